This design comes from an exercise in tuning for small area and a short achievable clock period on the open sky130 flow, not from production work. Where RTL was checked, it was by simulation tests only, not by an equivalence proof against the original. The runs stand in the order in which they began. Some may have run side by side, so a run need not build on the results above it, and the first need not be the original design. Not every run is shown, and edits may drop behaviour that the tests do not exercise. No functional check of the RTL was part of runs 2 to 4. No activity file was given, so power comes from the tool's default toggle rates.

File: design/flow/run.sh
#!/bin/bash
# synth_recipe.tcl (not shown) runs the flow's synth.tcl, then flattens the netlist and writes it again
# the make line also repeats each setting of config.mk as NAME=value (left out here)
make -C /OpenROAD-flow-scripts/flow DESIGN_CONFIG=/design/flow/config.mk WORK_HOME=/design/flow/orfs CLKGATE_MAP_FILE= SYNTH_SCRIPT=/design/flow/synth_recipe.tcl finish
File: design/flow/constraint.sdc
create_clock -name core_clock -period 8.0 [get_ports {clk}]
set_input_delay 1.6000 -clock core_clock [delete_from_list [all_inputs] [get_ports {clk}]]
set_output_delay 1.6000 -clock core_clock [all_outputs]
set_load 0.01 [all_outputs]
File: design/flow/design.v
`default_nettype none
package exe_pkg;
   localparam int XLEN          = 32;
   localparam int RF_AWIDTH     = 5;
   localparam int SHAMT_W       = 5;
   localparam int PC_ALIGN_BITS = 2;
   typedef logic [XLEN-1:0]      xlen_t;
   typedef logic [RF_AWIDTH-1:0] reg_addr_t;
   typedef logic [SHAMT_W-1:0]   shamt_t;
   typedef logic [XLEN:0]        cmp_t;
endpackage
`default_nettype wire
`default_nettype none
package exe_ops_pkg;
   localparam int ALU_OP_W = 4;
   localparam int BR_OP_W  = 3;
   typedef enum logic [ALU_OP_W-1:0] {
      ALU_OP_ADD       = 4'd0,
      ALU_OP_SUB       = 4'd1,
      ALU_OP_AND       = 4'd2,
      ALU_OP_OR        = 4'd3,
      ALU_OP_XOR       = 4'd4,
      ALU_OP_SLL       = 4'd5,
      ALU_OP_SRL       = 4'd6,
      ALU_OP_SRA       = 4'd7,
      ALU_OP_COPY_OPR1 = 4'd8,
      ALU_OP_COPY_OPR2 = 4'd9,
      ALU_OP_SLT       = 4'd10,
      ALU_OP_SLTU      = 4'd11
   } alu_op_e;
   typedef enum logic [BR_OP_W-1:0] {
      BR_OP_NONE = 3'd0,
      BR_OP_EQ   = 3'd1,
      BR_OP_NE   = 3'd2,
      BR_OP_LT   = 3'd3,
      BR_OP_GE   = 3'd4,
      BR_OP_LTU  = 3'd5,
      BR_OP_GEU  = 3'd6
   } br_op_e;
   typedef enum logic {
      OPR1_SEL_REG = 1'b0,
      OPR1_SEL_PC  = 1'b1
   } opr1_sel_e;
   typedef enum logic {
      OPR2_SEL_REG = 1'b0,
      OPR2_SEL_IMM = 1'b1
   } opr2_sel_e;
   typedef enum logic {
      CMP_OPR2_SEL_REG = 1'b0,
      CMP_OPR2_SEL_IMM = 1'b1
   } cmp_opr2_sel_e;
endpackage
`default_nettype wire
`timescale 1ns/1ps
`default_nettype none
module exe_operand_select (
   input  exe_pkg::xlen_t                pc_i,
   input  exe_pkg::xlen_t                imm_i,
   input  exe_pkg::xlen_t                rs1_data_i,
   input  exe_pkg::xlen_t                rs2_data_i,
   input  exe_pkg::xlen_t                wrb_rd_data_i,
   input  logic                          fwd_wrb_rs1_i,
   input  logic                          fwd_wrb_rs2_i,
   input  exe_ops_pkg::opr1_sel_e        opr1_sel_i,
   input  exe_ops_pkg::opr2_sel_e        opr2_sel_i,
   input  exe_ops_pkg::cmp_opr2_sel_e    cmp_opr2_sel_i,
   output exe_pkg::xlen_t                opr1_o,
   output exe_pkg::xlen_t                opr2_o,
   output exe_pkg::xlen_t                cmp_opr1_o,
   output exe_pkg::xlen_t                cmp_opr2_o,
   output exe_pkg::xlen_t                rs2_fwd_o
);
   exe_pkg::xlen_t rs1_fwd;
   exe_pkg::xlen_t rs2_fwd;
   assign rs1_fwd = fwd_wrb_rs1_i ? wrb_rd_data_i : rs1_data_i;
   assign rs2_fwd = fwd_wrb_rs2_i ? wrb_rd_data_i : rs2_data_i;
   assign opr1_o = (opr1_sel_i == exe_ops_pkg::OPR1_SEL_PC) ? pc_i : rs1_fwd;
   assign opr2_o = (opr2_sel_i == exe_ops_pkg::OPR2_SEL_IMM) ? imm_i : rs2_fwd;
   assign cmp_opr1_o = rs1_fwd;
   assign cmp_opr2_o = (cmp_opr2_sel_i == exe_ops_pkg::CMP_OPR2_SEL_IMM) ? imm_i : rs2_fwd;
   assign rs2_fwd_o = rs2_fwd;
endmodule
`default_nettype wire
`timescale 1ns/1ps
`default_nettype none
module exe_alu (
   input  exe_pkg::xlen_t         opr1_i,
   input  exe_pkg::xlen_t         opr2_i,
   input  exe_pkg::xlen_t         cmp_opr1_i,
   input  exe_pkg::xlen_t         cmp_opr2_i,
   input  exe_ops_pkg::alu_op_e   alu_op_i,
   input  exe_ops_pkg::br_op_e    br_op_i,
   output exe_pkg::xlen_t         alu_result_o,
   output logic                   branch_taken_o
);
   localparam int MSB = exe_pkg::XLEN - 1;
   exe_pkg::xlen_t  adder_opr2;
   exe_pkg::xlen_t  adder_out;
   logic            is_sub;
   exe_pkg::shamt_t shamt;
   exe_pkg::cmp_t   cmp_diff;
   logic            cmp_zero;
   logic            cmp_neg;
   logic            cmp_ovf;
   logic            cmp_borrow;
   logic            cmp_lt;
   assign is_sub     = (alu_op_i == exe_ops_pkg::ALU_OP_SUB);
   assign adder_opr2 = is_sub ? ~opr2_i : opr2_i;
   assign adder_out  = opr1_i + adder_opr2 + exe_pkg::xlen_t'(is_sub);
   assign shamt = opr2_i[exe_pkg::SHAMT_W-1:0];
   assign cmp_diff   = {1'b0, cmp_opr1_i} - {1'b0, cmp_opr2_i};
   assign cmp_zero   = ~|cmp_diff[MSB:0];
   assign cmp_neg    = cmp_diff[MSB];
   assign cmp_borrow = cmp_diff[exe_pkg::XLEN];
   assign cmp_ovf = (cmp_opr1_i[MSB] ^ cmp_opr2_i[MSB]) & (cmp_neg ^ cmp_opr1_i[MSB]);
   assign cmp_lt  = cmp_neg ^ cmp_ovf;
   always_comb begin
      case (br_op_i)
         exe_ops_pkg::BR_OP_EQ:  branch_taken_o = cmp_zero;
         exe_ops_pkg::BR_OP_NE:  branch_taken_o = ~cmp_zero;
         exe_ops_pkg::BR_OP_LT:  branch_taken_o = cmp_lt;
         exe_ops_pkg::BR_OP_GE:  branch_taken_o = ~cmp_lt;
         exe_ops_pkg::BR_OP_LTU: branch_taken_o = cmp_borrow;
         exe_ops_pkg::BR_OP_GEU: branch_taken_o = ~cmp_borrow;
         default:                branch_taken_o = 1'b0;
      endcase
   end
   always_comb begin
      case (alu_op_i)
         exe_ops_pkg::ALU_OP_ADD,
         exe_ops_pkg::ALU_OP_SUB: begin
            alu_result_o = adder_out;
         end
         exe_ops_pkg::ALU_OP_AND:       alu_result_o = opr1_i & opr2_i;
         exe_ops_pkg::ALU_OP_OR:        alu_result_o = opr1_i | opr2_i;
         exe_ops_pkg::ALU_OP_XOR:       alu_result_o = opr1_i ^ opr2_i;
         exe_ops_pkg::ALU_OP_SLL:       alu_result_o = opr1_i << shamt;
         exe_ops_pkg::ALU_OP_SRL:       alu_result_o = opr1_i >> shamt;
         exe_ops_pkg::ALU_OP_SRA: begin
            alu_result_o = exe_pkg::xlen_t'($signed(opr1_i) >>> shamt);
         end
         exe_ops_pkg::ALU_OP_COPY_OPR1: alu_result_o = opr1_i;
         exe_ops_pkg::ALU_OP_COPY_OPR2: alu_result_o = opr2_i;
         exe_ops_pkg::ALU_OP_SLT:       alu_result_o = exe_pkg::xlen_t'(cmp_lt);
         exe_ops_pkg::ALU_OP_SLTU:      alu_result_o = exe_pkg::xlen_t'(cmp_borrow);
         default:                       alu_result_o = '0;
      endcase
   end
endmodule
`default_nettype wire
`timescale 1ns/1ps
`default_nettype none
module exe_result_stage (
   input  logic                  clk,
   input  logic                  reset_i,
   input  logic                  valid_i,
   input  exe_pkg::xlen_t        alu_result_i,
   input  exe_pkg::xlen_t        rs2_fwd_i,
   input  exe_pkg::reg_addr_t    rd_addr_i,
   input  logic                  rd_wr_req_i,
   input  logic                  jump_req_i,
   input  logic                  branch_req_i,
   input  logic                  branch_taken_i,
   output logic                  valid_o,
   output exe_pkg::xlen_t        alu_result_o,
   output exe_pkg::xlen_t        store_data_o,
   output exe_pkg::reg_addr_t    rd_addr_o,
   output logic                  rd_wr_req_o,
   output logic                  redirect_o,
   output exe_pkg::xlen_t        pc_new_o
);
   logic           redirect_req;
   exe_pkg::xlen_t pc_target;
   assign redirect_req = valid_i & (jump_req_i | (branch_req_i & branch_taken_i));
   assign pc_target = {alu_result_i[exe_pkg::XLEN-1:exe_pkg::PC_ALIGN_BITS],
                       {exe_pkg::PC_ALIGN_BITS{1'b0}}};
   always_ff @(posedge clk) begin
      if (reset_i) begin
         valid_o     <= 1'b0;
         rd_wr_req_o <= 1'b0;
         redirect_o  <= 1'b0;
      end else begin
         valid_o     <= valid_i;
         rd_wr_req_o <= valid_i & rd_wr_req_i;
         redirect_o  <= redirect_req;
      end
   end
   always_ff @(posedge clk) begin
      if (valid_i) begin
         alu_result_o <= alu_result_i;
         store_data_o <= rs2_fwd_i;
         rd_addr_o    <= rd_addr_i;
         pc_new_o     <= pc_target;
      end
   end
endmodule
`default_nettype wire
`timescale 1ns/1ps
`default_nettype none
module exe_top (
   input  logic                          clk,
   input  logic                          reset_i,
   input  logic                          valid_i,
   input  exe_pkg::xlen_t                pc_i,
   input  exe_pkg::xlen_t                imm_i,
   input  exe_pkg::xlen_t                rs1_data_i,
   input  exe_pkg::xlen_t                rs2_data_i,
   input  exe_pkg::xlen_t                wrb_rd_data_i,
   input  logic                          fwd_wrb_rs1_i,
   input  logic                          fwd_wrb_rs2_i,
   input  exe_ops_pkg::alu_op_e          alu_op_i,
   input  exe_ops_pkg::br_op_e           br_op_i,
   input  exe_ops_pkg::opr1_sel_e        opr1_sel_i,
   input  exe_ops_pkg::opr2_sel_e        opr2_sel_i,
   input  exe_ops_pkg::cmp_opr2_sel_e    cmp_opr2_sel_i,
   input  logic                          jump_req_i,
   input  logic                          branch_req_i,
   input  exe_pkg::reg_addr_t            rd_addr_i,
   input  logic                          rd_wr_req_i,
   output logic                          valid_o,
   output exe_pkg::xlen_t                alu_result_o,
   output exe_pkg::xlen_t                store_data_o,
   output exe_pkg::reg_addr_t            rd_addr_o,
   output logic                          rd_wr_req_o,
   output logic                          redirect_o,
   output exe_pkg::xlen_t                pc_new_o
);
   exe_pkg::xlen_t rs2_fwd;
   exe_pkg::xlen_t alu_result;
   logic           branch_taken;
   exe_pkg::xlen_t opr1;
   exe_pkg::xlen_t opr2;
   exe_pkg::xlen_t cmp_opr1;
   exe_pkg::xlen_t cmp_opr2;
   exe_operand_select operand_select_i (
      .pc_i           (pc_i),
      .imm_i          (imm_i),
      .rs1_data_i     (rs1_data_i),
      .rs2_data_i     (rs2_data_i),
      .wrb_rd_data_i  (wrb_rd_data_i),
      .fwd_wrb_rs1_i  (fwd_wrb_rs1_i),
      .fwd_wrb_rs2_i  (fwd_wrb_rs2_i),
      .opr1_sel_i     (opr1_sel_i),
      .opr2_sel_i     (opr2_sel_i),
      .cmp_opr2_sel_i (cmp_opr2_sel_i),
      .opr1_o         (opr1),
      .opr2_o         (opr2),
      .cmp_opr1_o     (cmp_opr1),
      .cmp_opr2_o     (cmp_opr2),
      .rs2_fwd_o      (rs2_fwd)
   );
   exe_alu alu_i (
      .opr1_i         (opr1),
      .opr2_i         (opr2),
      .cmp_opr1_i     (cmp_opr1),
      .cmp_opr2_i     (cmp_opr2),
      .alu_op_i       (alu_op_i),
      .br_op_i        (br_op_i),
      .alu_result_o   (alu_result),
      .branch_taken_o (branch_taken)
   );
   exe_result_stage result_stage_i (
      .clk            (clk),
      .reset_i        (reset_i),
      .valid_i        (valid_i),
      .alu_result_i   (alu_result),
      .rs2_fwd_i      (rs2_fwd),
      .rd_addr_i      (rd_addr_i),
      .rd_wr_req_i    (rd_wr_req_i),
      .jump_req_i     (jump_req_i),
      .branch_req_i   (branch_req_i),
      .branch_taken_i (branch_taken),
      .valid_o        (valid_o),
      .alu_result_o   (alu_result_o),
      .store_data_o   (store_data_o),
      .rd_addr_o      (rd_addr_o),
      .rd_wr_req_o    (rd_wr_req_o),
      .redirect_o     (redirect_o),
      .pc_new_o       (pc_new_o)
   );
endmodule
`default_nettype wire
File: design/flow/config.mk
export PLATFORM = sky130hd
export DESIGN_NAME = exe_top
export DESIGN_NICKNAME = exe_top
export VERILOG_FILES = /design/flow/design.v
export SDC_FILE = /design/flow/constraint.sdc
export NUM_CORES = 4
export LEC_CHECK = 0
export CAP_MARGIN = 20
export CORE_MARGIN = 2
export CORE_UTILIZATION = 40
export SLEW_MARGIN = 20
==> results of run 1 <==
[cells in the final DEF, fill, tap and decap left out, types with 6 or more instances in the layout]
master           instances
a2111oi_0                9
a211oi_1                35
a21boi_0                 6
a21o_1                  24
a21oi_1                138
a221oi_1                34
a31oi_1                 14
and2_1                   8
and3_1                   7
buf_4                   44
clkbuf_16                9
clkdlybuf4s50_1        279
edfxtp_1                69
ha_1                   127
inv_1                   88
mux2_2                  77
mux2i_1                129
nand2_1                171
nand2b_1                15
nand3_1                 30
nand4_1                 13
nor2_1                 167
nor2b_1                  7
nor3_1                  30
nor4_1                   9
o211ai_1                30
o21a_1                  13
o21ai_0                124
o221ai_1                34
o22ai_1                 14
o31ai_1                 10
or3_1                    9
xnor2_1                 44
xor2_1                  12
[area by class of cell]
class                           instances  area [um^2]
Clock buffer                           11          243
Clock inverter                          5         57.6
Fill cell                            3264        16500
Inverter                               92          345
Multi-Input combinational cell       1452        10500
Sequential cell                        72         2130
Tap cell                              448          561
Timing Repair Buffer                  329         3180
[cell families (layout without fill, tap and decap cells)]
group | Yosys count | after routing | synth area share
buf+inv | 244 | 437 | 0.0781
other cells | 1 | 2 | 0.000276
mux | 218 | 218 | 0.171
flops | 72 | 72 | 0.157
xor+xnor | 56 | 56 | 0.0361
simple gates | 489 | 489 | 0.159
fa+ha+maj | 130 | 130 | 0.121
compound gates | 557 | 557 | 0.277
[registers in the layout, summed over array words and instances, names as in the netlist]
register and flops:
result_stage_i.alu_result_o 32, result_stage_i.rd_wr_req_o 1, result_stage_i.valid_o 1, result_stage_i.rd_addr_o 5, result_stage_i.redirect_o 1, result_stage_i.store_data_o 32
[how the worst min path moves through the flow]
stage,from,slack [ns],endpoint,cells after the start
floorplan,rd_addr_i[0],1.70,result_stage_i.rd_addr_o[0],0
CTS,valid_i,1.65,result_stage_i.alu_result_o[24],1
global placement,valid_i,2.04,result_stage_i.alu_result_o[29],1
global route,valid_i,1.67,result_stage_i.alu_result_o[29],1
finish,valid_i,1.66,result_stage_i.alu_result_o[24],1
detailed placement,valid_i,2.05,result_stage_i.alu_result_o[29],1
[cells in the mapped netlist (14+ instances only)]
library cell | number | share of area
o211ai_1 | 30 | 0.017
nand3_1 | 31 | 0.011
a221oi_1 | 34 | 0.022
ha_1 | 127 | 0.12
a21o_1 | 24 | 0.013
nand2_1 | 171 | 0.047
mux2_2 | 77 | 0.064
buf_2 | 15 | 0.0055
o221ai_1 | 34 | 0.022
a21oi_1 | 138 | 0.051
a211oi_1 | 35 | 0.019
inv_1 | 88 | 0.024
edfxtp_1 | 69 | 0.15
nor2_1 | 168 | 0.046
a31oi_1 | 14 | 0.0064
nor3_1 | 33 | 0.012
o21ai_0 | 124 | 0.046
xnor2_1 | 44 | 0.028
nand2b_1 | 15 | 0.0069
clkbuf_1 | 89 | 0.025
buf_1 | 15 | 0.0041
mux2i_1 | 132 | 0.097
buf_4 | 32 | 0.018
o22ai_1 | 14 | 0.0064
[where the power goes]
part / leakage, nW / internal [W] / switching [W] / total [W]
combinational: 6.17 / 0.000639 / 0.000932 / 0.00157
clock: 0.138 / 0.000250 / 0.000192 / 0.000442
sequential: 0.697 / 0.000468 / 0.0000169 / 0.000485
[per-stage QoR]
step                      setup slack (ns)  instances   util
final                                0.680       2409  0.506
after global routing                 0.202       2409  0.506
after CTS                            0.751       2409  0.506
after detailed placement             0.374       2393  0.497
after global placement               0.501       2393  0.497
after floorplan                       1.07       1768      -
[layer usage]
metal / global-route usage / part of all wire
met1: 0.445 / 0.43
met2: 0.530 / 0.44
met3: 0.0581 / 0.084
met4: 0.148 / 0.046
met5: 0 / 0
==> results_dict.tcl, run 1 <==
set metrics [dict create \
    drtPass1Iterations 7 \
    clock_tree.buffer_depth 2 \
    proportion_of_register_bits_with_asynchronous_set_or_reset_after_synthesis 0 \
    setup.worst_path.start "cmp_opr2_sel_i" \
    fp.dieH_um 188 \
    vias 15003 \
    cp-endpoint "result_stage_i.redirect_o" \
    total_power_w 0.00250 \
    maxSlewViolCount 0 \
    synth_warnings 2 \
    maxCapViolations 0 \
    rows 67 \
    path_buf_inv 3 \
    htreeDepth 3 \
    drtIter0Drc 1556 \
    critical-path-top-cell-by-count "nand2_1" \
    global_route.overflow_total 0 \
    hold_slack_ns 1.66 \
    cts_hold_buffers 0 \
    final_area_mm2 0.0170 \
    tritoncts "built" \
    synth_edf_count 69 \
    power_leakage_nw 7.00 \
    cp-start-kind "input pin" \
    fmaxAchievable_mhz 137 \
    ios 287 \
    max_stage_delay_ns 0.63 \
    synth_cell_type_count 87 \
    crit_path_max_fanout 22 \
    vias_per_cell 6.23 \
    critical_path.slowest_cell "fa_1" \
    startpoint_to_endpoint_class_of_the_critical_path "in2reg" \
    initial_antenna_violation_count 0 \
    cts-root-buf "clkbuf_16" \
    synth-seq-cells 72 \
    area_growth_syn_to_layout_pct 24.9 \
    post_synth_inst_count 1767 \
    outcome "timing/DRC/antenna clean" \
    wl_per_cell_um 25.2 \
    tritoncts_num_sinks 72 \
    routed_wirelength_mm 60.8 \
    setup_viols_final 0 \
    detailed_place.area_mm2 0.0167 \
    worst_ir_drop_vdd_uv 109 \
    cp-end-kind "flop" \
    grt_setup_unrepaired "false" \
    path_delay_family "simple AND/OR/NAND/NOR gates" \
    post_synth.cell_area_avg_um2 7.69 \
    antenna_cells_inserted 0 \
    cp_num_cells 26 \
    tightestPinTransition_ns 1.13 \
    tns_ns 0 \
    cts_buffers 9 \
    drive_above_1_share 0.0892 \
    hpwlAfterDp_mm 48.5 \
    cts_setup_buffers 0 \
    grt_usage 0.334 \
    hold_path.class "in2reg" \
    drc 0 \
    first_global_vias 14164 \
    dieArea_mm2 0.0355 \
    final.period_utilization 0.915 \
    clkTransAtPathRegs_ns 0.06 \
    timing.slew.headroom 0.229 \
    globalplace.congestion 0.988 \
    cts-resized-gates 0 \
    worst-endpoint-required_ns 8.27 \
    pwrdens_mw_per_mm2 147 \
    initial_core_util 0.405 \
    final_hold_viol_count 0 \
    synthesized_area_mm2 0.0136 \
    largest_net_degree_at_the_start_of_global_routing 82 \
    route.antenna.remaining_nets 0 \
    min_period_ns 7.32 \
    yosysSeqAreaShare 0.157 \
    grt_first_pass_wirelength_mm 89.7 \
    layout.nets 2269 \
    worst-endpoint-arrival_ns 7.59 \
    floorplan.die.width_um 188 \
    port-buffer-count 284 \
    coreArea_mm2 0.0335 \
    ys.flop_type "edfxtp_1" \
]
==> inputs of run 2 (changes only) <==
--- a/design/flow/design.v
+++ b/design/flow/design.v
@@ -93,59 +93,65 @@
    output exe_pkg::xlen_t         alu_result_o,
    output logic                   branch_taken_o
 );
-   localparam int MSB = exe_pkg::XLEN - 1;
-   exe_pkg::xlen_t  adder_opr2;
-   exe_pkg::xlen_t  adder_out;
-   logic            is_sub;
-   exe_pkg::shamt_t shamt;
-   exe_pkg::cmp_t   cmp_diff;
-   logic            cmp_zero;
-   logic            cmp_neg;
-   logic            cmp_ovf;
-   logic            cmp_borrow;
-   logic            cmp_lt;
-   assign is_sub     = (alu_op_i == exe_ops_pkg::ALU_OP_SUB);
-   assign adder_opr2 = is_sub ? ~opr2_i : opr2_i;
-   assign adder_out  = opr1_i + adder_opr2 + exe_pkg::xlen_t'(is_sub);
-   assign shamt = opr2_i[exe_pkg::SHAMT_W-1:0];
-   assign cmp_diff   = {1'b0, cmp_opr1_i} - {1'b0, cmp_opr2_i};
-   assign cmp_zero   = ~|cmp_diff[MSB:0];
-   assign cmp_neg    = cmp_diff[MSB];
-   assign cmp_borrow = cmp_diff[exe_pkg::XLEN];
-   assign cmp_ovf = (cmp_opr1_i[MSB] ^ cmp_opr2_i[MSB]) & (cmp_neg ^ cmp_opr1_i[MSB]);
-   assign cmp_lt  = cmp_neg ^ cmp_ovf;
+   localparam int XLEN = exe_pkg::XLEN;
+   localparam int MSB  = XLEN - 1;
+   logic op_add, op_sub, op_and, op_or, op_xor, op_sll, op_srl, op_sra;
+   logic op_cp1, op_cp2, op_slt, op_sltu;
+   always_comb begin
+      op_add  = (alu_op_i == exe_ops_pkg::ALU_OP_ADD);
+      op_sub  = (alu_op_i == exe_ops_pkg::ALU_OP_SUB);
+      op_and  = (alu_op_i == exe_ops_pkg::ALU_OP_AND);
+      op_or   = (alu_op_i == exe_ops_pkg::ALU_OP_OR);
+      op_xor  = (alu_op_i == exe_ops_pkg::ALU_OP_XOR);
+      op_sll  = (alu_op_i == exe_ops_pkg::ALU_OP_SLL);
+      op_srl  = (alu_op_i == exe_ops_pkg::ALU_OP_SRL);
+      op_sra  = (alu_op_i == exe_ops_pkg::ALU_OP_SRA);
+      op_cp1  = (alu_op_i == exe_ops_pkg::ALU_OP_COPY_OPR1);
+      op_cp2  = (alu_op_i == exe_ops_pkg::ALU_OP_COPY_OPR2);
+      op_slt  = (alu_op_i == exe_ops_pkg::ALU_OP_SLT);
+      op_sltu = (alu_op_i == exe_ops_pkg::ALU_OP_SLTU);
+   end
+   exe_pkg::xlen_t adder_out;
+   assign adder_out = opr1_i + (opr2_i ^ {XLEN{op_sub}}) + exe_pkg::xlen_t'(op_sub);
+   exe_pkg::xlen_t opr1_rev;
+   exe_pkg::xlen_t sh_in;
+   exe_pkg::xlen_t sh_out;
+   logic           sh_fill;
+   always_comb begin
+      for (int i = 0; i < XLEN; i++) opr1_rev[i] = opr1_i[MSB-i];
+   end
+   assign sh_in   = op_sll ? opr1_rev : opr1_i;
+   assign sh_fill = op_sra & opr1_i[MSB];
+   assign sh_out  = exe_pkg::xlen_t'($signed({sh_fill, sh_in}) >>> opr2_i[exe_pkg::SHAMT_W-1:0]);
+   exe_pkg::xlen_t sh_rev;
+   always_comb begin
+      for (int i = 0; i < XLEN; i++) sh_rev[i] = sh_out[MSB-i];
+   end
+   logic cmp_eq, cmp_ltu, cmp_lt;
+   assign cmp_eq  = (cmp_opr1_i == cmp_opr2_i);
+   assign cmp_ltu = (cmp_opr1_i < cmp_opr2_i);
+   assign cmp_lt  = cmp_ltu ^ cmp_opr1_i[MSB] ^ cmp_opr2_i[MSB];
    always_comb begin
       case (br_op_i)
-         exe_ops_pkg::BR_OP_EQ:  branch_taken_o = cmp_zero;
-         exe_ops_pkg::BR_OP_NE:  branch_taken_o = ~cmp_zero;
+         exe_ops_pkg::BR_OP_EQ:  branch_taken_o = cmp_eq;
+         exe_ops_pkg::BR_OP_NE:  branch_taken_o = ~cmp_eq;
          exe_ops_pkg::BR_OP_LT:  branch_taken_o = cmp_lt;
          exe_ops_pkg::BR_OP_GE:  branch_taken_o = ~cmp_lt;
-         exe_ops_pkg::BR_OP_LTU: branch_taken_o = cmp_borrow;
-         exe_ops_pkg::BR_OP_GEU: branch_taken_o = ~cmp_borrow;
+         exe_ops_pkg::BR_OP_LTU: branch_taken_o = cmp_ltu;
+         exe_ops_pkg::BR_OP_GEU: branch_taken_o = ~cmp_ltu;
          default:                branch_taken_o = 1'b0;
       endcase
    end
-   always_comb begin
-      case (alu_op_i)
-         exe_ops_pkg::ALU_OP_ADD,
-         exe_ops_pkg::ALU_OP_SUB: begin
-            alu_result_o = adder_out;
-         end
-         exe_ops_pkg::ALU_OP_AND:       alu_result_o = opr1_i & opr2_i;
-         exe_ops_pkg::ALU_OP_OR:        alu_result_o = opr1_i | opr2_i;
-         exe_ops_pkg::ALU_OP_XOR:       alu_result_o = opr1_i ^ opr2_i;
-         exe_ops_pkg::ALU_OP_SLL:       alu_result_o = opr1_i << shamt;
-         exe_ops_pkg::ALU_OP_SRL:       alu_result_o = opr1_i >> shamt;
-         exe_ops_pkg::ALU_OP_SRA: begin
-            alu_result_o = exe_pkg::xlen_t'($signed(opr1_i) >>> shamt);
-         end
-         exe_ops_pkg::ALU_OP_COPY_OPR1: alu_result_o = opr1_i;
-         exe_ops_pkg::ALU_OP_COPY_OPR2: alu_result_o = opr2_i;
-         exe_ops_pkg::ALU_OP_SLT:       alu_result_o = exe_pkg::xlen_t'(cmp_lt);
-         exe_ops_pkg::ALU_OP_SLTU:      alu_result_o = exe_pkg::xlen_t'(cmp_borrow);
-         default:                       alu_result_o = '0;
-      endcase
-   end
+   assign alu_result_o =
+        ({XLEN{op_add | op_sub}}  & adder_out)
+      | ({XLEN{op_and}}           & (opr1_i & opr2_i))
+      | ({XLEN{op_or}}            & (opr1_i | opr2_i))
+      | ({XLEN{op_xor}}           & (opr1_i ^ opr2_i))
+      | ({XLEN{op_sll}}           & sh_rev)
+      | ({XLEN{op_srl | op_sra}}  & sh_out)
+      | ({XLEN{op_cp1}}           & opr1_i)
+      | ({XLEN{op_cp2}}           & opr2_i)
+      | exe_pkg::xlen_t'((op_slt & cmp_lt) | (op_sltu & cmp_ltu));
 endmodule
 `default_nettype wire
 `timescale 1ns/1ps
@@ -169,11 +175,6 @@
    output logic                  redirect_o,
    output exe_pkg::xlen_t        pc_new_o
 );
-   logic           redirect_req;
-   exe_pkg::xlen_t pc_target;
-   assign redirect_req = valid_i & (jump_req_i | (branch_req_i & branch_taken_i));
-   assign pc_target = {alu_result_i[exe_pkg::XLEN-1:exe_pkg::PC_ALIGN_BITS],
-                       {exe_pkg::PC_ALIGN_BITS{1'b0}}};
    always_ff @(posedge clk) begin
       if (reset_i) begin
          valid_o     <= 1'b0;
@@ -182,17 +183,16 @@
       end else begin
          valid_o     <= valid_i;
          rd_wr_req_o <= valid_i & rd_wr_req_i;
-         redirect_o  <= redirect_req;
+         redirect_o  <= valid_i & (jump_req_i | (branch_req_i & branch_taken_i));
       end
    end
    always_ff @(posedge clk) begin
-      if (valid_i) begin
-         alu_result_o <= alu_result_i;
-         store_data_o <= rs2_fwd_i;
-         rd_addr_o    <= rd_addr_i;
-         pc_new_o     <= pc_target;
-      end
-   end
+      alu_result_o <= alu_result_i;
+      store_data_o <= rs2_fwd_i;
+      rd_addr_o    <= rd_addr_i;
+   end
+   assign pc_new_o = {alu_result_o[exe_pkg::XLEN-1:exe_pkg::PC_ALIGN_BITS],
+                      {exe_pkg::PC_ALIGN_BITS{1'b0}}};
 endmodule
 `default_nettype wire
 `timescale 1ns/1ps
==> run 2 against run 1 <==
Effect of this change:
- sequential cell count did not move
- largest power group unchanged
- largest cell class unchanged
- sequential power fell by 12%
- routed wire length fell by 18%
- non-clock buffer count fell by 21
- fmax rose by 15%
==> results_dict.tcl, run 2 <==
set metrics [dict create \
    outcome "timing/DRC/antenna clean" \
    area_growth_syn_to_layout_pct 28.5 \
    pwrdens_mw_per_mm2 150 \
    yosysSeqAreaShare 0.128 \
    cts_buffers 9 \
    tightestPinTransition_ns 1.04 \
    drive_above_1_share 0.119 \
    cts_hold_buffers 0 \
    synth.most_common_cell "mux2i_1" \
    layout_commonest_cell "clkdlybuf4s50_1" \
    clkTransAtPathRegs_ns 0.07 \
    largest_registers "result_stage_i.alu_result_o x32, result_stage_i.store_data_o x32, result_stage_i.rd_addr_o x5" \
    drc 0 \
    finalWorstSetupSlack_ns 1.65 \
    drtIter0Drc 1230 \
    cp-start-kind "input pin" \
    grt_usage 0.334 \
    top_cell_type_s_share_of_synthesized_area 0.140 \
    fmaxAchievable_mhz 157 \
    port-buffer-count 284 \
    initial_antenna_violation_count 3 \
    cp-end-kind "flop" \
    timing.slew.headroom 0.306 \
    final.period_utilization 0.794 \
    clock_tree.buffer_depth 2 \
    fp.dieH_um 172 \
    startpoint_to_endpoint_class_of_the_critical_path "in2reg" \
    drtPass1Iterations 9 \
    hold_path.class "in2reg" \
    worst-endpoint-required_ns 8.21 \
    regArea_mm2 0.00144 \
    globalplace.congestion 0.965 \
    route.antenna.remaining_nets 0 \
    worst_ir_drop_vdd_uv 103 \
    floorplan.die.width_um 172 \
    first_global_vias 11140 \
    initial_core_util 0.407 \
    grt_setup_unrepaired "false" \
    vias 11684 \
    sequentialPowerShare 0.197 \
    min_delay_worst_endpoint "result_stage_i.rd_addr_o[4]" \
    netSwitchingPower_w 0.000960 \
    grt_first_pass_wirelength_mm 72.0 \
    setup_viols_final 0 \
    synth-seq-cells 72 \
    maxCapViolations 0 \
    crit_path_max_fanout 32 \
    hp-start "rd_addr_i[4]" \
    global_route.overflow_total 0 \
    power_leakage_nw 6.23 \
    post_synth_most_frequent_cells "mux2i_1 (142), ha_1 (126), nor2_1 (98)" \
    min_period_ns 6.35 \
    dieArea_mm2 0.0296 \
    synth_warnings 2 \
    most-common-layout-cells "clkdlybuf4s50_1 (282), mux2i_1 (137), ha_1 (126), nor2_1 (98), a21oi_1 (84)" \
    rows 61 \
    num-fill-cells 2703 \
    final_hold_viol_count 0 \
    worst-endpoint-arrival_ns 6.56 \
    hold_depth 1 \
    synth_edf_count 0 \
    synthesized_area_mm2 0.0113 \
    cts-resized-gates 0 \
    tritoncts "built" \
    synth_cell_type_count 75 \
    pre_cts_ws_ns 1.45 \
    share_clk_of_total_power 0.202 \
    cts_setup_buffers 0 \
    hold_slack_ns 1.68 \
    htreeDepth 3 \
    internal_power_w 0.00122 \
    cts-root-buf "clkbuf_16" \
    vias_per_cell 6.09 \
    proportion_of_register_bits_with_asynchronous_set_or_reset_after_synthesis 0 \
    post_synth_inst_count 1340 \
    combinationalPowerShare 0.602 \
    tritoncts_num_sinks 72 \
    hpwlAfterDp_mm 40.9 \
    routed_wirelength_mm 50.1 \
    largest_net_degree_at_the_start_of_global_routing 44 \
    netlist.top_cell.by_area "ha_1" \
    footprint_of_the_multi_input_gates_mm2 0.00902 \
    wl_per_cell_um 26.1 \
    post_synth.cell_area_avg_um2 8.43 \
    ios 287 \
    ys.flop_type "dfxtp_1" \
    layout.nets 1844 \
    maxSlewViolCount 0 \
    tns_ns 0 \
    synth_area_leaders "ha_1 (14%), dfxtp_1 (13%), mux2i_1 (13%)" \
    sw_frac_of_total 0.440 \
    coreArea_mm2 0.0278 \
]
run 2: changes by cell type in the layout (fill, tap and decap cells not counted), sizes merged, moves of 34 or more:
cell and delta:
nor2 -70, dfxtp +69, mux4 +34, o21ai -63
a21oi -54, nand2 -101, edfxtp -69
run 2: cells by family after synthesis:
group | count (synthesis) | synth area share
xor gates and xnor gates | 57 | 0.0442
adders and majority gates | 127 | 0.141
muxes | 263 | 0.282
DFF | 72 | 0.128
and+or+nand+nor | 261 | 0.106
buffers and inverters | 202 | 0.0825
other | 1 | 0.000332
AOI/OAI and AO/OA | 357 | 0.217
run 2: area by class of cell:
cell class | instances | area share
multi-input cells | 1067 | 0.621
repair buffers | 308 | 0.207
flip-flops and latches | 72 | 0.0992
well taps | 378 | 0.0326
inverters | 76 | 0.0196
clock buffers | 9 | 0.0155
clock inverters | 6 | 0.00422
diodes | 3 | 0.000517
run 2: stage by stage:
stage | instance area (um^2) | power [W] | util | cells
2_1_floorplan | 11300 | 0.00121 | - | 1341
3_3_place_gp | 14200 | 0.00171 | 0.512 | 1901
3_5_place_dp | 14200 | 0.00171 | 0.512 | 1901
4_1_cts | 14500 | 0.00215 | 0.522 | 1916
5_1_grt | 14500 | 0.00229 | 0.523 | 1918
6_report | 14500 | 0.00218 | 0.523 | 1919
run 2: metal layers:
metal,share of wire,global-route usage,wire length (um),up-vias
met5,0,0,0,-
met4,0.045,0.143,2250,0
met3,0.087,0.0744,4360,104
met2,0.46,0.536,22800,555
met1,0.41,0.430,20700,5633
li1,-,-,-,5392
run 2: critical path: stages:
cell	delay, ns
clkdlybuf4s50_1	0.88
inv_1	0.14
nor4_2	0.17
buf_4	0.54
mux2i_1	0.28
inv_1	0.17
fa_1	0.23
a21oi_1	0.10
o21ai_0	0.19
a21oi_1	0.15
o211ai_1	0.24
nand3_1	0.22
o31ai_1	0.86
a21boi_0	0.35
xor2_1	0.28
o211ai_1	0.11
run 2: worst max-delay path by stage:
stage | start | endpoint | slack [ns] | cells after the start
detailed placement | alu_op_i[0] | result_stage_i.alu_result_o[28] | 1.45 | 16
global route | alu_op_i[0] | result_stage_i.alu_result_o[28] | 1.53 | 16
finish | alu_op_i[0] | result_stage_i.alu_result_o[28] | 1.65 | 16
CTS | alu_op_i[0] | result_stage_i.alu_result_o[28] | 1.82 | 16
floorplan | opr1_sel_i | result_stage_i.alu_result_o[28] | 2.28 | 18
global placement | alu_op_i[0] | result_stage_i.alu_result_o[28] | 1.54 | 16
run 2: power by group through the flow:
stage / combinational, W / sequential [W] / clock, W
2_1_floorplan: 0.000760 / 0.000453 / 0
3_3_place_gp: 0.00128 / 0.000436 / 0
3_5_place_dp: 0.00128 / 0.000437 / 0
4_1_cts: 0.00128 / 0.000429 / 0.000441
5_1_grt: 0.00140 / 0.000433 / 0.000452
6_report: 0.00131 / 0.000429 / 0.000440
==> inputs of run 3 (changes only) <==
--- a/design/flow/config.mk
+++ b/design/flow/config.mk
@@ -5,6 +5,7 @@
 export SDC_FILE = /design/flow/constraint.sdc
 export NUM_CORES = 4
 export LEC_CHECK = 0
+export ABC_AREA = 1
 export CAP_MARGIN = 20
 export CORE_MARGIN = 2
 export CORE_UTILIZATION = 40
==> run 3 against run 2 <==
Effect of this change:
- still clean on timing, DRC and antenna
- non-clock buffer count decreased by 7
- combinational power decreased by 7%
- sequential power is 1% lower
- utilization down 0.27 points
- power down 2.6%
- sequential cell count is the same
- critical path depth grew 5
- clock-buffer cell count rose by 2
- final cell count grew 31%
- critical path type unchanged
- critical endpoint is now result_stage_i.alu_result_o[20]
==> results_dict.tcl, run 3 <==
set metrics [dict create \
    synth_area_leaders "nand3_1 (21%), nand2_1 (17%), ha_1 (14%)" \
    hold_path.class "in2reg" \
    cts-root-buf "clkbuf_16" \
    share_clk_of_total_power 0.225 \
    final_hold_viol_count 0 \
    layout_commonest_cell "nand2_1" \
    netSwitchingPower_w 0.000969 \
    route.antenna.remaining_nets 0 \
    hold_slack_ns 1.68 \
    cts-resized-gates 0 \
    htreeDepth 3 \
    power_leakage_nw 6.83 \
    clkTransAtPathRegs_ns 0.07 \
    outcome "timing/DRC/antenna clean" \
    post_synth.cell_area_avg_um2 5.89 \
    routed_wirelength_mm 56.9 \
    grt_setup_unrepaired "false" \
    synth_warnings 2 \
    synth-seq-cells 72 \
    synthesized_area_mm2 0.0114 \
    crit_path_max_fanout 35 \
    tritoncts_num_sinks 72 \
    ios 287 \
    sw_frac_of_total 0.456 \
    hpwlAfterDp_mm 46.5 \
    fmaxAchievable_mhz 177 \
    grt_first_pass_wirelength_mm 83.8 \
    drtPass1Iterations 6 \
    final_area_mm2 0.0145 \
    largest_net_degree_at_the_start_of_global_routing 65 \
    min_period_ns 5.67 \
    yosysSeqAreaShare 0.126 \
    final.period_utilization 0.708 \
    port-buffer-count 284 \
    worst_ir_drop_vdd_uv 120 \
    tightestPinTransition_ns 1.07 \
    drtIter0Drc 1644 \
    setup_viols_final 0 \
    post_synth_inst_count 1939 \
    sequentialPowerShare 0.199 \
    coreArea_mm2 0.0279 \
    synth_edf_count 0 \
    synth_cell_type_count 49 \
    footprint_of_the_multi_input_gates_mm2 0.00884 \
    timing.slew.headroom 0.269 \
    largest_registers "result_stage_i.alu_result_o x32, result_stage_i.store_data_o x32, result_stage_i.rd_addr_o x5" \
    detailed_place.area_mm2 0.0142 \
    rows 61 \
    startpoint_to_endpoint_class_of_the_critical_path "in2reg" \
    worst-endpoint-required_ns 8.29 \
    dieArea_mm2 0.0299 \
    cp-end-kind "flop" \
    synth.most_common_cell "nand2_1" \
    vias 14902 \
    global_route.overflow_total 0 \
    initial_core_util 0.409 \
    first_global_vias 14015 \
    vias_per_cell 5.93 \
    post_synth_most_frequent_cells "nand2_1 (506), nand3_1 (480), ha_1 (126)" \
    globalplace.congestion 0.994 \
    cts_setup_buffers 0 \
    internal_power_w 0.00115 \
    combinationalPowerShare 0.576 \
    drive_above_1_share 0.0460 \
    pwrdens_mw_per_mm2 146 \
    layout.nets 2437 \
    proportion_of_register_bits_with_asynchronous_set_or_reset_after_synthesis 0 \
    floorplan.die.width_um 173 \
    cp-start-kind "input pin" \
    drc 0 \
    tritoncts "built" \
    top_cell_type_s_share_of_synthesized_area 0.210 \
    num-fill-cells 2933 \
    worst-endpoint-arrival_ns 5.95 \
    maxCapViolations 0 \
    grt_usage 0.366 \
    ys.flop_type "dfxtp_1" \
    cts_hold_buffers 0 \
    clock_tree.buffer_depth 2 \
    initial_antenna_violation_count 1 \
    fp.dieH_um 173 \
    area_growth_syn_to_layout_pct 27.3 \
    netlist.top_cell.by_area "nand3_1" \
    cts_buffers 9 \
    regArea_mm2 0.00144 \
    maxSlewViolCount 0 \
    most-common-layout-cells "nand2_1 (505), nand3_1 (480), clkdlybuf4s50_1 (284), ha_1 (126), inv_1 (116)" \
    tns_ns 0 \
    wl_per_cell_um 22.7 \
]
[run 3: cell types whose count changed after synthesis, moves of 31 or more]
cell and change:
o21ai_0 +43, mux2i_1 -142, mux2_2 -82, nand3_1 +460
xnor2_1 -45, mux4_2 -34, inv_1 +43, or2_2 +36
nand2_1 +437, o221ai_1 -31
[run 3: final cells by class]
cell class / count / share of cell area
flip-flops and latches: 72 / 0.0992
inverters: 127 / 0.0328
diodes: 1 / 0.000172
multi-input cells: 1616 / 0.609
well taps: 378 / 0.0325
clock buffers: 11 / 0.0167
clock inverters: 5 / 0.00551
repair buffers: 301 / 0.204
[run 3: kinds of logic after synthesis]
family	synth area share
xor gates and xnor gates	0.0261
other	0.000329
buffers and inverters	0.0997
and+or+nand+nor	0.453
AOI/OAI and AO/OA	0.155
adders and majority gates	0.140
DFF	0.126
[run 3: power by group through the flow]
| stage | combinational [W] | sequential (W) | clock, W |
|---|---|---|---|
| after floorplan | 0.000699 | 0.000448 | 0 |
| after global placement | 0.00119 | 0.000431 | 0 |
| after detailed placement | 0.00119 | 0.000431 | 0 |
| after CTS | 0.00120 | 0.000424 | 0.000480 |
| after global routing | 0.00133 | 0.000428 | 0.000491 |
| final | 0.00122 | 0.000423 | 0.000477 |
[run 3: path summary, 6_finish.rpt]
path / endpoint / depth (start not counted) / from
worst min-delay path: result_stage_i.rd_addr_o[0] / 1 / rd_addr_i[0]
worst max-delay path: result_stage_i.alu_result_o[20] / 21 / fwd_wrb_rs2_i
[run 3: metal layers]
metal	GRT usage	part of all wire	up-vias
li1	-	-	7023
met1	0.460	0.40	6995
met2	0.608	0.46	742
met3	0.0591	0.082	142
met4	0.182	0.056	0
met5	0	0	-
[run 3: through the flow]
| step | cells | utilization | total power [W] | setup WS (ns) |
|---|---|---|---|---|
| final | 2511 | 0.520 | 0.00212 | 2.33 |
| after global placement | 2494 | 0.508 | 0.00162 | 2.22 |
| after global routing | 2511 | 0.520 | 0.00225 | 1.96 |
| after detailed placement | 2494 | 0.508 | 0.00162 | 2.11 |
| after floorplan | 1940 | - | 0.00115 | 3.78 |
| after CTS | 2510 | 0.520 | 0.00210 | 2.47 |
[run 3: worst max-delay path: stages]
cell and delay, ns:
clkdlybuf4s50_1 0.46, buf_4 0.35, inv_2 0.36, nand2_1 0.17
nand2_2 0.11, nand2_1 0.11, nand2_2 0.41, nand2_1 0.26
and2_1 0.19, fa_1 0.24, inv_1 0.07, o31ai_1 0.52
nand3_1 0.14, nand2_1 0.17, nand2_1 0.10, o21ai_0 0.22
or2_2 0.15, nand3_1 0.06, nand2_1 0.11, inv_1 0.04
nand3_1 0.06
==> inputs of run 4 (changes only) <==
==> design/flow/flow/run.sh (new file) <==
#!/bin/bash
# Standard layout, with the port buffers made from the smallest plain buffer
# instead of the delay buffer buffer_ports would pick on its own.
set -euo pipefail
export BUFFER_PORTS_ARGS="-buffer_cell sky130_fd_sc_hd__buf_1"
bash standard.sh finish > standard_flow.log 2>&1
==> design/flow/standard.sh (new file) <==
#!/bin/bash
# synth_recipe.tcl (not shown) runs the flow's synth.tcl, then flattens the netlist and writes it again
# the make line also repeats each setting of config.mk as NAME=value (left out here)
make -C /OpenROAD-flow-scripts/flow DESIGN_CONFIG=/design/flow/config.mk WORK_HOME=/design/flow/orfs CLKGATE_MAP_FILE= SYNTH_SCRIPT=/design/flow/synth_recipe.tcl "${@:-finish}"
removed: design/flow/run.sh
==> run 4 against run 3 <==
Effect of this change:
- still clean on timing, DRC and antenna
- global-route usage is 1.9 points lower
- hold slack worse by 0.36 ns
- power is 8.5% lower
- via count is 0.61% lower
- synthesized area stayed put
- sequential cell count stayed put
- non-clock buffer count stayed put
- die area stayed put
- critical path type unchanged
- largest cell class unchanged
- largest power group unchanged
==> results_dict.tcl, run 4 <==
set metrics [dict create \
    outcome "timing/DRC/antenna clean" \
    timing.slew.headroom 0.280 \
    first_global_vias 13524 \
    tritoncts_num_sinks 72 \
    area_growth_syn_to_layout_pct 11.6 \
    power_leakage_nw 6.06 \
    synth-seq-cells 72 \
    grt_usage 0.348 \
    routed_wirelength_mm 53.9 \
    startpoint_to_endpoint_class_of_the_critical_path "in2reg" \
    cts-resized-gates 0 \
    initial_antenna_violation_count 0 \
    fmaxAchievable_mhz 190 \
    cts_setup_buffers 0 \
    hpwlAfterDp_mm 43.9 \
    proportion_of_register_bits_with_asynchronous_set_or_reset_after_synthesis 0 \
    largest_registers "result_stage_i.alu_result_o x32, result_stage_i.store_data_o x32, result_stage_i.rd_addr_o x5" \
    vias 14811 \
    htreeDepth 3 \
    min_period_ns 5.27 \
    clkTransAtPathRegs_ns 0.06 \
    globalplace.congestion 0.994 \
    numPlacedInstances 2494 \
    num-fill-cells 3194 \
    tightestPinTransition_ns 1.05 \
    synth_cell_type_count 49 \
    netlist.top_cell.by_area "nand3_1" \
    cp-start-kind "input pin" \
    finalWorstSetupSlack_ns 2.73 \
    share_clk_of_total_power 0.229 \
    synth_edf_count 0 \
    total_power_w 0.00194 \
    worst_ir_drop_vdd_uv 92.1 \
    synth_area_leaders "nand3_1 (21%), nand2_1 (17%), ha_1 (14%)" \
    grt_setup_unrepaired "false" \
    largest_net_degree_at_the_start_of_global_routing 65 \
    route.antenna.remaining_nets 0 \
    post_synth_inst_count 1939 \
    top_cell_type_s_share_of_synthesized_area 0.210 \
    drive_above_1_share 0.0464 \
    fp.dieH_um 173 \
    synth_warnings 2 \
    global_route.overflow_total 0 \
    ys.flop_type "dfxtp_1" \
    dieArea_mm2 0.0299 \
    setup_viols_final 0 \
    crit_path_max_fanout 35 \
    rows 61 \
    layoutNonFillerInstCount 2511 \
    coreArea_mm2 0.0279 \
    most-common-layout-cells "nand2_1 (505), nand3_1 (480), buf_1 (284), ha_1 (126), inv_1 (116)" \
    drtIter0Drc 1897 \
    drc 0 \
    layout_commonest_cell "nand2_1" \
    drtPass1Iterations 6 \
    hold_path.class "in2reg" \
    combinationalPowerShare 0.554 \
    clock_tree.buffer_depth 2 \
    sequentialPowerShare 0.217 \
    tns_ns 0 \
    vias_per_cell 5.90 \
    pre_cts_ws_ns 2.43 \
    sw_frac_of_total 0.494 \
    cts_buffers 9 \
    floorplan.die.width_um 173 \
    cts_hold_buffers 0 \
    post_synth.cell_area_avg_um2 5.89 \
    yosysSeqAreaShare 0.126 \
    worst-endpoint-required_ns 8.24 \
    ios 287 \
    netSwitchingPower_w 0.000960 \
    final_hold_viol_count 0 \
    maxCapViolations 0 \
    footprint_of_the_multi_input_gates_mm2 0.00884 \
    layout.nets 2437 \
    initial_core_util 0.409 \
    wl_per_cell_um 21.5 \
    maxSlewViolCount 0 \
    port-buffer-count 284 \
    internal_power_w 0.000982 \
    final.period_utilization 0.659 \
    synth.most_common_cell "nand2_1" \
    grt_first_pass_wirelength_mm 79.7 \
    cp-end-kind "flop" \
    regArea_mm2 0.00144 \
    worst-endpoint-arrival_ns 5.51 \
    post_synth_most_frequent_cells "nand2_1 (506), nand3_1 (480), ha_1 (126)" \
    hold_slack_ns 1.32 \
    cts-root-buf "clkbuf_16" \
    pwrdens_mw_per_mm2 152 \
    tritoncts "built" \
    synthesized_area_mm2 0.0114 \
]
run 4: cells by family after synthesis:
group                    share of synthesized area
AND/OR/NAND/NOR                              0.453
AO/OA/AOI/OAI                                0.155
buffers and inverters                       0.0997
adder cells (fa/ha/maj)                      0.140
flip-flops                                   0.126
XOR/XNOR                                    0.0261
other                                     0.000329
run 4: power groups by stage:
stage	Sequential [W]	Combinational, W	Clock (W)
final	0.000421	0.00108	0.000444
after global routing	0.000426	0.00118	0.000463
after CTS	0.000422	0.00105	0.000448
after detailed placement	0.000430	0.00104	0
after global placement	0.000429	0.00104	0
after floorplan	0.000448	0.000699	0
run 4: through the flow:
stage                      util  cell area (um^2)
after floorplan               -             11400
after global placement    0.445             12400
after detailed placement  0.445             12400
after CTS                 0.456             12700
after global routing      0.456             12700
final                     0.456             12700
run 4: final timing paths:
check / start / end / depth (start not counted)
worst max-delay path: fwd_wrb_rs2_i / result_stage_i.alu_result_o[20] / 21
worst min-delay path: rd_addr_i[4] / result_stage_i.rd_addr_o[4] / 1
run 4: final cells by class:
class,instances,area share
Multi-Input combinational cell,1616,0.694
Sequential cell,72,0.113
Timing Repair Buffer,301,0.0937
Inverter,127,0.0374
Tap cell,378,0.0371
Clock buffer,10,0.0188
Clock inverter,6,0.00530
Antenna cell,1,0.000196
run 4: worst max-delay path: stages:
cell	delay, ns
buf_1	0.07
buf_4	0.25
inv_2	0.51
nand2_1	0.13
nand2_2	0.14
nand2_1	0.10
nand2_2	0.55
nand2_1	0.21
and2_1	0.21
fa_1	0.48
inv_1	0.10
o31ai_1	0.13
nand3_1	0.11
nand2_1	0.13
nand2_1	0.11
o21ai_0	0.10
or2_2	0.29
nand3_1	0.07
nand2_1	0.07
inv_1	0.06
nand3_1	0.07
run 4: layer usage:
metal / track usage / vias to the layer above / wire length (um)
li1: - / 7011 / -
met5: 0 / - / 0
met1: 0.441 / 6856 / 21700
met2: 0.568 / 796 / 24500
met3: 0.0563 / 148 / 4530
met4: 0.179 / 0 / 3130
==> inputs of run 5 (changes only) <==
--- a/design/flow/design.v
+++ b/design/flow/design.v
@@ -111,11 +111,286 @@
       op_slt  = (alu_op_i == exe_ops_pkg::ALU_OP_SLT);
       op_sltu = (alu_op_i == exe_ops_pkg::ALU_OP_SLTU);
    end
-   exe_pkg::xlen_t adder_out;
-   assign adder_out = opr1_i + (opr2_i ^ {XLEN{op_sub}}) + exe_pkg::xlen_t'(op_sub);
+   exe_pkg::xlen_t add_b, add_g, add_p, add_c, adder_out;
+   logic [135-1:0] pg_g, pg_p;
+   assign add_b = opr2_i ^ {XLEN{op_sub}};
+   assign add_g = opr1_i & add_b;
+   assign add_p = opr1_i ^ add_b;
+   assign pg_g[0] = add_g[0] | (add_p[0] & op_sub);
+   assign pg_g[1] = add_g[1] | (add_p[1] & add_g[0]);
+   assign pg_p[1] = add_p[1] & add_p[0];
+   assign pg_g[2] = add_g[2] | (add_p[2] & add_g[1]);
+   assign pg_p[2] = add_p[2] & add_p[1];
+   assign pg_g[3] = add_g[3] | (add_p[3] & add_g[2]);
+   assign pg_p[3] = add_p[3] & add_p[2];
+   assign pg_g[4] = add_g[4] | (add_p[4] & add_g[3]);
+   assign pg_p[4] = add_p[4] & add_p[3];
+   assign pg_g[5] = add_g[5] | (add_p[5] & add_g[4]);
+   assign pg_p[5] = add_p[5] & add_p[4];
+   assign pg_g[6] = add_g[6] | (add_p[6] & add_g[5]);
+   assign pg_p[6] = add_p[6] & add_p[5];
+   assign pg_g[7] = add_g[7] | (add_p[7] & add_g[6]);
+   assign pg_p[7] = add_p[7] & add_p[6];
+   assign pg_g[8] = add_g[8] | (add_p[8] & add_g[7]);
+   assign pg_p[8] = add_p[8] & add_p[7];
+   assign pg_g[9] = add_g[9] | (add_p[9] & add_g[8]);
+   assign pg_p[9] = add_p[9] & add_p[8];
+   assign pg_g[10] = add_g[10] | (add_p[10] & add_g[9]);
+   assign pg_p[10] = add_p[10] & add_p[9];
+   assign pg_g[11] = add_g[11] | (add_p[11] & add_g[10]);
+   assign pg_p[11] = add_p[11] & add_p[10];
+   assign pg_g[12] = add_g[12] | (add_p[12] & add_g[11]);
+   assign pg_p[12] = add_p[12] & add_p[11];
+   assign pg_g[13] = add_g[13] | (add_p[13] & add_g[12]);
+   assign pg_p[13] = add_p[13] & add_p[12];
+   assign pg_g[14] = add_g[14] | (add_p[14] & add_g[13]);
+   assign pg_p[14] = add_p[14] & add_p[13];
+   assign pg_g[15] = add_g[15] | (add_p[15] & add_g[14]);
+   assign pg_p[15] = add_p[15] & add_p[14];
+   assign pg_g[16] = add_g[16] | (add_p[16] & add_g[15]);
+   assign pg_p[16] = add_p[16] & add_p[15];
+   assign pg_g[17] = add_g[17] | (add_p[17] & add_g[16]);
+   assign pg_p[17] = add_p[17] & add_p[16];
+   assign pg_g[18] = add_g[18] | (add_p[18] & add_g[17]);
+   assign pg_p[18] = add_p[18] & add_p[17];
+   assign pg_g[19] = add_g[19] | (add_p[19] & add_g[18]);
+   assign pg_p[19] = add_p[19] & add_p[18];
+   assign pg_g[20] = add_g[20] | (add_p[20] & add_g[19]);
+   assign pg_p[20] = add_p[20] & add_p[19];
+   assign pg_g[21] = add_g[21] | (add_p[21] & add_g[20]);
+   assign pg_p[21] = add_p[21] & add_p[20];
+   assign pg_g[22] = add_g[22] | (add_p[22] & add_g[21]);
+   assign pg_p[22] = add_p[22] & add_p[21];
+   assign pg_g[23] = add_g[23] | (add_p[23] & add_g[22]);
+   assign pg_p[23] = add_p[23] & add_p[22];
+   assign pg_g[24] = add_g[24] | (add_p[24] & add_g[23]);
+   assign pg_p[24] = add_p[24] & add_p[23];
+   assign pg_g[25] = add_g[25] | (add_p[25] & add_g[24]);
+   assign pg_p[25] = add_p[25] & add_p[24];
+   assign pg_g[26] = add_g[26] | (add_p[26] & add_g[25]);
+   assign pg_p[26] = add_p[26] & add_p[25];
+   assign pg_g[27] = add_g[27] | (add_p[27] & add_g[26]);
+   assign pg_p[27] = add_p[27] & add_p[26];
+   assign pg_g[28] = add_g[28] | (add_p[28] & add_g[27]);
+   assign pg_p[28] = add_p[28] & add_p[27];
+   assign pg_g[29] = add_g[29] | (add_p[29] & add_g[28]);
+   assign pg_p[29] = add_p[29] & add_p[28];
+   assign pg_g[30] = add_g[30] | (add_p[30] & add_g[29]);
+   assign pg_p[30] = add_p[30] & add_p[29];
+   assign pg_g[31] = add_g[31] | (add_p[31] & add_g[30]);
+   assign pg_p[31] = add_p[31] & add_p[30];
+   assign pg_g[32] = pg_g[1] | (pg_p[1] & op_sub);
+   assign pg_g[33] = pg_g[2] | (pg_p[2] & pg_g[0]);
+   assign pg_g[34] = pg_g[3] | (pg_p[3] & pg_g[1]);
+   assign pg_p[34] = pg_p[3] & pg_p[1];
+   assign pg_g[35] = pg_g[4] | (pg_p[4] & pg_g[2]);
+   assign pg_p[35] = pg_p[4] & pg_p[2];
+   assign pg_g[36] = pg_g[5] | (pg_p[5] & pg_g[3]);
+   assign pg_p[36] = pg_p[5] & pg_p[3];
+   assign pg_g[37] = pg_g[6] | (pg_p[6] & pg_g[4]);
+   assign pg_p[37] = pg_p[6] & pg_p[4];
+   assign pg_g[38] = pg_g[7] | (pg_p[7] & pg_g[5]);
+   assign pg_p[38] = pg_p[7] & pg_p[5];
+   assign pg_g[39] = pg_g[8] | (pg_p[8] & pg_g[6]);
+   assign pg_p[39] = pg_p[8] & pg_p[6];
+   assign pg_g[40] = pg_g[9] | (pg_p[9] & pg_g[7]);
+   assign pg_p[40] = pg_p[9] & pg_p[7];
+   assign pg_g[41] = pg_g[10] | (pg_p[10] & pg_g[8]);
+   assign pg_p[41] = pg_p[10] & pg_p[8];
+   assign pg_g[42] = pg_g[11] | (pg_p[11] & pg_g[9]);
+   assign pg_p[42] = pg_p[11] & pg_p[9];
+   assign pg_g[43] = pg_g[12] | (pg_p[12] & pg_g[10]);
+   assign pg_p[43] = pg_p[12] & pg_p[10];
+   assign pg_g[44] = pg_g[13] | (pg_p[13] & pg_g[11]);
+   assign pg_p[44] = pg_p[13] & pg_p[11];
+   assign pg_g[45] = pg_g[14] | (pg_p[14] & pg_g[12]);
+   assign pg_p[45] = pg_p[14] & pg_p[12];
+   assign pg_g[46] = pg_g[15] | (pg_p[15] & pg_g[13]);
+   assign pg_p[46] = pg_p[15] & pg_p[13];
+   assign pg_g[47] = pg_g[16] | (pg_p[16] & pg_g[14]);
+   assign pg_p[47] = pg_p[16] & pg_p[14];
+   assign pg_g[48] = pg_g[17] | (pg_p[17] & pg_g[15]);
+   assign pg_p[48] = pg_p[17] & pg_p[15];
+   assign pg_g[49] = pg_g[18] | (pg_p[18] & pg_g[16]);
+   assign pg_p[49] = pg_p[18] & pg_p[16];
+   assign pg_g[50] = pg_g[19] | (pg_p[19] & pg_g[17]);
+   assign pg_p[50] = pg_p[19] & pg_p[17];
+   assign pg_g[51] = pg_g[20] | (pg_p[20] & pg_g[18]);
+   assign pg_p[51] = pg_p[20] & pg_p[18];
+   assign pg_g[52] = pg_g[21] | (pg_p[21] & pg_g[19]);
+   assign pg_p[52] = pg_p[21] & pg_p[19];
+   assign pg_g[53] = pg_g[22] | (pg_p[22] & pg_g[20]);
+   assign pg_p[53] = pg_p[22] & pg_p[20];
+   assign pg_g[54] = pg_g[23] | (pg_p[23] & pg_g[21]);
+   assign pg_p[54] = pg_p[23] & pg_p[21];
+   assign pg_g[55] = pg_g[24] | (pg_p[24] & pg_g[22]);
+   assign pg_p[55] = pg_p[24] & pg_p[22];
+   assign pg_g[56] = pg_g[25] | (pg_p[25] & pg_g[23]);
+   assign pg_p[56] = pg_p[25] & pg_p[23];
+   assign pg_g[57] = pg_g[26] | (pg_p[26] & pg_g[24]);
+   assign pg_p[57] = pg_p[26] & pg_p[24];
+   assign pg_g[58] = pg_g[27] | (pg_p[27] & pg_g[25]);
+   assign pg_p[58] = pg_p[27] & pg_p[25];
+   assign pg_g[59] = pg_g[28] | (pg_p[28] & pg_g[26]);
+   assign pg_p[59] = pg_p[28] & pg_p[26];
+   assign pg_g[60] = pg_g[29] | (pg_p[29] & pg_g[27]);
+   assign pg_p[60] = pg_p[29] & pg_p[27];
+   assign pg_g[61] = pg_g[30] | (pg_p[30] & pg_g[28]);
+   assign pg_p[61] = pg_p[30] & pg_p[28];
+   assign pg_g[62] = pg_g[31] | (pg_p[31] & pg_g[29]);
+   assign pg_p[62] = pg_p[31] & pg_p[29];
+   assign pg_g[63] = pg_g[34] | (pg_p[34] & op_sub);
+   assign pg_g[64] = pg_g[35] | (pg_p[35] & pg_g[0]);
+   assign pg_g[65] = pg_g[36] | (pg_p[36] & pg_g[32]);
+   assign pg_g[66] = pg_g[37] | (pg_p[37] & pg_g[33]);
+   assign pg_g[67] = pg_g[38] | (pg_p[38] & pg_g[34]);
+   assign pg_p[67] = pg_p[38] & pg_p[34];
+   assign pg_g[68] = pg_g[39] | (pg_p[39] & pg_g[35]);
+   assign pg_p[68] = pg_p[39] & pg_p[35];
+   assign pg_g[69] = pg_g[40] | (pg_p[40] & pg_g[36]);
+   assign pg_p[69] = pg_p[40] & pg_p[36];
+   assign pg_g[70] = pg_g[41] | (pg_p[41] & pg_g[37]);
+   assign pg_p[70] = pg_p[41] & pg_p[37];
+   assign pg_g[71] = pg_g[42] | (pg_p[42] & pg_g[38]);
+   assign pg_p[71] = pg_p[42] & pg_p[38];
+   assign pg_g[72] = pg_g[43] | (pg_p[43] & pg_g[39]);
+   assign pg_p[72] = pg_p[43] & pg_p[39];
+   assign pg_g[73] = pg_g[44] | (pg_p[44] & pg_g[40]);
+   assign pg_p[73] = pg_p[44] & pg_p[40];
+   assign pg_g[74] = pg_g[45] | (pg_p[45] & pg_g[41]);
+   assign pg_p[74] = pg_p[45] & pg_p[41];
+   assign pg_g[75] = pg_g[46] | (pg_p[46] & pg_g[42]);
+   assign pg_p[75] = pg_p[46] & pg_p[42];
+   assign pg_g[76] = pg_g[47] | (pg_p[47] & pg_g[43]);
+   assign pg_p[76] = pg_p[47] & pg_p[43];
+   assign pg_g[77] = pg_g[48] | (pg_p[48] & pg_g[44]);
+   assign pg_p[77] = pg_p[48] & pg_p[44];
+   assign pg_g[78] = pg_g[49] | (pg_p[49] & pg_g[45]);
+   assign pg_p[78] = pg_p[49] & pg_p[45];
+   assign pg_g[79] = pg_g[50] | (pg_p[50] & pg_g[46]);
+   assign pg_p[79] = pg_p[50] & pg_p[46];
+   assign pg_g[80] = pg_g[51] | (pg_p[51] & pg_g[47]);
+   assign pg_p[80] = pg_p[51] & pg_p[47];
+   assign pg_g[81] = pg_g[52] | (pg_p[52] & pg_g[48]);
+   assign pg_p[81] = pg_p[52] & pg_p[48];
+   assign pg_g[82] = pg_g[53] | (pg_p[53] & pg_g[49]);
+   assign pg_p[82] = pg_p[53] & pg_p[49];
+   assign pg_g[83] = pg_g[54] | (pg_p[54] & pg_g[50]);
+   assign pg_p[83] = pg_p[54] & pg_p[50];
+   assign pg_g[84] = pg_g[55] | (pg_p[55] & pg_g[51]);
+   assign pg_p[84] = pg_p[55] & pg_p[51];
+   assign pg_g[85] = pg_g[56] | (pg_p[56] & pg_g[52]);
+   assign pg_p[85] = pg_p[56] & pg_p[52];
+   assign pg_g[86] = pg_g[57] | (pg_p[57] & pg_g[53]);
+   assign pg_p[86] = pg_p[57] & pg_p[53];
+   assign pg_g[87] = pg_g[58] | (pg_p[58] & pg_g[54]);
+   assign pg_p[87] = pg_p[58] & pg_p[54];
+   assign pg_g[88] = pg_g[59] | (pg_p[59] & pg_g[55]);
+   assign pg_p[88] = pg_p[59] & pg_p[55];
+   assign pg_g[89] = pg_g[60] | (pg_p[60] & pg_g[56]);
+   assign pg_p[89] = pg_p[60] & pg_p[56];
+   assign pg_g[90] = pg_g[61] | (pg_p[61] & pg_g[57]);
+   assign pg_p[90] = pg_p[61] & pg_p[57];
+   assign pg_g[91] = pg_g[62] | (pg_p[62] & pg_g[58]);
+   assign pg_p[91] = pg_p[62] & pg_p[58];
+   assign pg_g[92] = pg_g[67] | (pg_p[67] & op_sub);
+   assign pg_g[93] = pg_g[68] | (pg_p[68] & pg_g[0]);
+   assign pg_g[94] = pg_g[69] | (pg_p[69] & pg_g[32]);
+   assign pg_g[95] = pg_g[70] | (pg_p[70] & pg_g[33]);
+   assign pg_g[96] = pg_g[71] | (pg_p[71] & pg_g[63]);
+   assign pg_g[97] = pg_g[72] | (pg_p[72] & pg_g[64]);
+   assign pg_g[98] = pg_g[73] | (pg_p[73] & pg_g[65]);
+   assign pg_g[99] = pg_g[74] | (pg_p[74] & pg_g[66]);
+   assign pg_g[100] = pg_g[75] | (pg_p[75] & pg_g[67]);
+   assign pg_p[100] = pg_p[75] & pg_p[67];
+   assign pg_g[101] = pg_g[76] | (pg_p[76] & pg_g[68]);
+   assign pg_p[101] = pg_p[76] & pg_p[68];
+   assign pg_g[102] = pg_g[77] | (pg_p[77] & pg_g[69]);
+   assign pg_p[102] = pg_p[77] & pg_p[69];
+   assign pg_g[103] = pg_g[78] | (pg_p[78] & pg_g[70]);
+   assign pg_p[103] = pg_p[78] & pg_p[70];
+   assign pg_g[104] = pg_g[79] | (pg_p[79] & pg_g[71]);
+   assign pg_p[104] = pg_p[79] & pg_p[71];
+   assign pg_g[105] = pg_g[80] | (pg_p[80] & pg_g[72]);
+   assign pg_p[105] = pg_p[80] & pg_p[72];
+   assign pg_g[106] = pg_g[81] | (pg_p[81] & pg_g[73]);
+   assign pg_p[106] = pg_p[81] & pg_p[73];
+   assign pg_g[107] = pg_g[82] | (pg_p[82] & pg_g[74]);
+   assign pg_p[107] = pg_p[82] & pg_p[74];
+   assign pg_g[108] = pg_g[83] | (pg_p[83] & pg_g[75]);
+   assign pg_p[108] = pg_p[83] & pg_p[75];
+   assign pg_g[109] = pg_g[84] | (pg_p[84] & pg_g[76]);
+   assign pg_p[109] = pg_p[84] & pg_p[76];
+   assign pg_g[110] = pg_g[85] | (pg_p[85] & pg_g[77]);
+   assign pg_p[110] = pg_p[85] & pg_p[77];
+   assign pg_g[111] = pg_g[86] | (pg_p[86] & pg_g[78]);
+   assign pg_p[111] = pg_p[86] & pg_p[78];
+   assign pg_g[112] = pg_g[87] | (pg_p[87] & pg_g[79]);
+   assign pg_p[112] = pg_p[87] & pg_p[79];
+   assign pg_g[113] = pg_g[88] | (pg_p[88] & pg_g[80]);
+   assign pg_p[113] = pg_p[88] & pg_p[80];
+   assign pg_g[114] = pg_g[89] | (pg_p[89] & pg_g[81]);
+   assign pg_p[114] = pg_p[89] & pg_p[81];
+   assign pg_g[115] = pg_g[90] | (pg_p[90] & pg_g[82]);
+   assign pg_p[115] = pg_p[90] & pg_p[82];
+   assign pg_g[116] = pg_g[91] | (pg_p[91] & pg_g[83]);
+   assign pg_p[116] = pg_p[91] & pg_p[83];
+   assign pg_g[117] = pg_g[100] | (pg_p[100] & op_sub);
+   assign pg_g[118] = pg_g[101] | (pg_p[101] & pg_g[0]);
+   assign pg_g[119] = pg_g[102] | (pg_p[102] & pg_g[32]);
+   assign pg_g[120] = pg_g[103] | (pg_p[103] & pg_g[33]);
+   assign pg_g[121] = pg_g[104] | (pg_p[104] & pg_g[63]);
+   assign pg_g[122] = pg_g[105] | (pg_p[105] & pg_g[64]);
+   assign pg_g[123] = pg_g[106] | (pg_p[106] & pg_g[65]);
+   assign pg_g[124] = pg_g[107] | (pg_p[107] & pg_g[66]);
+   assign pg_g[125] = pg_g[108] | (pg_p[108] & pg_g[92]);
+   assign pg_g[126] = pg_g[109] | (pg_p[109] & pg_g[93]);
+   assign pg_g[127] = pg_g[110] | (pg_p[110] & pg_g[94]);
+   assign pg_g[128] = pg_g[111] | (pg_p[111] & pg_g[95]);
+   assign pg_g[129] = pg_g[112] | (pg_p[112] & pg_g[96]);
+   assign pg_g[130] = pg_g[113] | (pg_p[113] & pg_g[97]);
+   assign pg_g[131] = pg_g[114] | (pg_p[114] & pg_g[98]);
+   assign pg_g[132] = pg_g[115] | (pg_p[115] & pg_g[99]);
+   assign pg_g[133] = pg_g[116] | (pg_p[116] & pg_g[100]);
+   assign pg_p[133] = pg_p[116] & pg_p[100];
+   assign pg_g[134] = pg_g[133] | (pg_p[133] & op_sub);
+   assign add_c[0] = op_sub;
+   assign add_c[1] = pg_g[0];
+   assign add_c[2] = pg_g[32];
+   assign add_c[3] = pg_g[33];
+   assign add_c[4] = pg_g[63];
+   assign add_c[5] = pg_g[64];
+   assign add_c[6] = pg_g[65];
+   assign add_c[7] = pg_g[66];
+   assign add_c[8] = pg_g[92];
+   assign add_c[9] = pg_g[93];
+   assign add_c[10] = pg_g[94];
+   assign add_c[11] = pg_g[95];
+   assign add_c[12] = pg_g[96];
+   assign add_c[13] = pg_g[97];
+   assign add_c[14] = pg_g[98];
+   assign add_c[15] = pg_g[99];
+   assign add_c[16] = pg_g[117];
+   assign add_c[17] = pg_g[118];
+   assign add_c[18] = pg_g[119];
+   assign add_c[19] = pg_g[120];
+   assign add_c[20] = pg_g[121];
+   assign add_c[21] = pg_g[122];
+   assign add_c[22] = pg_g[123];
+   assign add_c[23] = pg_g[124];
+   assign add_c[24] = pg_g[125];
+   assign add_c[25] = pg_g[126];
+   assign add_c[26] = pg_g[127];
+   assign add_c[27] = pg_g[128];
+   assign add_c[28] = pg_g[129];
+   assign add_c[29] = pg_g[130];
+   assign add_c[30] = pg_g[131];
+   assign add_c[31] = pg_g[132];
+   assign adder_out = add_p ^ add_c;
    exe_pkg::xlen_t opr1_rev;
    exe_pkg::xlen_t sh_in;
    exe_pkg::xlen_t sh_out;
+   exe_pkg::xlen_t sh_rev;
    logic           sh_fill;
    always_comb begin
       for (int i = 0; i < XLEN; i++) opr1_rev[i] = opr1_i[MSB-i];
@@ -123,13 +398,23 @@
    assign sh_in   = op_sll ? opr1_rev : opr1_i;
    assign sh_fill = op_sra & opr1_i[MSB];
    assign sh_out  = exe_pkg::xlen_t'($signed({sh_fill, sh_in}) >>> opr2_i[exe_pkg::SHAMT_W-1:0]);
-   exe_pkg::xlen_t sh_rev;
    always_comb begin
       for (int i = 0; i < XLEN; i++) sh_rev[i] = sh_out[MSB-i];
    end
+   logic [2*XLEN-2:0] ct_lt, ct_eq;
    logic cmp_eq, cmp_ltu, cmp_lt;
-   assign cmp_eq  = (cmp_opr1_i == cmp_opr2_i);
-   assign cmp_ltu = (cmp_opr1_i < cmp_opr2_i);
+   always_comb begin
+      for (int i = 0; i < XLEN; i++) begin
+         ct_lt[XLEN-1+i] = ~cmp_opr1_i[MSB-i] & cmp_opr2_i[MSB-i];
+         ct_eq[XLEN-1+i] = ~(cmp_opr1_i[MSB-i] ^ cmp_opr2_i[MSB-i]);
+      end
+      for (int k = XLEN-2; k >= 0; k--) begin
+         ct_lt[k] = ct_lt[2*k+1] | (ct_eq[2*k+1] & ct_lt[2*k+2]);
+         ct_eq[k] = ct_eq[2*k+1] & ct_eq[2*k+2];
+      end
+   end
+   assign cmp_eq  = ct_eq[0];
+   assign cmp_ltu = ct_lt[0];
    assign cmp_lt  = cmp_ltu ^ cmp_opr1_i[MSB] ^ cmp_opr2_i[MSB];
    always_comb begin
       case (br_op_i)
@@ -144,9 +429,8 @@
    end
    assign alu_result_o =
         ({XLEN{op_add | op_sub}}  & adder_out)
-      | ({XLEN{op_and}}           & (opr1_i & opr2_i))
-      | ({XLEN{op_or}}            & (opr1_i | opr2_i))
-      | ({XLEN{op_xor}}           & (opr1_i ^ opr2_i))
+      | ({XLEN{op_and | op_or}}   & add_g)
+      | ({XLEN{op_xor | op_or}}   & add_p)
       | ({XLEN{op_sll}}           & sh_rev)
       | ({XLEN{op_srl | op_sra}}  & sh_out)
       | ({XLEN{op_cp1}}           & opr1_i)
--- a/design/flow/config.mk
+++ b/design/flow/config.mk
@@ -9,4 +9,5 @@
 export CAP_MARGIN = 20
 export CORE_MARGIN = 2
 export CORE_UTILIZATION = 40
+export SETUP_SLACK_MARGIN = 4
 export SLEW_MARGIN = 20
==> run 5 against run 4 <==
Effect of this change:
- routed wire length rose by 4.7%
- power rose by 15%
- via count fell by 3.1%
- largest cell class unchanged
- first-iteration DRC count fell by 4.6%
- sequential power barely moved
- worst setup slack improved by 1.3 ns
- final cell count fell by 3.9%
- utilization rose by 7.9 points
- hold slack improved by 0.0038 ns
==> results_dict.tcl, run 5 <==
set metrics [dict create \
    globalplace.congestion 1.01 \
    routed_wirelength_mm 56.5 \
    total_power_w 0.00224 \
    timing.slew.headroom 0.436 \
    largest_net_degree_at_the_start_of_global_routing 66 \
    synthesized_area_mm2 0.0106 \
    wl_per_cell_um 23.4 \
    most-common-layout-cells "nand2_1 (412), nand3_1 (397), buf_1 (278), inv_1 (109), dfxtp_1 (72)" \
    tritoncts_num_sinks 72 \
    antenna_cells_inserted 0 \
    synth.most_common_cell "nand2_1" \
    initial_antenna_violation_count 1 \
    layout_commonest_cell "nand2_1" \
    top_cell_type_s_share_of_synthesized_area 0.194 \
    port-buffer-count 284 \
    global_route.overflow_total 0 \
    tritoncts "built" \
    post_synth_most_frequent_cells "nand2_1 (452), nand3_1 (410), o21ai_0 (131)" \
    largest_registers "result_stage_i.alu_result_o x32, result_stage_i.store_data_o x32, result_stage_i.rd_addr_o x5" \
    critical-path-top-cell-by-count "nand2_1" \
    fmaxAchievable_mhz 252 \
    initial_core_util 0.406 \
    maxCapViolations 0 \
    post_synth.cell_area_avg_um2 5.77 \
    drive_above_1_share 0.202 \
    vias 14358 \
    setup_viols_final 0 \
    crit_path_max_fanout 17 \
    pwrdens_mw_per_mm2 161 \
    synth_edf_count 0 \
    area_growth_syn_to_layout_pct 31.8 \
    drtPass1Iterations 6 \
    worst-endpoint-arrival_ns 4.18 \
    grt_usage 0.375 \
    cp-start-kind "input pin" \
    final.period_utilization 0.497 \
    netlist.top_cell.by_area "nand3_1" \
    synth_cell_type_count 51 \
    cts_hold_buffers 0 \
    worst-endpoint-required_ns 8.21 \
    outcome "timing/DRC/antenna clean" \
    first_global_vias 12781 \
    hold_slack_ns 1.33 \
    clkTransAtPathRegs_ns 0.08 \
    yosysSeqAreaShare 0.136 \
    cp-end-kind "flop" \
    power_leakage_nw 5.85 \
    hold_path.class "in2reg" \
    final_hold_viol_count 0 \
    post_synth_inst_count 1830 \
    grt_setup_unrepaired "true" \
    startpoint_to_endpoint_class_of_the_critical_path "in2reg" \
    vias_per_cell 5.95 \
    fp.dieH_um 166 \
    htreeDepth 3 \
    synth_warnings 2 \
    pre_cts_ws_ns 2.51 \
    coreArea_mm2 0.0260 \
    finalWorstSetupSlack_ns 4.02 \
    layout.nets 2321 \
    floorplan.die.width_um 166 \
    synth_area_leaders "nand3_1 (19%), nand2_1 (16%), dfxtp_1 (14%)" \
    worst_ir_drop_vdd_uv 76.8 \
    clock_tree.buffer_depth 2 \
    tns_ns 0 \
    tightestPinTransition_ns 0.847 \
    max_stage_delay_ns 0.35 \
    ios 287 \
    dieArea_mm2 0.0277 \
    maxSlewViolCount 0 \
    min_period_ns 3.98 \
    rows 59 \
    cts_buffers 9 \
    drc 0 \
    ys.flop_type "dfxtp_1" \
    crit_path_cell_trace "buf_6 -> buf_12 -> buf_4 -> nand2_1 -> nand2_2 -> nand2_4 -> nand2_8 -> nand2_1 -> nand2_1 -> ha_1 -> nand2_1 -> nor2_1 -> nand3_1 -> nand2_2 -> nand2_2 -> a21oi_1 -> a21oi_1 -> o21ai_1 -> nand4_1" \
    critical_path.slowest_cell "ha_1" \
    route.antenna.remaining_nets 0 \
    grt_first_pass_wirelength_mm 78.6 \
    synth-seq-cells 72 \
    proportion_of_register_bits_with_asynchronous_set_or_reset_after_synthesis 0 \
    drtIter0Drc 1809 \
    hpwlAfterDp_mm 43.3 \
    cts-root-buf "clkbuf_16" \
]
-- run 5: cell count changes in the layout (fill, tap and decap cells not counted), sizes merged, moves of 21 or more --
cell and delta:
buf +36, o21ai +21, or2 +22, and2 +38, nand3 -65, ha -62
nand2 -46
-- run 5: cells by family after synthesis --
family,Yosys count,synth area share
and+or+nand+nor,1107,0.483
DFF,72,0.136
AOI/OAI and AO/OA,307,0.168
buffers and inverters,245,0.108
adders and majority gates,64,0.0758
xor gates and xnor gates,34,0.0282
other,1,0.000355
-- run 5: layer usage --
metal | GRT usage | vias up | part of all wire
met5 | 0 | - | 0
met4 | 0.183 | 0 | 0.059
met3 | 0.0703 | 161 | 0.098
met2 | 0.594 | 902 | 0.44
met1 | 0.491 | 6578 | 0.40
li1 | - | 6717 | -
-- run 5: per-stage QoR --
stage                     utilization  std cells  area [um^2]
after floorplan                     -       1831        10700
after global placement          0.447       2345        11600
after detailed placement        0.447       2345        11600
after CTS                       0.490       2387        12700
after global routing            0.535       2414        13900
final                           0.535       2414        13900
-- run 5: path summary, 6_finish.rpt --
check	cells past startpoint	from	slack, ns	end
worst max-delay path	19	fwd_wrb_rs2_i	4.02	result_stage_i.alu_result_o[16]
worst min-delay path	1	rd_addr_i[2]	1.33	result_stage_i.rd_addr_o[2]
-- run 5: report_power, final --
part / internal, W / leakage [nW] / switching (W)
combinational: 0.000468 / 5.08 / 0.000839
sequential: 0.000403 / 0.604 / 0.0000207
clock: 0.000309 / 0.171 / 0.000198
-- run 5: timing repair --
action                                  4_1_cts  5_1_grt
setup buffers                                20       21
resized for setup                           133      235
pin swaps                                    19       51
gates cloned                                  6        6
endpoints found under the setup margin       33       29
-- run 5: final cells by class --
cell class / count / area, um^2
Clock buffer: 9 / 225
Multi-Input combinational cell: 1516 / 9260
Tap cell: 335 / 419
Sequential cell: 72 / 1440
Clock inverter: 7 / 125
Inverter: 124 / 515
Timing Repair inverter: 2 / 20.0
Fill cell: 2703 / 12100
Timing Repair Buffer: 349 / 1900
-- run 5: critical path: cells and delay by family --
kind / cells / cell delay (ns)
AND/OR/NAND/NOR: 12 / 1.28
AO/OA/AOI/OAI: 3 / 0.50
buffers and inverters: 3 / 0.43
adder cells (fa/ha/maj): 1 / 0.35
==> inputs of run 6 (changes only) <==
--- a/design/flow/config.mk
+++ b/design/flow/config.mk
@@ -11,3 +11,4 @@
 export CORE_UTILIZATION = 40
 export SETUP_SLACK_MARGIN = 4
 export SLEW_MARGIN = 20
+export TNS_END_PERCENT = 0
==> run 6 against run 5 <==
Effect of this change:
- combinational power shrank 3%
- global-route usage shrank 1.3 points
- still clean on timing, DRC and antenna
- worst setup slack lost 0.081 ns
- clock-buffer cell count is the same
- power shrank 4.1%
- critical path type unchanged
- highest routed layer unchanged
- fmax shrank 2.0%
==> results_dict.tcl, run 6 <==
set metrics [dict create \
    cp-start-kind "input pin" \
    hpwlAfterDp_mm 41.1 \
    min_period_ns 4.06 \
    worst-endpoint-required_ns 8.22 \
    pwrdens_mw_per_mm2 157 \
    layout_commonest_cell "nand2_1" \
    fp.dieH_um 166 \
    routed_wirelength_mm 55.2 \
    tightestPinTransition_ns 0.888 \
    rows 59 \
    cts_buffers 9 \
    clock_tree.buffer_depth 2 \
    post_synth_most_frequent_cells "nand2_1 (452), nand3_1 (410), o21ai_0 (131)" \
    fmaxAchievable_mhz 246 \
    vias 14817 \
    startpoint_to_endpoint_class_of_the_critical_path "in2reg" \
    num-fill-cells 2742 \
    crit_path_cell_trace "clkbuf_2 -> buf_12 -> buf_12 -> nand2_1 -> nand3_1 -> nand2_1 -> inv_1 -> ha_4 -> nand2_1 -> nor2_4 -> nand2_1 -> nor4_1 -> nand2_1 -> o211ai_1 -> a21oi_1 -> o21ai_2 -> nand4_1" \
    largest_registers "result_stage_i.alu_result_o x32, result_stage_i.store_data_o x32, result_stage_i.rd_addr_o x5" \
    synth.most_common_cell "nand2_1" \
    largest_net_degree_at_the_start_of_global_routing 66 \
    top_cell_type_s_share_of_synthesized_area 0.194 \
    final.period_utilization 0.507 \
    drtIter0Drc 2371 \
    critical_path.slowest_cell "ha_4" \
    max_stage_delay_ns 0.35 \
    final_hold_viol_count 0 \
    route.antenna.remaining_nets 0 \
    cts-root-buf "clkbuf_16" \
    footprint_of_the_multi_input_gates_mm2 0.00912 \
    hold_path.class "in2reg" \
    worst_ir_drop_vdd_uv 82.6 \
    ys.flop_type "dfxtp_1" \
    netlist.top_cell.by_area "nand3_1" \
    grt_setup_unrepaired "true" \
    crit_path_max_fanout 11 \
    outcome "timing/DRC/antenna clean" \
    maxSlewViolCount 0 \
    synthesized_area_mm2 0.0106 \
    yosysSeqAreaShare 0.136 \
    layout.nets 2321 \
    post_synth.cell_area_avg_um2 5.77 \
    grt_usage 0.363 \
    drc 0 \
    clkTransAtPathRegs_ns 0.08 \
    synth-seq-cells 72 \
    first_global_vias 13007 \
    worst-endpoint-arrival_ns 4.27 \
    timing.slew.headroom 0.408 \
    ios 287 \
    cts_hold_buffers 0 \
    synth_warnings 2 \
    antenna_cells_inserted 0 \
    htreeDepth 3 \
    regArea_mm2 0.00144 \
    vias_per_cell 6.14 \
    tritoncts_num_sinks 72 \
    initial_antenna_violation_count 0 \
    global_route.overflow_total 0 \
    drive_above_1_share 0.187 \
    path_buf_inv 4 \
    area_growth_syn_to_layout_pct 29.8 \
    tritoncts "built" \
    wl_per_cell_um 22.9 \
    initial_core_util 0.406 \
    synth_edf_count 0 \
    power_leakage_nw 5.78 \
    port-buffer-count 284 \
    hp-start "rd_addr_i[3]" \
    maxCapViolations 0 \
    post_synth_inst_count 1830 \
    proportion_of_register_bits_with_asynchronous_set_or_reset_after_synthesis 0 \
    most-common-layout-cells "nand2_1 (417), nand3_1 (401), buf_1 (279), inv_1 (110), dfxtp_1 (72)" \
    globalplace.congestion 1.03 \
    floorplan.die.width_um 166 \
    dieArea_mm2 0.0277 \
    coreArea_mm2 0.0260 \
    total_power_w 0.00215 \
    grt_first_pass_wirelength_mm 76.9 \
    drtPass1Iterations 7 \
    cp-end-kind "flop" \
    critical-path-top-cell-by-count "nand2_1" \
    tns_ns 0 \
    path_delay_family "simple AND/OR/NAND/NOR gates" \
    setup.worst_path.start "fwd_wrb_rs1_i" \
    synth_cell_type_count 51 \
    synth_area_leaders "nand3_1 (19%), nand2_1 (16%), dfxtp_1 (14%)" \
    setup_viols_final 0 \
]
## run 6: report_power, final
| part | internal, W | leakage, nW | switching [W] |
|---|---|---|---|
| sequential | 0.000403 | 0.604 | 0.0000217 |
| combinational | 0.000452 | 5.03 | 0.000822 |
| clock | 0.000246 | 0.147 | 0.000201 |
## run 6: routing by layer
layer | global-route usage | part of all wire | wire length [um] | vias up
li1 | - | - | - | 6731
met1 | 0.474 | 0.38 | 21200 | 6819
met2 | 0.556 | 0.43 | 23800 | 1032
met3 | 0.0608 | 0.11 | 6060 | 235
met4 | 0.228 | 0.075 | 4130 | 0
met5 | 0 | 0 | 0 | -
## run 6: what timing repair did
action,CTS,global route
pin swaps,19,45
gates cloned,6,8
setup buffers,17,23
resized for setup,96,254
endpoints found under the setup margin,33,29
## run 6: through the flow
| stage | util | instance area, um^2 | hold slack [ns] | setup WS (ns) | instances |
|---|---|---|---|---|---|
| final | 0.527 | 13700 | 1.32 | 3.94 | 2414 |
| after global placement | 0.446 | 11600 | 1.69 | 2.79 | 2344 |
| after CTS | 0.479 | 12500 | 1.32 | 3.94 | 2383 |
| after floorplan | - | 10700 | 1.63 | 3.93 | 1831 |
| after detailed placement | 0.446 | 11600 | 1.70 | 2.70 | 2344 |
| after global routing | 0.527 | 13700 | 1.32 | 3.85 | 2414 |
## run 6: logic make-up (layout without fill, tap and decap cells)
| logic type | after synthesis | count (layout) | synth area share |
|---|---|---|---|
| xor+xnor | 34 | 34 | 0.0282 |
| fa+ha+maj | 64 | 64 | 0.0758 |
| other cells | 1 | 2 | 0.000355 |
| simple gates | 1107 | 1108 | 0.483 |
| buf+inv | 245 | 490 | 0.108 |
| flops | 72 | 72 | 0.136 |
| compound gates | 307 | 309 | 0.168 |
## run 6: cell type report
type / count / area share
clock buffer: 9 / 0.0164
timing repair inverter: 2 / 0.00146
inverter: 124 / 0.0376
clock inverter: 7 / 0.00566
timing repair buffer: 348 / 0.138
sequential: 72 / 0.105
multi-input combinational: 1517 / 0.665
tap: 335 / 0.0306
## run 6: path summary, 6_finish.rpt
path | to | slack, ns | depth (start not counted)
worst max-delay path | result_stage_i.alu_result_o[24] | 3.94 | 17
worst min-delay path | result_stage_i.rd_addr_o[3] | 1.32 | 1
==> inputs of run 7 (changes only) <==
--- a/design/flow/design.v
+++ b/design/flow/design.v
@@ -91,6 +91,9 @@
    input  exe_ops_pkg::alu_op_e   alu_op_i,
    input  exe_ops_pkg::br_op_e    br_op_i,
    output exe_pkg::xlen_t         alu_result_o,
+   output exe_pkg::shamt_t        shamt_o,
+   output logic                   shift_rev_o,
+   output logic                   shift_arith_o,
    output logic                   branch_taken_o
 );
    localparam int XLEN = exe_pkg::XLEN;
@@ -113,10 +116,12 @@
    end
    exe_pkg::xlen_t add_b, add_g, add_p, add_c, adder_out;
    logic [135-1:0] pg_g, pg_p;
-   assign add_b = opr2_i ^ {XLEN{op_sub}};
+   logic add_inv;
+   assign add_inv = alu_op_i[0] & ~alu_op_i[1];
+   assign add_b = opr2_i ^ {XLEN{add_inv}};
    assign add_g = opr1_i & add_b;
    assign add_p = opr1_i ^ add_b;
-   assign pg_g[0] = add_g[0] | (add_p[0] & op_sub);
+   assign pg_g[0] = add_g[0] | (add_p[0] & add_inv);
    assign pg_g[1] = add_g[1] | (add_p[1] & add_g[0]);
    assign pg_p[1] = add_p[1] & add_p[0];
    assign pg_g[2] = add_g[2] | (add_p[2] & add_g[1]);
@@ -179,7 +184,7 @@
    assign pg_p[30] = add_p[30] & add_p[29];
    assign pg_g[31] = add_g[31] | (add_p[31] & add_g[30]);
    assign pg_p[31] = add_p[31] & add_p[30];
-   assign pg_g[32] = pg_g[1] | (pg_p[1] & op_sub);
+   assign pg_g[32] = pg_g[1] | (pg_p[1] & add_inv);
    assign pg_g[33] = pg_g[2] | (pg_p[2] & pg_g[0]);
    assign pg_g[34] = pg_g[3] | (pg_p[3] & pg_g[1]);
    assign pg_p[34] = pg_p[3] & pg_p[1];
@@ -239,7 +244,7 @@
    assign pg_p[61] = pg_p[30] & pg_p[28];
    assign pg_g[62] = pg_g[31] | (pg_p[31] & pg_g[29]);
    assign pg_p[62] = pg_p[31] & pg_p[29];
-   assign pg_g[63] = pg_g[34] | (pg_p[34] & op_sub);
+   assign pg_g[63] = pg_g[34] | (pg_p[34] & add_inv);
    assign pg_g[64] = pg_g[35] | (pg_p[35] & pg_g[0]);
    assign pg_g[65] = pg_g[36] | (pg_p[36] & pg_g[32]);
    assign pg_g[66] = pg_g[37] | (pg_p[37] & pg_g[33]);
@@ -293,7 +298,7 @@
    assign pg_p[90] = pg_p[61] & pg_p[57];
    assign pg_g[91] = pg_g[62] | (pg_p[62] & pg_g[58]);
    assign pg_p[91] = pg_p[62] & pg_p[58];
-   assign pg_g[92] = pg_g[67] | (pg_p[67] & op_sub);
+   assign pg_g[92] = pg_g[67] | (pg_p[67] & add_inv);
    assign pg_g[93] = pg_g[68] | (pg_p[68] & pg_g[0]);
    assign pg_g[94] = pg_g[69] | (pg_p[69] & pg_g[32]);
    assign pg_g[95] = pg_g[70] | (pg_p[70] & pg_g[33]);
@@ -335,7 +340,7 @@
    assign pg_p[115] = pg_p[90] & pg_p[82];
    assign pg_g[116] = pg_g[91] | (pg_p[91] & pg_g[83]);
    assign pg_p[116] = pg_p[91] & pg_p[83];
-   assign pg_g[117] = pg_g[100] | (pg_p[100] & op_sub);
+   assign pg_g[117] = pg_g[100] | (pg_p[100] & add_inv);
    assign pg_g[118] = pg_g[101] | (pg_p[101] & pg_g[0]);
    assign pg_g[119] = pg_g[102] | (pg_p[102] & pg_g[32]);
    assign pg_g[120] = pg_g[103] | (pg_p[103] & pg_g[33]);
@@ -353,8 +358,8 @@
    assign pg_g[132] = pg_g[115] | (pg_p[115] & pg_g[99]);
    assign pg_g[133] = pg_g[116] | (pg_p[116] & pg_g[100]);
    assign pg_p[133] = pg_p[116] & pg_p[100];
-   assign pg_g[134] = pg_g[133] | (pg_p[133] & op_sub);
-   assign add_c[0] = op_sub;
+   assign pg_g[134] = pg_g[133] | (pg_p[133] & add_inv);
+   assign add_c[0] = add_inv;
    assign add_c[1] = pg_g[0];
    assign add_c[2] = pg_g[32];
    assign add_c[3] = pg_g[33];
@@ -388,19 +393,14 @@
    assign add_c[31] = pg_g[132];
    assign adder_out = add_p ^ add_c;
    exe_pkg::xlen_t opr1_rev;
-   exe_pkg::xlen_t sh_in;
-   exe_pkg::xlen_t sh_out;
-   exe_pkg::xlen_t sh_rev;
-   logic           sh_fill;
+   logic           is_shift;
    always_comb begin
       for (int i = 0; i < XLEN; i++) opr1_rev[i] = opr1_i[MSB-i];
    end
-   assign sh_in   = op_sll ? opr1_rev : opr1_i;
-   assign sh_fill = op_sra & opr1_i[MSB];
-   assign sh_out  = exe_pkg::xlen_t'($signed({sh_fill, sh_in}) >>> opr2_i[exe_pkg::SHAMT_W-1:0]);
-   always_comb begin
-      for (int i = 0; i < XLEN; i++) sh_rev[i] = sh_out[MSB-i];
-   end
+   assign is_shift      = op_sll | op_srl | op_sra;
+   assign shamt_o       = opr2_i[exe_pkg::SHAMT_W-1:0] & {exe_pkg::SHAMT_W{is_shift}};
+   assign shift_rev_o   = op_sll;
+   assign shift_arith_o = op_sra;
    logic [2*XLEN-2:0] ct_lt, ct_eq;
    logic cmp_eq, cmp_ltu, cmp_lt;
    always_comb begin
@@ -431,9 +431,8 @@
         ({XLEN{op_add | op_sub}}  & adder_out)
       | ({XLEN{op_and | op_or}}   & add_g)
       | ({XLEN{op_xor | op_or}}   & add_p)
-      | ({XLEN{op_sll}}           & sh_rev)
-      | ({XLEN{op_srl | op_sra}}  & sh_out)
-      | ({XLEN{op_cp1}}           & opr1_i)
+      | ({XLEN{op_sll}}           & opr1_rev)
+      | ({XLEN{op_cp1 | op_srl | op_sra}} & opr1_i)
       | ({XLEN{op_cp2}}           & opr2_i)
       | exe_pkg::xlen_t'((op_slt & cmp_lt) | (op_sltu & cmp_ltu));
 endmodule
@@ -445,6 +444,9 @@
    input  logic                  reset_i,
    input  logic                  valid_i,
    input  exe_pkg::xlen_t        alu_result_i,
+   input  exe_pkg::shamt_t       shamt_i,
+   input  logic                  shift_rev_i,
+   input  logic                  shift_arith_i,
    input  exe_pkg::xlen_t        rs2_fwd_i,
    input  exe_pkg::reg_addr_t    rd_addr_i,
    input  logic                  rd_wr_req_i,
@@ -470,10 +472,24 @@
          redirect_o  <= valid_i & (jump_req_i | (branch_req_i & branch_taken_i));
       end
    end
+   exe_pkg::xlen_t  result_q;
+   exe_pkg::shamt_t shamt_q;
+   logic            shift_rev_q;
+   logic            shift_arith_q;
    always_ff @(posedge clk) begin
-      alu_result_o <= alu_result_i;
-      store_data_o <= rs2_fwd_i;
-      rd_addr_o    <= rd_addr_i;
+      result_q      <= alu_result_i;
+      shamt_q       <= shamt_i;
+      shift_rev_q   <= shift_rev_i;
+      shift_arith_q <= shift_arith_i;
+      store_data_o  <= rs2_fwd_i;
+      rd_addr_o     <= rd_addr_i;
+   end
+   exe_pkg::xlen_t sh_out;
+   assign sh_out = exe_pkg::xlen_t'($signed({shift_arith_q & result_q[exe_pkg::XLEN-1], result_q})
+                                    >>> shamt_q);
+   always_comb begin
+      for (int i = 0; i < exe_pkg::XLEN; i++)
+         alu_result_o[i] = shift_rev_q ? sh_out[exe_pkg::XLEN-1-i] : sh_out[i];
    end
    assign pc_new_o = {alu_result_o[exe_pkg::XLEN-1:exe_pkg::PC_ALIGN_BITS],
                       {exe_pkg::PC_ALIGN_BITS{1'b0}}};
@@ -512,6 +528,9 @@
    exe_pkg::xlen_t rs2_fwd;
    exe_pkg::xlen_t alu_result;
    logic           branch_taken;
+   exe_pkg::shamt_t shamt;
+   logic           shift_rev;
+   logic           shift_arith;
    exe_pkg::xlen_t opr1;
    exe_pkg::xlen_t opr2;
    exe_pkg::xlen_t cmp_opr1;
@@ -541,6 +560,9 @@
       .alu_op_i       (alu_op_i),
       .br_op_i        (br_op_i),
       .alu_result_o   (alu_result),
+      .shamt_o        (shamt),
+      .shift_rev_o    (shift_rev),
+      .shift_arith_o  (shift_arith),
       .branch_taken_o (branch_taken)
    );
    exe_result_stage result_stage_i (
@@ -548,6 +570,9 @@
       .reset_i        (reset_i),
       .valid_i        (valid_i),
       .alu_result_i   (alu_result),
+      .shamt_i        (shamt),
+      .shift_rev_i    (shift_rev),
+      .shift_arith_i  (shift_arith),
       .rs2_fwd_i      (rs2_fwd),
       .rd_addr_i      (rd_addr_i),
       .rd_wr_req_i    (rd_wr_req_i),
==> run 7 against run 6 <==
Effect of this change:
- worst setup slack better by 0.058 ns
- hold slack better by 0.013 ns
- synthesized area down 7.3%
- utilization down 0.62 points
- cell area down 8.1%
- die area down 7.1%
- critical path depth up 2
- sequential cell count up 7
- synthesized cell count down 7.0%
- critical path type unchanged
==> results_dict.tcl, run 7 <==
set metrics [dict create \
    area_growth_syn_to_layout_pct 28.7 \
    global_route.overflow_total 0 \
    synth-seq-cells 79 \
    initial_antenna_violation_count 1 \
    layout.nets 2188 \
    maxCapViolations 0 \
    top_cell_type_s_share_of_synthesized_area 0.190 \
    hold_depth 1 \
    cp-end-kind "flop" \
    hpwlAfterDp_mm 33.9 \
    cts_buffers 9 \
    path_delay_family "simple AND/OR/NAND/NOR gates" \
    grt_first_pass_wirelength_mm 64.0 \
    ios 287 \
    drtPass1Iterations 6 \
    critical-path-top-cell-by-count "nand2_1" \
    most-common-layout-cells "nand2_1 (483), buf_1 (252), inv_1 (165), o21ai_0 (130), o21ai_1 (125)" \
    globalplace.congestion 1.03 \
    synthesized_area_mm2 0.00979 \
    htreeDepth 3 \
    critical_path.slowest_cell "ha_4" \
    vias 12775 \
    yosysSeqAreaShare 0.161 \
    floorplan.die.width_um 160 \
    clkTransAtPathRegs_ns 0.07 \
    netlist.top_cell.by_area "nand2_1" \
    cts-root-buf "clkbuf_16" \
    dieArea_mm2 0.0258 \
    min_period_ns 4.00 \
    tritoncts_num_sinks 79 \
    outcome "timing/DRC/antenna clean" \
    cp-start-kind "input pin" \
    timing.slew.headroom 0.394 \
    hold_slack_ns 1.34 \
    routed_wirelength_mm 44.7 \
    rows 57 \
    route.antenna.remaining_nets 0 \
    port-buffer-count 284 \
    vias_per_cell 5.63 \
    layout_commonest_cell "nand2_1" \
    synth_cell_type_count 52 \
    initial_core_util 0.405 \
    maxSlewViolCount 0 \
    worst_ir_drop_vdd_uv 95.1 \
    fp.dieH_um 160 \
    startpoint_to_endpoint_class_of_the_critical_path "in2reg" \
    fmaxAchievable_mhz 250 \
    final.period_utilization 0.500 \
    pre_cts_ws_ns 2.91 \
    drive_above_1_share 0.150 \
    hold_path.class "in2reg" \
    grt_setup_unrepaired "true" \
    post_synth_inst_count 1701 \
    setup_viols_final 0 \
    synth_edf_count 0 \
    pwrdens_mw_per_mm2 173 \
    cts_hold_buffers 0 \
    synth_warnings 2 \
    crit_path_max_fanout 9 \
    crit_path_cell_trace "clkbuf_2 -> buf_12 -> clkinvlp_4 -> buf_12 -> buf_4 -> o21ai_4 -> inv_1 -> ha_4 -> nand2_1 -> nor2_1 -> a21oi_2 -> o21bai_4 -> nand2_1 -> nand2_2 -> nand3_1 -> nand2_1 -> nand2_1 -> nand3_1 -> nand2_1" \
    tns_ns 0 \
    wl_per_cell_um 19.7 \
    finalWorstSetupSlack_ns 4.00 \
    drc 0 \
    cp_num_cells 19 \
    tritoncts "built" \
    proportion_of_register_bits_with_asynchronous_set_or_reset_after_synthesis 0 \
    path_buf_inv 6 \
    power_leakage_nw 5.42 \
    worst-endpoint-required_ns 8.25 \
    ys.flop_type "dfxtp_1" \
    grt_usage 0.319 \
    max_stage_delay_ns 0.31 \
    synth.most_common_cell "nand2_1" \
    tightestPinTransition_ns 0.909 \
    worst-endpoint-arrival_ns 4.25 \
    clock_tree.buffer_depth 2 \
    coreArea_mm2 0.0242 \
    post_synth_most_frequent_cells "nand2_1 (495), o21ai_0 (303), inv_1 (169)" \
    largest_registers "result_stage_i.result_q x32, result_stage_i.store_data_o x32" \
    synth_area_leaders "nand2_1 (19%), dfxtp_1 (16%), o21ai_0 (15%)" \
    total_power_w 0.00217 \
    final_hold_viol_count 0 \
    first_global_vias 11630 \
    post_synth.cell_area_avg_um2 5.76 \
    drtIter0Drc 1128 \
    largest_net_degree_at_the_start_of_global_routing 64 \
]
-- run 7: cell count changes after synthesis, moves of 12 or more --
cell,change
nand3_1,-337
o21ai_0,+172
inv_1,+56
or2_2,-48
nand2_1,+43
and2_1,-40
nand4_1,-20
o22ai_1,+18
o21ai_1,+17
nor2_1,+16
a21oi_1,-12
-- run 7: area by class of cell --
cell class                      instances  area, um^2
Clock inverter                          6        60.1
Sequential cell                        79        1590
Antenna cell                            1        2.50
Fill cell                            2559       11600
Tap cell                              324         405
Multi-Input combinational cell       1331        7720
Clock buffer                           10         239
Inverter                              175         726
Timing Repair inverter                  5        38.8
Timing Repair Buffer                  339        1820
-- run 7: metrics by stage --
step           utilization  instances  cell area [um^2]
2_1_floorplan            -       1702              9800
3_3_place_gp         0.445       2206             10800
3_5_place_dp         0.445       2206             10800
4_1_cts              0.474       2240             11500
5_1_grt              0.521       2270             12600
6_report             0.521       2270             12600
-- run 7: layer usage --
metal | vias to the layer above | GRT usage | share of wire
li1 | 6181 | - | -
met1 | 5824 | 0.402 | 0.41
met2 | 666 | 0.534 | 0.47
met3 | 104 | 0.0640 | 0.083
met4 | 0 | 0.131 | 0.040
met5 | - | 0 | 0
-- run 7: cells by family after synthesis --
group | after synthesis | synth area share
other | 1 | 0.000383
and+or+nand+nor | 697 | 0.285
AOI/OAI and AO/OA | 523 | 0.299
xor gates and xnor gates | 35 | 0.0313
muxes | 8 | 0.00818
DFF | 79 | 0.161
buffers and inverters | 293 | 0.131
adders and majority gates | 65 | 0.0838
-- run 7: power by group --
group	switching (W)	internal (W)
Clock	0.000191	0.000249
Sequential	0.0000341	0.000440
Combinational	0.000806	0.000454
Total	0.00103	0.00114
-- run 7: what timing repair did --
item / 4_1_cts / 5_1_grt
setup endpoints to repair: 94 / 89
hold endpoints to repair: 0 / 0
gates cloned: 6 / 10
gates resized for setup: 127 / 314
pin swaps: 5 / 26
setup buffers: 12 / 19
-- run 7: worst paths after layout --
path                     start                     endpoint
setup / recovery    opr1_sel_i  result_stage_i.result_q[31]
hold / removal    rd_addr_i[4]  result_stage_i.rd_addr_o[4]
==> inputs of run 8 (changes only) <==
--- a/design/flow/design.v
+++ b/design/flow/design.v
@@ -89,12 +89,13 @@
    input  exe_pkg::xlen_t         cmp_opr1_i,
    input  exe_pkg::xlen_t         cmp_opr2_i,
    input  exe_ops_pkg::alu_op_e   alu_op_i,
-   input  exe_ops_pkg::br_op_e    br_op_i,
    output exe_pkg::xlen_t         alu_result_o,
    output exe_pkg::shamt_t        shamt_o,
    output logic                   shift_rev_o,
    output logic                   shift_arith_o,
-   output logic                   branch_taken_o
+   output logic                   cmp_eq_o,
+   output logic                   cmp_ltu_o,
+   output logic                   cmp_lt_o
 );
    localparam int XLEN = exe_pkg::XLEN;
    localparam int MSB  = XLEN - 1;
@@ -416,17 +417,9 @@
    assign cmp_eq  = ct_eq[0];
    assign cmp_ltu = ct_lt[0];
    assign cmp_lt  = cmp_ltu ^ cmp_opr1_i[MSB] ^ cmp_opr2_i[MSB];
-   always_comb begin
-      case (br_op_i)
-         exe_ops_pkg::BR_OP_EQ:  branch_taken_o = cmp_eq;
-         exe_ops_pkg::BR_OP_NE:  branch_taken_o = ~cmp_eq;
-         exe_ops_pkg::BR_OP_LT:  branch_taken_o = cmp_lt;
-         exe_ops_pkg::BR_OP_GE:  branch_taken_o = ~cmp_lt;
-         exe_ops_pkg::BR_OP_LTU: branch_taken_o = cmp_ltu;
-         exe_ops_pkg::BR_OP_GEU: branch_taken_o = ~cmp_ltu;
-         default:                branch_taken_o = 1'b0;
-      endcase
-   end
+   assign cmp_eq_o  = cmp_eq;
+   assign cmp_ltu_o = cmp_ltu;
+   assign cmp_lt_o  = cmp_lt;
    assign alu_result_o =
         ({XLEN{op_add | op_sub}}  & adder_out)
       | ({XLEN{op_and | op_or}}   & add_g)
@@ -452,7 +445,10 @@
    input  logic                  rd_wr_req_i,
    input  logic                  jump_req_i,
    input  logic                  branch_req_i,
-   input  logic                  branch_taken_i,
+   input  exe_ops_pkg::br_op_e   br_op_i,
+   input  logic                  cmp_eq_i,
+   input  logic                  cmp_ltu_i,
+   input  logic                  cmp_lt_i,
    output logic                  valid_o,
    output exe_pkg::xlen_t        alu_result_o,
    output exe_pkg::xlen_t        store_data_o,
@@ -461,17 +457,42 @@
    output logic                  redirect_o,
    output exe_pkg::xlen_t        pc_new_o
 );
+   logic                jump_q;
+   logic                branch_q;
+   exe_ops_pkg::br_op_e br_op_q;
+   logic                cmp_eq_q, cmp_ltu_q, cmp_lt_q;
+   logic                taken;
    always_ff @(posedge clk) begin
       if (reset_i) begin
          valid_o     <= 1'b0;
          rd_wr_req_o <= 1'b0;
-         redirect_o  <= 1'b0;
+         jump_q      <= 1'b0;
+         branch_q    <= 1'b0;
       end else begin
          valid_o     <= valid_i;
          rd_wr_req_o <= valid_i & rd_wr_req_i;
-         redirect_o  <= valid_i & (jump_req_i | (branch_req_i & branch_taken_i));
+         jump_q      <= valid_i & jump_req_i;
+         branch_q    <= valid_i & branch_req_i;
       end
    end
+   always_ff @(posedge clk) begin
+      br_op_q   <= br_op_i;
+      cmp_eq_q  <= cmp_eq_i;
+      cmp_ltu_q <= cmp_ltu_i;
+      cmp_lt_q  <= cmp_lt_i;
+   end
+   always_comb begin
+      case (br_op_q)
+         exe_ops_pkg::BR_OP_EQ:  taken = cmp_eq_q;
+         exe_ops_pkg::BR_OP_NE:  taken = ~cmp_eq_q;
+         exe_ops_pkg::BR_OP_LT:  taken = cmp_lt_q;
+         exe_ops_pkg::BR_OP_GE:  taken = ~cmp_lt_q;
+         exe_ops_pkg::BR_OP_LTU: taken = cmp_ltu_q;
+         exe_ops_pkg::BR_OP_GEU: taken = ~cmp_ltu_q;
+         default:                taken = 1'b0;
+      endcase
+   end
+   assign redirect_o = jump_q | (branch_q & taken);
    exe_pkg::xlen_t  result_q;
    exe_pkg::shamt_t shamt_q;
    logic            shift_rev_q;
@@ -527,7 +548,7 @@
 );
    exe_pkg::xlen_t rs2_fwd;
    exe_pkg::xlen_t alu_result;
-   logic           branch_taken;
+   logic           cmp_eq, cmp_ltu, cmp_lt;
    exe_pkg::shamt_t shamt;
    logic           shift_rev;
    logic           shift_arith;
@@ -558,12 +579,13 @@
       .cmp_opr1_i     (cmp_opr1),
       .cmp_opr2_i     (cmp_opr2),
       .alu_op_i       (alu_op_i),
-      .br_op_i        (br_op_i),
       .alu_result_o   (alu_result),
       .shamt_o        (shamt),
       .shift_rev_o    (shift_rev),
       .shift_arith_o  (shift_arith),
-      .branch_taken_o (branch_taken)
+      .cmp_eq_o       (cmp_eq),
+      .cmp_ltu_o      (cmp_ltu),
+      .cmp_lt_o       (cmp_lt)
    );
    exe_result_stage result_stage_i (
       .clk            (clk),
@@ -578,7 +600,10 @@
       .rd_wr_req_i    (rd_wr_req_i),
       .jump_req_i     (jump_req_i),
       .branch_req_i   (branch_req_i),
-      .branch_taken_i (branch_taken),
+      .br_op_i        (br_op_i),
+      .cmp_eq_i       (cmp_eq),
+      .cmp_ltu_i      (cmp_ltu),
+      .cmp_lt_i       (cmp_lt),
       .valid_o        (valid_o),
       .alu_result_o   (alu_result_o),
       .store_data_o   (store_data_o),
==> run 8 against run 7 <==
Effect of this change:
- still clean
- sequential power increased by 7.2%
- via count about the same
- synthesized cell count increased by 1.5%
- power decreased by 0.89%
- utilization decreased by 1.9 points
- fmax increased by 0.35%
- first-iteration DRC count decreased by 6.6%
- global-route usage about the same
- hold slack got worse by 0.0086 ns
- sequential cell count increased by 7
- sequential share of layout area increased by 1.4 points
- critical path type unchanged
- largest cell class unchanged
- highest routed layer unchanged
==> results_dict.tcl, run 8 <==
set metrics [dict create \
    vias_per_cell 5.57 \
    synth_edf_count 0 \
    post-route-util 0.502 \
    port-buffer-count 284 \
    startpoint_to_endpoint_class_of_the_critical_path "in2reg" \
    initial_antenna_violation_count 0 \
    first_global_vias 11694 \
    synth_warnings 2 \
    top_cell_type_s_share_of_synthesized_area 0.195 \
    rows 57 \
    hold_path.class "in2reg" \
    ios 287 \
    drc 0 \
    post_synth_inst_count 1726 \
    global_route.overflow_total 0 \
    drtIter0Drc 1053 \
    hold_slack_ns 1.33 \
    min_period_ns 3.99 \
    tritoncts_num_sinks 86 \
    layout.nets 2207 \
    power_leakage_nw 5.33 \
    globalplace.congestion 1.02 \
    crit_path_max_fanout 38 \
    path_buf_inv 2 \
    largest_registers "result_stage_i.result_q x32, result_stage_i.store_data_o x32" \
    clkTransAtPathRegs_ns 0.07 \
    netlist.top_cell.by_area "nand2_1" \
    min_delay_worst_endpoint "result_stage_i.br_op_q[1]" \
    maxSlewViolCount 0 \
    vias 12764 \
    synth.most_common_cell "nand2_1" \
    cts_buffers 9 \
    fmaxAchievable_mhz 251 \
    max_stage_delay_ns 0.43 \
    pwrdens_mw_per_mm2 175 \
    synth-seq-cells 86 \
    layout_commonest_cell "nand2_1" \
    cp-end-kind "flop" \
    grt_first_pass_wirelength_mm 65.0 \
    route.antenna.remaining_nets 0 \
    final.period_utilization 0.498 \
    tritoncts "built" \
    maxCapViolations 0 \
    initial_core_util 0.409 \
    post_synth.cell_area_avg_um2 5.80 \
    post_synth_most_frequent_cells "nand2_1 (519), o21ai_0 (230), inv_1 (164)" \
    setup_viols_final 0 \
    hold_depth 1 \
    routed_wirelength_mm 44.1 \
    grt_setup_unrepaired "true" \
    worst_ir_drop_vdd_uv 120 \
    grt_usage 0.319 \
    critical_path.slowest_cell "ha_1" \
    hp-start "br_op_i[1]" \
    synth_area_leaders "nand2_1 (19%), dfxtp_1 (17%), o21ai_0 (12%)" \
    wl_per_cell_um 19.3 \
    num-fill-cells 2652 \
    critical-path-top-cell-by-count "nand2_1" \
    clock_tree.buffer_depth 2 \
    worst-endpoint-required_ns 8.22 \
    crit_path_cell_trace "buf_12 -> o21ai_1 -> nand2_1 -> o21ai_1 -> xor2_1 -> ha_1 -> a21oi_2 -> o21a_1 -> o21ai_4 -> buf_4 -> nand2_1 -> nand2_1 -> o21ai_0" \
    final_hold_viol_count 0 \
    synthesized_area_mm2 0.0100 \
    yosysSeqAreaShare 0.172 \
    tightestPinTransition_ns 0.935 \
    coreArea_mm2 0.0245 \
    hpwlAfterDp_mm 34.6 \
    ys.flop_type "dfxtp_1" \
    drtPass1Iterations 6 \
    largest_net_degree_at_the_start_of_global_routing 65 \
    dieArea_mm2 0.0263 \
    area_growth_syn_to_layout_pct 22.7 \
    worst-endpoint-arrival_ns 4.20 \
    fp.dieH_um 162 \
    tns_ns 0 \
    floorplan.die.width_um 162 \
    htreeDepth 3 \
    cp_num_cells 13 \
    timing.slew.headroom 0.375 \
    synth_cell_type_count 53 \
    path_delay_family "compound AO/OA/AOI/OAI gates" \
    most-common-layout-cells "nand2_1 (518), buf_1 (271), inv_1 (160), o21ai_1 (160), o21ai_0 (127)" \
    proportion_of_register_bits_with_asynchronous_set_or_reset_after_synthesis 0 \
    cts-root-buf "clkbuf_16" \
    drive_above_1_share 0.105 \
    outcome "timing/DRC/antenna clean" \
    cp-start-kind "input pin" \
    cts_hold_buffers 0 \
]
-- run 8: changes by cell type in the layout (fill, tap and decap cells not counted), moves of 7 or more --
cell / delta
o21ai_2: -35
nand2_1: +35
nor2_1: +8
ha_4: -8
o21ai_1: +35
dfxtp_1: +7
clkbuf_2: -13
a21oi_1: -9
buf_2: -7
a21oi_2: -12
buf_1: +19
-- run 8: layout make-up --
type / instances / area (um^2) / share of cell area
Inverter: 170 / 688 / 0.0560
Clock inverter: 5 / 58.8 / 0.00479
Timing Repair Buffer: 330 / 1630 / 0.132
Sequential cell: 86 / 1730 / 0.141
Antenna cell: 1 / 2.50 / 0.000204
Tap cell: 324 / 405 / 0.0330
Multi-Input combinational cell: 1355 / 7470 / 0.608
Timing Repair inverter: 8 / 55.1 / 0.00448
Clock buffer: 11 / 243 / 0.0198
-- run 8: power breakdown --
part / switching (W) / total [W] / leakage (nW) / internal [W]
sequential: 0.0000304 / 0.000508 / 0.722 / 0.000478
clock: 0.000195 / 0.000446 / 0.142 / 0.000251
combinational: 0.000790 / 0.00120 / 4.47 / 0.000411
total: 0.00102 / 0.00216 / 5.33 / 0.00114
-- run 8: routing by layer --
layer	up-vias	share of wire	global-route usage	wire, um
li1	6212	-	-	-
met1	5844	0.41	0.410	18200
met2	627	0.48	0.552	21100
met3	81	0.080	0.0521	3550
met4	0	0.027	0.0885	1210
met5	-	0	0	0
-- run 8: per-stage QoR --
| step | worst slack, ns | std cells | power [W] | cell area, um^2 |
|---|---|---|---|---|
| global placement | 2.75 | 2232 | 0.00157 | 11000 |
| CTS | 3.95 | 2262 | 0.00206 | 11600 |
| detailed placement | 2.76 | 2232 | 0.00157 | 11000 |
| global route | 3.92 | 2289 | 0.00230 | 12300 |
| floorplan | 3.99 | 1727 | 0.00127 | 10000 |
| finish | 4.01 | 2290 | 0.00216 | 12300 |
-- run 8: logic make-up (layout without fill, tap and decap cells) --
family / count (synthesis) / in the layout / synth area share
AND/OR/NAND/NOR: 745 / 746 / 0.304
AO/OA/AOI/OAI: 500 / 500 / 0.278
buffers and inverters: 287 / 524 / 0.127
flip-flops: 86 / 86 / 0.172
adder cells (fa/ha/maj): 64 / 64 / 0.0800
XOR/XNOR: 32 / 32 / 0.0280
multiplexers: 11 / 11 / 0.0110
other: 1 / 3 / 0.000375
-- run 8: how the worst max path moves through the flow --
stage	start	end	slack [ns]
floorplan	fwd_wrb_rs2_i	result_stage_i.result_q[14]	3.99
global placement	fwd_wrb_rs1_i	result_stage_i.result_q[18]	2.75
detailed placement	fwd_wrb_rs1_i	result_stage_i.result_q[18]	2.76
CTS	fwd_wrb_rs2_i	result_stage_i.result_q[18]	3.95
global route	fwd_wrb_rs1_i	result_stage_i.result_q[24]	3.92
finish	fwd_wrb_rs2_i	result_stage_i.result_q[10]	4.01
-- run 8: repair_timing --
action / 4_1_cts / 5_1_grt
gates cloned: 7 / 6
setup endpoints to repair: 91 / 86
pin swaps: 5 / 10
setup buffers: 7 / 21
endpoints found under the hold margin: 0 / 0
resized for setup: 104 / 161
==> inputs of run 9 (changes only) <==
==> design/flow/flow/run.sh (replaced) <==
#!/bin/bash
# Standard layout, with two changes: the port buffers are made from the
# smallest plain buffer instead of the delay buffer buffer_ports would pick on
# its own, and the buffers ABC inserted during synthesis are removed at
# floorplan (repair_design and repair_timing then buffer only where needed).
set -euo pipefail
export BUFFER_PORTS_ARGS="-buffer_cell sky130_fd_sc_hd__buf_1"
export REMOVE_ABC_BUFFERS=1
bash standard.sh finish > standard_flow.log 2>&1
==> run 9 against run 8 <==
Effect of this change:
- sequential power increased by 1%
- clock power about the same
- sequential share of layout area increased by 0.74 points
- cell area decreased by 4.7%
- die area unchanged
- routed wire length decreased by 10%
- via count decreased by 4.1%
- combinational power decreased by 9%
- utilization decreased by 2.3 points
- sequential cell count unchanged
- worst setup slack got worse by 0.037 ns
- critical endpoint is now result_stage_i.result_q[17]
==> results_dict.tcl, run 9 <==
set metrics [dict create \
    pwrdens_mw_per_mm2 174 \
    gr-usage-met2 0.496 \
    initial_core_util 0.409 \
    tritoncts "built" \
    synth_xor_area_frac 0.0280 \
    critical_path.slowest_cell "a2111oi_1" \
    synth_comb_area_leader "simple AND/OR/NAND/NOR gates" \
    top_cell_type_s_share_of_synthesized_area 0.195 \
    ys.flop_type "dfxtp_1" \
    globalplace.congestion 1.00 \
    grt_usage 0.285 \
    hold_path.class "in2reg" \
    final.period_utilization 0.503 \
    htreeDepth 3 \
    grt_most_used_layer "met2" \
    worst-endpoint-arrival_ns 4.24 \
    drc 0 \
    synth_compound_area_frac 0.278 \
    layout.nets 2179 \
    grt_setup_unrepaired "true" \
    synth_area_leaders "nand2_1 (19%), dfxtp_1 (17%), o21ai_0 (12%)" \
    tritoncts_num_sinks 86 \
    initial_antenna_violation_count 0 \
    synthAdderAreaFrac 0.0800 \
    tightestPinTransition_ns 0.840 \
    fp.dieH_um 162 \
    hold_slack_ns 1.31 \
    synth.most_common_cell "nand2_1" \
    port-buffer-count 284 \
    area_growth_syn_to_layout_pct 17.0 \
    proportion_of_register_bits_with_asynchronous_set_or_reset_after_synthesis 0 \
    startpoint_to_endpoint_class_of_the_critical_path "in2reg" \
    clock_tree.buffer_depth 2 \
    power_leakage_nw 5.11 \
    drtIter0Drc 914 \
    cp-end-kind "flop" \
    crit_path_cell_trace "buf_1 -> inv_2 -> nand2_4 -> nor2_1 -> clkinvlp_4 -> buf_4 -> nor2_1 -> a2111oi_1 -> nand2_1" \
    timing.slew.headroom 0.439 \
    wl_per_cell_um 17.5 \
    route.antenna.remaining_nets 0 \
    hp-start "rd_addr_i[0]" \
    worst-endpoint-required_ns 8.21 \
    max_stage_delay_ns 0.78 \
    maxSlewViolCount 0 \
    drtPass1Iterations 8 \
    synth_cell_type_count 53 \
    yosysSeqAreaShare 0.172 \
    cts-root-buf "clkbuf_16" \
    vias 12247 \
    synthMuxAreaShare 0.0110 \
    cts_hold_buffers 0 \
    setup_viols_final 0 \
    post_synth_most_frequent_cells "nand2_1 (519), o21ai_0 (230), inv_1 (164)" \
    floorplan.die.width_um 162 \
    grtUsageMet3 0.0319 \
    largest_net_degree_at_the_start_of_global_routing 64 \
    routed_wirelength_mm 39.5 \
    antenna_cells_inserted 0 \
    cts_buffers 9 \
    coreArea_mm2 0.0245 \
    synthesized_area_mm2 0.0100 \
    most-common-layout-cells "nand2_1 (517), buf_1 (278), o21ai_0 (171), inv_1 (160), o21ai_1 (141)" \
    final_hold_viol_count 0 \
    layout_commonest_cell "nand2_1" \
    cp-start-kind "input pin" \
    post_synth_inst_count 1726 \
    fmaxAchievable_mhz 249 \
    maxCapViolations 0 \
    synth-seq-cells 86 \
    path_buf_inv 4 \
    synth_warnings 2 \
    drive_above_1_share 0.0630 \
    netlist.top_cell.by_area "nand2_1" \
    hold_depth 1 \
    dieArea_mm2 0.0263 \
    tns_ns 0 \
    hpwlAfterDp_mm 30.2 \
    crit_path_max_fanout 18 \
    synth-simple-area-share 0.304 \
    vias_per_cell 5.42 \
    path_delay_family "buffers and inverters" \
    ios 287 \
    largest_registers "result_stage_i.result_q x32, result_stage_i.store_data_o x32" \
    worst_ir_drop_vdd_uv 105 \
    synth_edf_count 0 \
    grt_first_pass_wirelength_mm 59.3 \
    clkTransAtPathRegs_ns 0.08 \
    outcome "timing/DRC/antenna clean" \
    critical-path-top-cell-by-count "nor2_1" \
    first_global_vias 11262 \
    grtUsageMet1 0.356 \
    min_delay_worst_endpoint "result_stage_i.rd_addr_o[0]" \
    rows 57 \
    post_synth.cell_area_avg_um2 5.80 \
    num-fill-cells 2675 \
    global_route.overflow_total 0 \
    min_period_ns 4.02 \
]
-- run 9: how the worst max path moves through the flow --
stage / startpoint / endpoint / slack, ns / depth (start not counted)
after detailed placement: fwd_wrb_rs2_i / result_stage_i.result_q[28] / 2.61 / 17
final: alu_op_i[1] / result_stage_i.result_q[17] / 3.98 / 9
after global routing: fwd_wrb_rs1_i / result_stage_i.result_q[22] / 3.85 / 17
after floorplan: result_stage_i.shamt_q[1] / alu_result_o[26] / 3.94 / 8
after global placement: fwd_wrb_rs2_i / result_stage_i.result_q[28] / 2.56 / 17
after CTS: fwd_wrb_rs1_i / result_stage_i.result_q[27] / 3.93 / 14
-- run 9: cell type report --
cell class	count	area, um^2	share of cell area
repair inverters	5	36.3	0.00310
flip-flops and latches	86	1740	0.148
clock inverters	7	66.3	0.00566
well taps	324	405	0.0346
repair buffers	305	1310	0.112
inverters	170	689	0.0589
multi-input cells	1355	7240	0.618
clock buffers	9	225	0.0192
-- run 9: metal layers --
| layer | share of wire | vias up |
|---|---|---|
| met5 | 0 | - |
| met4 | 0.043 | 0 |
| met3 | 0.051 | 77 |
| met2 | 0.47 | 440 |
| met1 | 0.43 | 5568 |
| li1 | - | 6162 |
-- run 9: report_power, final --
| group | switching, W | internal [W] |
|---|---|---|
| clock | 0.000224 | 0.000219 |
| sequential | 0.0000355 | 0.000477 |
| combinational | 0.000722 | 0.000363 |
| total | 0.000982 | 0.00106 |
-- run 9: cell families (layout without fill, tap and decap cells) --
group / count (synthesis) / count (layout)
buf+inv: 287 / 496
compound gates: 500 / 500
mux: 11 / 11
fa+ha+maj: 64 / 64
xor+xnor: 32 / 32
simple gates: 745 / 746
other cells: 1 / 2
flops: 86 / 86
-- run 9: timing repair --
item	in CTS	in global routing
endpoints found under the hold margin	0	0
pin swaps	1	2
setup buffers	4	6
endpoints found under the setup margin	96	87
resized for setup	69	78
cloned	4	4
-- run 9: per-stage QoR --
step | instance area (um^2) | cells | util | setup WS (ns) | power (W)
after floorplan | 9380 | 1610 | - | 3.94 | 0.00119
after global placement | 10900 | 2227 | 0.447 | 2.56 | 0.00153
after detailed placement | 10900 | 2227 | 0.447 | 2.61 | 0.00154
after CTS | 11500 | 2251 | 0.469 | 3.93 | 0.00200
after global routing | 11700 | 2261 | 0.479 | 3.85 | 0.00219
final | 11700 | 2261 | 0.479 | 3.98 | 0.00204
==> inputs of run 10 (changes only) <==
--- a/design/flow/design.v
+++ b/design/flow/design.v
@@ -90,6 +90,7 @@
    input  exe_pkg::xlen_t         cmp_opr2_i,
    input  exe_ops_pkg::alu_op_e   alu_op_i,
    output exe_pkg::xlen_t         alu_result_o,
+   output exe_pkg::xlen_t         carry_o,
    output exe_pkg::shamt_t        shamt_o,
    output logic                   shift_rev_o,
    output logic                   shift_arith_o,
@@ -420,8 +421,12 @@
    assign cmp_eq_o  = cmp_eq;
    assign cmp_ltu_o = cmp_ltu;
    assign cmp_lt_o  = cmp_lt;
+   localparam int LATE = 16;   
+   logic is_add;
+   assign is_add = op_add | op_sub;
+   assign carry_o = {add_c[MSB:LATE] & {(XLEN-LATE){is_add}}, {LATE{1'b0}}};
    assign alu_result_o =
-        ({XLEN{op_add | op_sub}}  & adder_out)
+        ({XLEN{is_add}} & {add_p[MSB:LATE], adder_out[LATE-1:0]})
       | ({XLEN{op_and | op_or}}   & add_g)
       | ({XLEN{op_xor | op_or}}   & add_p)
       | ({XLEN{op_sll}}           & opr1_rev)
@@ -437,6 +442,7 @@
    input  logic                  reset_i,
    input  logic                  valid_i,
    input  exe_pkg::xlen_t        alu_result_i,
+   input  exe_pkg::xlen_t        carry_i,
    input  exe_pkg::shamt_t       shamt_i,
    input  logic                  shift_rev_i,
    input  logic                  shift_arith_i,
@@ -493,24 +499,47 @@
       endcase
    end
    assign redirect_o = jump_q | (branch_q & taken);
-   exe_pkg::xlen_t  result_q;
-   exe_pkg::shamt_t shamt_q;
-   logic            shift_rev_q;
-   logic            shift_arith_q;
+   localparam int XLEN = exe_pkg::XLEN;
+   exe_pkg::xlen_t result_q;
+   exe_pkg::xlen_t carry_q;
+   exe_pkg::xlen_t sh_in;
+   logic [3:0]     sel0_q, sel1_q, sel2_q;
+   logic           shift_arith_q;
    always_ff @(posedge clk) begin
       result_q      <= alu_result_i;
-      shamt_q       <= shamt_i;
-      shift_rev_q   <= shift_rev_i;
+      carry_q       <= carry_i;
       shift_arith_q <= shift_arith_i;
+      for (int k = 0; k < 4; k++) begin
+         sel0_q[k] <= (shamt_i[1:0] == 2'(k));
+         sel1_q[k] <= (shamt_i[3:2] == 2'(k));
+         sel2_q[k] <= ({shift_rev_i, shamt_i[4]} == 2'(k));
+      end
       store_data_o  <= rs2_fwd_i;
       rd_addr_o     <= rd_addr_i;
    end
-   exe_pkg::xlen_t sh_out;
-   assign sh_out = exe_pkg::xlen_t'($signed({shift_arith_q & result_q[exe_pkg::XLEN-1], result_q})
-                                    >>> shamt_q);
+   logic                fill;
+   logic [XLEN+15:0]    ext0, ext1;
+   exe_pkg::xlen_t      sh0, sh1;
+   assign sh_in = result_q ^ carry_q;
+   assign fill  = shift_arith_q & sh_in[XLEN-1];
+   assign ext0  = {{16{fill}}, sh_in};
+   always_comb begin
+      for (int i = 0; i < XLEN; i++)
+         sh0[i] = (sel0_q[0] & ext0[i])     | (sel0_q[1] & ext0[i+1])
+                | (sel0_q[2] & ext0[i+2])   | (sel0_q[3] & ext0[i+3]);
+   end
+   assign ext1 = {{16{fill}}, sh0};
+   always_comb begin
+      for (int i = 0; i < XLEN; i++)
+         sh1[i] = (sel1_q[0] & ext1[i])     | (sel1_q[1] & ext1[i+4])
+                | (sel1_q[2] & ext1[i+8])   | (sel1_q[3] & ext1[i+12]);
+   end
+   logic [XLEN+15:0] ext2;
+   assign ext2 = {{16{fill}}, sh1};
    always_comb begin
-      for (int i = 0; i < exe_pkg::XLEN; i++)
-         alu_result_o[i] = shift_rev_q ? sh_out[exe_pkg::XLEN-1-i] : sh_out[i];
+      for (int i = 0; i < XLEN; i++)
+         alu_result_o[i] = (sel2_q[0] & ext2[i])          | (sel2_q[1] & ext2[i+16])
+                         | (sel2_q[2] & ext2[XLEN-1-i])   | (sel2_q[3] & ext2[XLEN-1-i+16]);
    end
    assign pc_new_o = {alu_result_o[exe_pkg::XLEN-1:exe_pkg::PC_ALIGN_BITS],
                       {exe_pkg::PC_ALIGN_BITS{1'b0}}};
@@ -548,6 +577,7 @@
 );
    exe_pkg::xlen_t rs2_fwd;
    exe_pkg::xlen_t alu_result;
+   exe_pkg::xlen_t carry;
    logic           cmp_eq, cmp_ltu, cmp_lt;
    exe_pkg::shamt_t shamt;
    logic           shift_rev;
@@ -580,6 +610,7 @@
       .cmp_opr2_i     (cmp_opr2),
       .alu_op_i       (alu_op_i),
       .alu_result_o   (alu_result),
+      .carry_o        (carry),
       .shamt_o        (shamt),
       .shift_rev_o    (shift_rev),
       .shift_arith_o  (shift_arith),
@@ -592,6 +623,7 @@
       .reset_i        (reset_i),
       .valid_i        (valid_i),
       .alu_result_i   (alu_result),
+      .carry_i        (carry),
       .shamt_i        (shamt),
       .shift_rev_i    (shift_rev),
       .shift_arith_i  (shift_arith),
--- a/design/flow/config.mk
+++ b/design/flow/config.mk
@@ -9,6 +9,6 @@
 export CAP_MARGIN = 20
 export CORE_MARGIN = 2
 export CORE_UTILIZATION = 40
-export SETUP_SLACK_MARGIN = 4
+export SETUP_SLACK_MARGIN = 4.25
 export SLEW_MARGIN = 20
 export TNS_END_PERCENT = 0
==> run 10 against run 9 <==
Effect of this change:
- sequential share of layout area rose by 1.9 points
- synthesized area increased by 7.0%
- clock power up 8.8%
- die area grew 6.8%
- first-iteration DRC count grew 20%
- combinational power is 6% higher
- non-clock buffer count grew 18
- critical path depth rose by 6
- power increased by 11%
- cell area grew 12%
- sequential power is 24% higher
- worst setup slack improved by 0.29 ns
- critical path type unchanged
==> results_dict.tcl, run 10 <==
set metrics [dict create \
    crit_path_cell_trace "buf_8 -> clkbuf_16 -> o21ai_2 -> nand2_1 -> o21ai_1 -> xor2_1 -> ha_4 -> a21oi_2 -> nor2_1 -> nor2_1 -> a21boi_1 -> nand2_2 -> a21oi_1 -> o21ai_1 -> nand2_1" \
    clkTransAtPathRegs_ns 0.09 \
    pwrdens_mw_per_mm2 173 \
    synth-seq-cells 108 \
    final_area_mm2 0.0131 \
    port-buffer-count 284 \
    worst-endpoint-required_ns 8.28 \
    dieArea_mm2 0.0281 \
    startpoint_to_endpoint_class_of_the_critical_path "in2reg" \
    sw_frac_of_total 0.463 \
    max_stage_delay_ns 0.27 \
    grt_setup_unrepaired "true" \
    worst_ir_drop_vdd_uv 114 \
    post_synth_inst_count 1804 \
    proportion_of_register_bits_with_asynchronous_set_or_reset_after_synthesis 0 \
    tritoncts_num_sinks 108 \
    post_synth_most_frequent_cells "nand2_1 (543), inv_1 (195), o21ai_0 (178)" \
    synthesized_area_mm2 0.0107 \
    critical_path.slowest_cell "xor2_1" \
    final_hold_viol_count 0 \
    tns_ns 0 \
    synth_warnings 2 \
    layout_commonest_cell "nand2_1" \
    drtIter0Drc 1099 \
    global_route.overflow_total 0 \
    ys.flop_type "dfxtp_1" \
    synth_area_leaders "dfxtp_1 (20%), nand2_1 (19%), o21ai_0 (8.3%)" \
    internal_power_w 0.00121 \
    largest_net_degree_at_the_start_of_global_routing 64 \
    area_growth_syn_to_layout_pct 22.0 \
    outcome "timing/DRC/antenna clean" \
    grt_first_pass_wirelength_mm 61.7 \
    min_period_ns 3.73 \
    coreArea_mm2 0.0261 \
    final.period_utilization 0.466 \
    drive_above_1_share 0.107 \
    clock_tree.buffer_depth 2 \
    drc 0 \
    post-route-util 0.500 \
    first_global_vias 11603 \
    fmaxAchievable_mhz 268 \
    vias 12902 \
    largest_registers "result_stage_i.result_q x32, result_stage_i.store_data_o x32, result_stage_i.carry_q x16" \
    synthMuxAreaShare 0.00199 \
    antenna_cells_inserted 0 \
    cts_hold_buffers 0 \
    tritoncts "built" \
    worst-endpoint-arrival_ns 4.01 \
    cts-root-buf "clkbuf_16" \
    initial_core_util 0.410 \
    yosysSeqAreaShare 0.202 \
    crit_path_max_fanout 7 \
    power_leakage_nw 5.71 \
    synth.most_common_cell "nand2_1" \
    fp.dieH_um 168 \
    combinationalPowerShare 0.507 \
    netlist.top_cell.by_area "dfxtp_1" \
    synth_edf_count 0 \
    rows 59 \
    netSwitchingPower_w 0.00105 \
    cp-end-kind "flop" \
    synthAdderAreaFrac 0.0748 \
    detailed_place.area_mm2 0.0117 \
    drtPass1Iterations 5 \
    synth_compound_area_frac 0.258 \
    synth-simple-area-share 0.294 \
    vias_per_cell 5.46 \
    top_cell_type_s_share_of_synthesized_area 0.202 \
    timing.slew.headroom 0.306 \
    initial_antenna_violation_count 0 \
    share_clk_of_total_power 0.213 \
    synth_cell_type_count 50 \
    wl_per_cell_um 18.3 \
    route.antenna.remaining_nets 0 \
    synth_xor_area_frac 0.0401 \
    hold_path.class "in2reg" \
    layout.nets 2269 \
    maxSlewViolCount 0 \
    routed_wirelength_mm 43.3 \
    floorplan.die.width_um 168 \
    tightestPinTransition_ns 1.04 \
    ios 287 \
    grt_usage 0.275 \
    sequentialPowerShare 0.280 \
    cp-start-kind "input pin" \
    post_synth.cell_area_avg_um2 5.93 \
    hpwlAfterDp_mm 31.6 \
    hold_slack_ns 1.32 \
    maxCapViolations 0 \
    globalplace.congestion 0.950 \
    most-common-layout-cells "nand2_1 (536), buf_1 (272), inv_1 (191), o21ai_0 (142), a21oi_1 (109)" \
    htreeDepth 3 \
    synth_comb_area_leader "simple AND/OR/NAND/NOR gates" \
    setup_viols_final 0 \
    cts_buffers 9 \
]
==> run 10: cell types whose count changed after synthesis, moves of 11 or more <==
cell,previous run,this run
a21oi_1,65,124
o21ai_0,230,178
o21ai_1,97,58
inv_1,164,195
nand4_1,3,31
nand2_1,519,543
dfxtp_1,86,108
xor2_1,31,44
a22oi_1,10,21
o2111ai_1,7,18
==> run 10: area by class of cell <==
type | instances | area, um^2
multi-input cells | 1373 | 7750
flip-flops and latches | 108 | 2180
repair buffers | 323 | 1610
inverters | 206 | 790
clock buffers | 9 | 225
repair inverters | 1 | 7.51
fillers | 2771 | 13100
clock inverters | 7 | 86.3
well taps | 335 | 419
==> run 10: routing by layer <==
layer  wire (um)  global-route usage  vias to the layer above
met5           0                   0                        -
met4        1190              0.0870                        0
met3        3020              0.0437                       63
met2       19900               0.453                      533
met1       19100               0.369                     5895
li1            -                   -                     6411
==> run 10: kinds of logic after synthesis <==
| logic type | Yosys count |
|---|---|
| AOI/OAI and AO/OA | 486 |
| xor gates and xnor gates | 49 |
| adders and majority gates | 64 |
| buffers and inverters | 325 |
| DFF | 108 |
| muxes | 2 |
| other | 1 |
| and+or+nand+nor | 769 |
==> run 10: power groups by stage <==
stage / clock (W) / sequential [W] / combinational (W)
floorplan: 0 / 0.000640 / 0.000634
global placement: 0 / 0.000643 / 0.000983
detailed placement: 0 / 0.000644 / 0.000984
CTS: 0.000489 / 0.000632 / 0.00104
global route: 0.000507 / 0.000640 / 0.00125
finish: 0.000482 / 0.000634 / 0.00115
==> run 10: path summary, 6_finish.rpt <==
check | startpoint | end | cells after the start
worst min-delay path | rd_addr_i[2] | result_stage_i.rd_addr_o[2] | 1
worst max-delay path | fwd_wrb_rs2_i | result_stage_i.result_q[11] | 15
==> run 10: critical path: cells and delay by family <==
family | cells | cell delay [ns]
AND/OR/NAND/NOR | 5 | 0.58
adder cells (fa/ha/maj) | 1 | 0.27
XOR/XNOR | 1 | 0.27
buffers and inverters | 2 | 0.30
AO/OA/AOI/OAI | 6 | 0.98
==> run 10: what timing repair did <==
item                       CTS  global route
cloned                       3             8
setup buffers               12             7
pin swaps                    9            19
gates resized for setup     94           118
setup endpoints to repair   95            92
==> run 10: per-stage QoR <==
stage               worst slack [ns]  power, W  cells
global placement                2.80   0.00163   2316
global route                    4.17   0.00240   2362
CTS                             4.19   0.00216   2347
detailed placement              2.81   0.00163   2316
floorplan                       4.10   0.00127   1686
finish                          4.27   0.00226   2362

-- static timing again, ports no longer ideal --
How much do the figures lean on ideal ports? The routed layouts below were timed once more, with nothing changed but the port constraints. Step 1 sets driving cells, clkbuf_16 on the clock port and buf_2 on the other inputs (assumed; they add their load-dependent delay and slew). Step 2 adds t to the input delays and takes it off the output delays; t is the mean of the earliest and latest rising clock arrival at the registers after step 1. Input paths then give back, and output paths get back, about the clock's delay inside the block. Three values: ideal, step 1, step 2; two values: the first two.
run | shift t [ns] | setup WS [ns] | worst register clock-pin slew, ns
run 1 | 0.428 | 0.680 / 0.684 / 0.255 | 0.08 / 0.08
run 2 | 0.403 | 1.649 / 1.679 / 1.276 | 0.07 / 0.07
run 3 | 0.401 | 2.335 / 2.362 / 1.961 | 0.08 / 0.08
run 4 | 0.417 | 2.731 / 2.764 / 2.347 | 0.08 / 0.08
run 5 | 0.401 | 4.024 / 4.043 / 3.641 | 0.08 / 0.08
run 6 | 0.410 | 3.942 / 3.974 / 3.564 | 0.08 / 0.08
run 7 | 0.405 | 4.001 / 4.005 / 3.626 | 0.07 / 0.07
run 8 | 0.406 | 4.015 / 4.011 / 3.604 | 0.07 / 0.07
run 9 | 0.416 | 3.978 / 3.960 / 3.543 | 0.08 / 0.08
run 10 | 0.409 | 4.268 / 4.225 / 3.866 | 0.10 / 0.10
After both steps every run listed still meets setup and hold. For run 9, which loses most, drivers alone change the setup slack by -0.018 ns; drivers and shift together by -0.435 ns.
